Source: an optimization exercise on an open RTL-to-GDS flow (aim: small area). Production flows keep margins and buffers that such runs may drop.
Function was checked by simulation only, so behaviour that the tests miss may differ from the original.
Order is by start time. A run may have started before the one above it ended, and the first run may already hold edits.
The series may have gaps, and a smaller design here may also do less where the tests do not look.
Power and IR drop assume default switching activity.

==> flow/design.v <==
package cellbuf_pkg;
    localparam int GROUP_W     = $clog2((8 / 4));
    localparam int CROW_W      = $clog2(8);
    localparam int CELL_ROW_W  = $clog2(4);
    localparam int CELL_ADDR_W = $clog2(8);
    typedef logic [8-1:0][8-1:0] pixel_row_t;
    typedef struct packed {
        pixel_row_t [4-1:0] lane;
    } pgroup_t;
    typedef struct packed {
        logic [GROUP_W-1:0]    group;
        logic [CROW_W-1:0]     crow;
        logic [CELL_ROW_W-1:0] cell_row;
    } cell_pos_t;
    typedef struct packed {
        pixel_row_t [0:8-1] interior;
        pixel_row_t                    top;
        pixel_row_t                    bottom;
    } cell_view_t;
    typedef logic [CELL_ADDR_W-1:0] cell_addr_t;
endpackage
`timescale 1ns/10ps
module pixel_pos_counter (
    input  logic                   clk,
    input  logic                   arst_n_i,
    input  logic                   pgroup_wr_i,
    output cellbuf_pkg::cell_pos_t pos_o
);
    localparam logic [cellbuf_pkg::GROUP_W-1:0]    LAST_GROUP    = cellbuf_pkg::GROUP_W'((8 / 4) - 1);
    localparam logic [cellbuf_pkg::CROW_W-1:0]     LAST_CROW     = cellbuf_pkg::CROW_W'(8 - 1);
    localparam logic [cellbuf_pkg::CELL_ROW_W-1:0] LAST_CELL_ROW = cellbuf_pkg::CELL_ROW_W'(4 - 1);
    cellbuf_pkg::cell_pos_t pos_q;
    cellbuf_pkg::cell_pos_t pos_d;
    always_comb begin
        pos_d = pos_q;
        if (pos_q.group == LAST_GROUP) begin
            pos_d.group = '0;
            if (pos_q.crow == LAST_CROW) begin
                pos_d.crow = '0;
                if (pos_q.cell_row == LAST_CELL_ROW) begin
                    pos_d.cell_row = '0;
                end else begin
                    pos_d.cell_row = pos_q.cell_row + 1'b1;
                end
            end else begin
                pos_d.crow = pos_q.crow + 1'b1;
            end
        end else begin
            pos_d.group = pos_q.group + 1'b1;
        end
    end
    always_ff @(posedge clk or negedge arst_n_i) begin
        if (!arst_n_i) begin
            pos_q <= '0;
        end else if (pgroup_wr_i) begin
            pos_q <= pos_d;
        end
    end
    assign pos_o = pos_q;
endmodule
`timescale 1ns/10ps
module row_hold_mux #(
    parameter int W = 64
) (
    input  logic         en,
    input  logic         en_n,
    input  logic [W-1:0] x,
    input  logic [W-1:0] q,
    output logic [W-1:0] d
);
    assign d = ({W{en}} & x) | ({W{en_n}} & q);
endmodule
`timescale 1ns/10ps
module cell_read_mux #(
    parameter int W = 64
) (
    input  logic [7:0]        sel,
    input  logic [7:0][W-1:0] d,
    output logic [W-1:0]      y
);
    logic [W-1:0] n0, n1, n2;
    read_aoi3 #(.W(W)) u_a0 (.sel(sel[2:0]), .d(d[2:0]), .y_n(n0));
    read_aoi3 #(.W(W)) u_a1 (.sel(sel[5:3]), .d(d[5:3]), .y_n(n1));
    read_aoi2 #(.W(W)) u_a2 (.sel(sel[7:6]), .d(d[7:6]), .y_n(n2));
    assign y = ~(n0 & n1 & n2);
endmodule
module read_aoi3 #(
    parameter int W = 64
) (
    input  logic [2:0]        sel,
    input  logic [2:0][W-1:0] d,
    output logic [W-1:0]      y_n
);
    assign y_n = ~(({W{sel[0]}} & d[0]) | ({W{sel[1]}} & d[1]) | ({W{sel[2]}} & d[2]));
endmodule
module read_aoi2 #(
    parameter int W = 64
) (
    input  logic [1:0]        sel,
    input  logic [1:0][W-1:0] d,
    output logic [W-1:0]      y_n
);
    assign y_n = ~(({W{sel[0]}} & d[0]) | ({W{sel[1]}} & d[1]));
endmodule
`timescale 1ns/10ps
module cellbuf_top (
    input  logic                    clk,
    input  logic                    arst_n_i,
    input  cellbuf_pkg::pgroup_t    pgroup_i,
    input  logic                    pgroup_wr_i,
    input  cellbuf_pkg::cell_addr_t cell_addr_i,
    input  logic                    cell_store_i,
    output cellbuf_pkg::cell_view_t cell_o
);
    localparam int NC  = 8;
    localparam int NR  = 8;
    localparam int NGC = 4;
    localparam int NS  = NR + 2;    
    cellbuf_pkg::cell_pos_t pos;
    pixel_pos_counter u_pos_counter (
        .clk         (clk),
        .arst_n_i    (arst_n_i),
        .pgroup_wr_i (pgroup_wr_i),
        .pos_o       (pos)
    );
    logic [cellbuf_pkg::CROW_W+cellbuf_pkg::GROUP_W-1:0] slot;
    assign slot = {pos.crow, pos.group};
    logic full_q;
    always_ff @(posedge clk or negedge arst_n_i) begin
        if (!arst_n_i) begin
            full_q <= 1'b0;
        end else if (pgroup_wr_i && (&slot)) begin
            full_q <= 1'b1;
        end
    end
    logic [NC-1:0] dec;
    for (genvar c = 0; c < NC; c++) begin : g_dec
        assign dec[c] = (cell_addr_i == cellbuf_pkg::CELL_ADDR_W'(c));
    end
    logic [NC-1:0] st_hit;
    assign st_hit = {NC{cell_store_i}} & dec;
    logic [1:0][NR-1:0] wr_en;
    logic [1:0]    frame_top_en;
    logic [1:0][NR-1:0] vld;
    for (genvar g = 0; g < 2; g++) begin : g_grp
        for (genvar r = 0; r < NR; r++) begin : g_row
            localparam logic [3:0] K = 4'(2*r + g);
            assign wr_en[g][r] = pgroup_wr_i && (slot == K);
            assign vld[g][r]   = full_q || (slot > K);
        end
        assign frame_top_en[g] = wr_en[g][0] && (pos.cell_row == '0);
    end
    logic [NC-1:0][NR-1:0][63:0] int_q, int_d;
    logic [NC-1:0][63:0]         top_q, top_d;
    logic [NC-1:0][63:0]         bot_q, bot_d;
    logic [NC-1:0]           top_vld_q;
    logic [NS-1:0][NC-1:0]   rd_sel;
    for (genvar c = 0; c < NC; c++) begin : g_cell
        localparam int LANE = c % NGC;
        localparam int GRP  = c / NGC;
        row_hold_mux u_bot_mux (
            .en   (wr_en[GRP][0]),
            .en_n (!wr_en[GRP][0]),
            .x    (pgroup_i.lane[LANE]),
            .q    (bot_q[c]),
            .d    (bot_d[c])
        );
        logic int0_en;
        assign int0_en = frame_top_en[GRP] || st_hit[c];
        row_hold_mux u_int0_mux (
            .en   (int0_en),
            .en_n (!int0_en),
            .x    (bot_d[c]),
            .q    (int_q[c][0]),
            .d    (int_d[c][0])
        );
        for (genvar r = 1; r < NR; r++) begin : g_row
            row_hold_mux u_int_mux (
                .en   (wr_en[GRP][r]),
                .en_n (!wr_en[GRP][r]),
                .x    (pgroup_i.lane[LANE]),
                .q    (int_q[c][r]),
                .d    (int_d[c][r])
            );
        end
        row_hold_mux u_top_mux (
            .en   (st_hit[c]),
            .en_n (!st_hit[c]),
            .x    (int_q[c][NR-1]),
            .q    (top_q[c]),
            .d    (top_d[c])
        );
        always_ff @(posedge clk) begin
            int_q[c] <= int_d[c];
            top_q[c] <= top_d[c];
            bot_q[c] <= bot_d[c];
        end
        always_ff @(posedge clk or negedge arst_n_i) begin
            if (!arst_n_i) begin
                top_vld_q[c] <= 1'b0;
            end else if (st_hit[c] && vld[GRP][NR-1]) begin
                top_vld_q[c] <= 1'b1;
            end
        end
        for (genvar r = 0; r < NR; r++) begin : g_sel
            assign rd_sel[r][c] = dec[c] && vld[GRP][r];
        end
        assign rd_sel[NR][c]   = dec[c] && top_vld_q[c];
        assign rd_sel[NR+1][c] = dec[c] && vld[GRP][0];
    end
    logic [NS-1:0][NC-1:0][63:0] rd_d;
    for (genvar c = 0; c < NC; c++) begin : g_rd_d
        for (genvar r = 0; r < NR; r++) begin : g_int
            assign rd_d[r][c] = int_q[c][r];
        end
        assign rd_d[NR][c]   = top_q[c];
        assign rd_d[NR+1][c] = bot_q[c];
    end
    for (genvar s = 0; s < NS; s++) begin : g_rd
        cell_read_mux u_rd (
            .sel (rd_sel[s]),
            .d   (rd_d[s]),
            .y   (cell_o[64*(NS-1-s) +: 64])
        );
    end
endmodule
==> flow/run.sh <==
#!/bin/bash
# synth_recipe.tcl (not shown) runs the flow's synth.tcl, then flattens the netlist and writes it again
# the make line also repeats each setting of config.mk as NAME=value (left out here)
make -C /OpenROAD-flow-scripts/flow DESIGN_CONFIG=/design/flow/config.mk WORK_HOME=/design/flow/orfs CLKGATE_MAP_FILE= SYNTH_SCRIPT=/design/flow/synth_recipe.tcl finish
==> flow/config.mk <==
export PLATFORM = sky130hd
export DESIGN_NAME = cellbuf_top
export DESIGN_NICKNAME = cellbuf_top
export VERILOG_FILES = /design/flow/design.v
export SDC_FILE = /design/flow/constraint.sdc
export NUM_CORES = 8
export LEC_CHECK = 0
export CAP_MARGIN = 20
export CORE_MARGIN = 2
export CORE_UTILIZATION = 45
export SLEW_MARGIN = 20
export SYNTH_HIERARCHICAL = 1
export SYNTH_MINIMUM_KEEP_SIZE = 0
==> flow/constraint.sdc <==
create_clock -name core_clock -period 10.0 [get_ports {clk}]
set_input_delay 2.0000 -clock core_clock [delete_from_list [all_inputs] [get_ports {clk}]]
set_output_delay 2.0000 -clock core_clock [all_outputs]
set_load 0.01 [all_outputs]
==> results.json, run 1 <==
{
  "outcome": "timing/DRC/antenna clean",
  "die_height_um": 651,
  "drt_iter0_drc": 26600,
  "final_max_slew_viol_count": 0,
  "clkSinkCount": 5135,
  "vias": 152000,
  "fp.dieW_um": 651,
  "syn_nets": 15000,
  "crit_required_ns": 8.00,
  "worstRegToRegCells": 5,
  "power.leakage_nw": 88.8,
  "antenna_found_initial": 54,
  "drive_gt1_share_pct": 11.3,
  "path_cells": "clkdlybuf4s50_1 -> or3b_1 -> a21oi_4 -> buf_4 -> a222oi_1 -> nand3_1 -> clkdlybuf4s50_1",
  "grt_pass1_vias": 142000,
  "grt_first_pass_wirelength_mm": 1150,
  "ioPinCount": 903,
  "regArea_um2": 103000,
  "core_area_um2": 417000,
  "cp_slowest_cell": "or3b_1",
  "ys_ff_latch": 5135,
  "finalClockSkew_ns": 0.0410,
  "syn_avg_cell_area_um2": 12.8,
  "power_density_nw_per_um2": 363,
  "ys_types": 45,
  "final_cell_mix": "5120 x a22o_1, 5120 x dfxtp_1, 1280 x a222oi_1, 847 x clkdlybuf4s50_1, 643 x nand3_1",
  "post-cts-setup-buffers": 0,
  "cts_tree": "done",
  "cp_common_cell": "clkdlybuf4s50_1",
  "hold_viol": 0,
  "firstDrtPassIters": 11,
  "maxCapViolations": 0,
  "dp.final_hpwl_mm": 496,
  "grt-ovfl-total": 0,
  "hold_path_class": "register to register",
  "holdPathStages": 1,
  "hold_buffers": 0,
  "yosysWarnings": 8,
  "cts_resized": 0,
  "cts-buffers-inserted": 542,
  "synthArstFlopShare_pct": 0.292,
  "synth_edf_count": 0,
  "clk_path_buf_depth": 4,
  "cts_max_level": 6,
  "die_area_um2": 424000,
  "tns_ns": 0,
  "initial_core_util_pct": 45.2,
  "cp-end-kind": "output pin",
  "synth_cells": 14700,
  "irDropWorstVdd_v": 0.000213,
  "nNetsFinal": 15300,
  "vias_per_cell": 7.26,
  "cts_root_buf": "clkbuf_16",
  "grt_max_degree": 161,
  "multi_input_area_um2": 68400,
  "drtAntennaViolNets": 0,
  "slowest_delay_ns": 0.90,
  "critPathMaxFanout": 29,
  "fillers": 36500,
  "ys.flop_type": "dfxtp_1",
  "start_kind": "primary input",
  "max_slew.worst_pin.slew_ns": 1.41,
  "dp.cells": 20000,
  "arrival_ns": 6.52,
  "place_congestion": 0.878,
  "synth_area_um2": 188000,
  "grt_usage_pct": 37.7,
  "fin_crit_ns": 8.52,
  "area_growth_pct": 11.7,
  "path_clk_slew_ns": 0.06,
  "finalCritPeriodShare_pct": 85.2,
  "wl_per_cell_um": 40.3,
  "critPathKind": "primary input to output pin",
  "relSlewSlack_pct": 5.71,
  "ys_seq_area_share_pct": 54.6,
  "fin_util_pct": 50.5,
  "rsz0062_at_grt": "false",
  "worstSkewPairLatency_ns": 1.06,
  "route.detailed.drc": 0,
  "placementRows": 237,
  "setup_viol": 0,
  "routed_wl_mm": 845,
  "stdcell_count": 21000,
  "fmax_mhz": 117,
  "io_buffers": 902
}
==> cell families (layout without fill, tap and decap cells) <==
family	after synthesis	count (layout)	share of synthesized area [%]
XOR/XNOR	1	1	0.00465
adder cells (fa/ha/maj)	3	3	0.0199
multiplexers	5	5	0.0299
other	0	25	0
flip-flops	5135	5135	54.6
buffers and inverters	1721	2448	9.67
AND/OR/NAND/NOR	764	764	2.05
AO/OA/AOI/OAI	7096	7096	33.6
==> registers in the layout, indices dropped and copies added, names as in the netlist <==
register             flops
bot_q                  512
full_q                   1
int_q                 4096
top_q                  512
top_vld_q                8
u_pos_counter.pos_q      6
==> power breakdown <==
group / internal, mW / leakage (nW) / switching [mW]
combinational: 10.0 / 36.9 / 9.72
sequential: 30.4 / 42.9 / 5.63
clock: 12.1 / 8.94 / 8.65
==> per-module statistics from Yosys, one instance, submodules excluded, excerpt <==
module             cells inside  times used  flops+latches
cell_read_mux                64          10              0
cellbuf_top                5345           1           5129
pixel_pos_counter            20           1              6
row_hold_mux                 78          80              0
==> per-layer routing <==
layer | GRT usage, % | up-vias | routed length (um)
met5 | 0.260 | - | 229
met4 | 23.9 | 17 | 63200
met3 | 9.93 | 2260 | 102000
met2 | 54.5 | 11500 | 350000
met1 | 49.8 | 77000 | 329000
li1 | - | 61500 | -
==> metrics by stage <==
stage	instance area, um2	setup slack [ns]	power (mW)	hold slack, ns
5_1_grt	210000	1.55	79.4	0.476
2_1_floorplan	188000	4.61	47.8	0.428
3_5_place_dp	192000	1.71	55.2	0.452
6_report	210000	1.48	76.5	0.468
4_1_cts	210000	1.70	75.9	0.471
3_3_place_gp	192000	1.61	54.8	0.451
==> area by class of cell <==
class / count / area share, %
Tap cell: 5497 / 3.27
Multi-Input combinational cell: 7869 / 32.5
Clock buffer: 788 / 7.63
Timing Repair Buffer: 1472 / 6.67
Clock inverter: 170 / 0.976
Sequential cell: 5135 / 48.9
Inverter: 18 / 0.0416
Antenna cell: 25 / 0.0297
==> synthesized netlist by cell type, drive strengths merged, types with 2 or more instances <==
cell / count / area [um2]
a211oi: 2 / 20.0
a21oi: 29 / 145
a222oi: 1280 / 12800
a22o: 5120 / 44800
a22oi: 640 / 5410
and3b: 2 / 17.5
buf: 1696 / 18100
clkbuf: 7 / 26.3
dfrtp: 15 / 375
dfxtp: 5120 / 102000
ha: 3 / 37.5
inv: 18 / 67.6
mux2: 5 / 56.3
nand2: 14 / 52.6
nand2b: 2 / 12.5
nand3: 647 / 3240
nand3b: 5 / 41.3
nand4b: 3 / 26.3
nand4bb: 3 / 33.8
nor2: 64 / 240
nor2b: 3 / 18.8
nor3: 9 / 55.1
nor4: 2 / 42.5
o21ai: 19 / 125
or3b: 4 / 35.0
==> path summary, 6_finish.rpt <==
kind	startpoint	end	slack [ns]
worst max-delay path	cell_addr_i[1]	cell_o[339]	1.48
worst min-delay path	int_q[3883]$_DFF_P_	int_q[3883]$_DFF_P_	0.47
worst max register to register	u_pos_counter.pos_q[4]$_DFFE_PN0P_	int_q[2649]$_DFF_P_	5.78
worst min register to register	int_q[3883]$_DFF_P_	int_q[3883]$_DFF_P_	0.47
max in group asynchronous	arst_n_i	top_vld_q[2]$_DFFE_PN0P_	8.61
min in group asynchronous	arst_n_i	u_pos_counter.pos_q[1]$_DFFE_PN0P_	0.96
==> worst max-delay path: cells and delay by family <==
kind / cells / cell delay (ns)
compound gates: 2 / 1.02
buf+inv: 3 / 2.03
simple gates: 2 / 1.37
==> run 2, diff against run 1 <==
==> flow/flow/run.sh (new file) <==
#!/bin/bash
# Standard ORFS layout, with the smallest buffer on the ports and a clock
# tree without dummy balancing loads.
set -euo pipefail
bash standard.sh \
    "BUFFER_PORTS_ARGS=-buffer_cell sky130_fd_sc_hd__buf_1" \
    "CTS_ARGS=-sink_clustering_enable -repair_clock_nets -dont_use_dummy_load" \
    finish > standard.log 2>&1
==> flow/standard.sh (new file) <==
#!/bin/bash
# synth_recipe.tcl (not shown) runs the flow's synth.tcl, then flattens the netlist and writes it again
# the make line also repeats each setting of config.mk as NAME=value (left out here)
make -C /OpenROAD-flow-scripts/flow DESIGN_CONFIG=/design/flow/config.mk WORK_HOME=/design/flow/orfs CLKGATE_MAP_FILE= SYNTH_SCRIPT=/design/flow/synth_recipe.tcl "${@:-finish}"
removed: flow/run.sh
==> results.json, run 2 <==
{
  "outcome": "timing/DRC/antenna clean",
  "vias": 151000,
  "arrival_ns": 5.81,
  "max_slew.worst_pin.slew_ns": 1.39,
  "hold_viol": 0,
  "ys.flop_type": "dfxtp_1",
  "irDropWorstVdd_v": 0.000217,
  "critPathMaxFanout": 34,
  "worstRegToRegCells": 6,
  "clkSinkCount": 5135,
  "grt_first_pass_wirelength_mm": 1140,
  "top_regs": "int_q x4096, bot_q x512, top_q x512",
  "ys_seq_area_share_pct": 54.6,
  "io_buffers": 902,
  "route.layer.met1.wl_mm": 324,
  "worstReg2RegStart": "u_pos_counter.pos_q[4]$_DFFE_PN0P_",
  "drive_gt1_share_pct": 9.42,
  "synthTopCellsByArea": "dfxtp_1 54%, a22o_1 24%, buf_6 9.2%, a222oi_1 6.8%, a22oi_1 2.1%",
  "drt_iter0_drc": 28300,
  "die_height_um": 651,
  "cp-end-kind": "output pin",
  "cts-buffers-inserted": 541,
  "start_kind": "primary input",
  "critPathBufInv": 3,
  "wl_per_cell_um": 40.9,
  "fin_crit_ns": 7.81,
  "power_mw": 71.6,
  "placed_cell_area_um2": 187000,
  "timing.hold.ws_ns": 0.466,
  "multi_input_area_um2": 68500,
  "power_density_nw_per_um2": 358,
  "ys_ff_latch": 5135,
  "tns_ns": 0,
  "grt-ovfl-total": 0,
  "cp_slowest_cell": "nor2_4",
  "crit_end": "cell_o[128]",
  "vias_per_cell": 7.38,
  "largest_reg_flops": 4096,
  "ys_top_cells_by_count": "5120 x a22o_1, 5120 x dfxtp_1, 1542 x buf_6",
  "finalCritPeriodShare_pct": 78.1,
  "hold_path_class": "register to register",
  "worstSkewPairLatency_ns": 1.05,
  "synth_cells": 14700,
  "largest_register": "int_q",
  "dr.max_layer_used": "met5",
  "routed_wl_mm": 840,
  "holdCritStartpoint": "int_q[163]$_DFF_P_",
  "grt_max_degree": 173,
  "met2_wirelength_mm": 347,
  "ys_types": 45,
  "regArea_um2": 103000,
  "syn_avg_cell_area_um2": 12.8,
  "yosysWarnings": 8,
  "critical_path_depth": 7,
  "r2r-end": "int_q[2050]$_DFF_P_",
  "area_growth_pct": 6.21,
  "syn_nets": 15000,
  "cts_root_buf": "clkbuf_16",
  "critical_path.startpoint": "cell_addr_i[2]",
  "yosys.area.top_type": "dfxtp_1",
  "antenna_found_initial": 71,
  "final_cell_mix": "5120 x a22o_1, 5120 x dfxtp_1, 1280 x a222oi_1, 845 x buf_1, 643 x nand3_1",
  "power.leakage_nw": 84.2,
  "synth_area_um2": 188000,
  "drtAntennaViolNets": 0,
  "route.detailed.drc": 0,
  "relSlewSlack_pct": 7.31,
  "clk_path_buf_depth": 4,
  "path_cells": "buf_1 -> nand3b_1 -> nor2_4 -> buf_12 -> a22oi_1 -> nand3_1 -> buf_1",
  "cts_max_level": 6,
  "place_congestion": 0.882,
  "final_max_slew_viol_count": 0,
  "critPathKind": "primary input to output pin",
  "maxCapViolations": 0,
  "grt_pass1_vias": 140000,
  "setup_viol": 0,
  "path_delay_family": "simple AND/OR/NAND/NOR gates",
  "placementRows": 237,
  "fillers": 37000,
  "synth_edf_count": 0,
  "ioPinCount": 903,
  "wl_met3_mm": 106,
  "finalClockSkew_ns": 0.0803,
  "rsz0062_at_grt": "false",
  "crit_required_ns": 8.00,
  "cp_common_cell": "buf_1",
  "cts_tree": "done",
  "firstDrtPassIters": 10,
  "synthArstFlopShare_pct": 0.292,
  "yosysTopAreaCellShare_pct": 54.4,
  "nNetsFinal": 15300,
  "hold_buffers": 0,
  "fin_area_um2": 200000,
  "grt_usage_pct": 37.4,
  "core_area_um2": 417000,
  "fp.dieW_um": 651,
  "die_area_um2": 424000,
  "dp.final_hpwl_mm": 491,
  "post-cts-setup-buffers": 0,
  "path_clk_slew_ns": 0.05,
  "fmax_mhz": 128,
  "initial_core_util_pct": 45.2,
  "r2r_slack_ns": 5.10,
  "cts_resized": 0,
  "slowest_delay_ns": 1.09
}
-- run 2: cell counts after synthesis --
No cell type changed its count.
-- run 2: where the power goes --
group	switching [mW]	total [mW]	internal, mW
Combinational	9.62	18.3	8.65
Sequential	5.72	36.1	30.4
Clock	7.80	17.3	9.47
-- run 2: cells by family (layout without fill, tap and decap cells) --
family | after synthesis | after routing | synth area share [%]
flip-flops | 5135 | 5135 | 54.6
multiplexers | 5 | 5 | 0.0299
adder cells (fa/ha/maj) | 3 | 3 | 0.0199
XOR/XNOR | 1 | 1 | 0.00465
AND/OR/NAND/NOR | 764 | 764 | 2.05
buffers and inverters | 1721 | 2012 | 9.67
AO/OA/AOI/OAI | 7096 | 7096 | 33.6
other | 0 | 14 | 0
-- run 2: worst min-delay path by stage --
stage                                     endpoint  cells after the start
after detailed placement         top_q[27]$_DFF_P_                      1
after global routing           int_q[2676]$_DFF_P_                      1
after floorplan           top_vld_q[1]$_DFFE_PN0P_                      2
after global placement          int_q[773]$_DFF_P_                      1
final                           int_q[163]$_DFF_P_                      1
after CTS                      int_q[2936]$_DFF_P_                      1
-- run 2: final cells by class --
cell class,count,area share [%]
repair buffers,1453,4.15
clock buffers,541,6.76
well taps,5497,3.44
multi-input cells,7869,34.2
diodes,14,0.0175
inverters,18,0.0438
flip-flops and latches,5135,51.4
-- run 2: stage by stage --
step	util, %	setup WS (ns)	instances
finish	48.0	2.19	20500
global route	48.0	2.17	20500
CTS	48.0	2.21	20500
detailed placement	44.7	2.19	20000
global placement	44.7	2.28	20000
floorplan	-	4.61	14700
-- run 2: per-layer routing --
layer / up-vias / global-route usage [%]
li1: 61000 / -
met5: - / 0.147
met3: 2391 / 10.2
met2: 11900 / 54.3
met1: 76200 / 49.2
met4: 24 / 23.3
-- run 2: Yosys stat by module (local to each module, per instance), excerpt --
module	cell area, um2	times used	flip-flops and latches
cellbuf_top	104000	1	5129
row_hold_mux	718	80	0
cell_read_mux	320	10	0
pixel_pos_counter	275	1	6
==> run 3, diff against run 2 <==
==> flow/flow/run.sh (replaced) <==
#!/bin/bash
# Standard ORFS layout, with the smallest buffer on the ports and a clock
# tree of clkbuf_16 with clkbuf_8 leaf buffers on clusters of at most 14
# flip-flops, without dummy balancing loads. Cells with slack are downsized
# after global routing.
set -euo pipefail
bash standard.sh \
    "BUFFER_PORTS_ARGS=-buffer_cell sky130_fd_sc_hd__buf_1" \
    "CTS_ARGS=-sink_clustering_enable -repair_clock_nets -dont_use_dummy_load -buf_list sky130_fd_sc_hd__clkbuf_16 -sink_clustering_buffer sky130_fd_sc_hd__clkbuf_8 -sink_clustering_size 14 -sink_clustering_max_diameter 50" \
    "RECOVER_POWER=100" \
    finish > standard.log 2>&1
--- a/flow/config.mk
+++ b/flow/config.mk
@@ -8,5 +8,5 @@
 export CAP_MARGIN = 20
 export CORE_MARGIN = 2
-export CORE_UTILIZATION = 45
+export CORE_UTILIZATION = 70
 export SLEW_MARGIN = 20
 export SYNTH_HIERARCHICAL = 1
==> results.json, run 3 <==
{
  "initial_core_util_pct": 70.3,
  "drtAntennaViolNets": 0,
  "firstDrtPassIters": 17,
  "ys.flop_type": "dfxtp_1",
  "arrival_ns": 10.46,
  "antenna_found_initial": 51,
  "placementRows": 190,
  "die_height_um": 523,
  "critPathBufInv": 4,
  "cp_slowest_cell": "clkbuf_1",
  "setup_viol": 0,
  "routed_wl_mm": 781,
  "power.switching_mw": 22.4,
  "hold_viol": 0,
  "path_delay_family": "buffers and inverters",
  "ys_seq_area_share_pct": 54.6,
  "path_clk_slew_ns": 0.07,
  "fin_util_pct": 70.8,
  "clk_path_buf_depth": 4,
  "dp.final_hpwl_mm": 446,
  "worstSkewPairLatency_ns": 0.97,
  "cts_tree": "done",
  "io_buffers": 902,
  "ys_top_cells_by_count": "5120 x a22o_1, 5120 x dfxtp_1, 1542 x buf_6",
  "fmax_mhz": 104,
  "maxCapViolations": 104,
  "relSlewSlack_pct": -229,
  "worstRegToRegCells": 7,
  "critical_path.startpoint": "cell_addr_i[2]",
  "largest_register": "int_q",
  "fillers": 19000,
  "power.group.top": "registers",
  "final_max_slew_viol_count": 5824,
  "max_slew.worst_pin.slew_ns": 4.94,
  "regArea_um2": 103000,
  "critPathMaxFanout": 34,
  "irDropWorstVdd_v": 0.000215,
  "cts_root_buf": "clkbuf_16",
  "start_kind": "primary input",
  "synthTopCellsByArea": "dfxtp_1 54%, a22o_1 24%, buf_6 9.2%, a222oi_1 6.8%, a22oi_1 2.1%",
  "crit_required_ns": 10.82,
  "cts_resized": 0,
  "comb_power_share_pct": 28.0,
  "ys_types": 45,
  "grt-ovfl-total": 0,
  "post-cts-setup-buffers": 0,
  "drt_iter0_drc": 34600,
  "place_congestion": 0.958,
  "vias_per_cell": 8.56,
  "p_clk_share_pct": 17.0,
  "synthArstFlopShare_pct": 0.292,
  "hold_path_class": "register to register",
  "pg_clk_mw": 11.2,
  "crit_end": "int_q[1044]$_DFF_P_",
  "die_area_um2": 273000,
  "slowest_delay_ns": 2.97,
  "multi_input_area_um2": 68100,
  "r2r_slack_ns": 1.19,
  "tns_ns": 0,
  "holdCritStartpoint": "int_q[2839]$_DFF_P_",
  "rsz0062_at_grt": "false",
  "synth_edf_count": 0,
  "area_growth_pct": 0.588,
  "holdPathStages": 1,
  "yosysWarnings": 8,
  "core_area_um2": 268000,
  "p_sw_share_pct": 34.0,
  "yosysTopAreaCellShare_pct": 54.4,
  "nNetsFinal": 15100,
  "finalClockSkew_ns": 0.0560,
  "outcome": "finished with violations",
  "timing.hold.ws_ns": 0.468,
  "pg_comb_mw": 18.4,
  "stdcell_count": 18400,
  "fin_crit_ns": 9.64,
  "worstReg2RegStart": "u_pos_counter.pos_q[3]$_DFFE_PN0P_",
  "fp.dieW_um": 523,
  "top_regs": "int_q x4096, bot_q x512, top_q x512",
  "syn_nets": 15000,
  "wl_per_cell_um": 42.3,
  "hold_buffers": 0,
  "power_density_nw_per_um2": 348,
  "grt_pass1_vias": 149000,
  "power.leakage_nw": 80.3,
  "yosys.area.top_type": "dfxtp_1",
  "so_faults": "capacitance limit, slew limit",
  "largest_reg_flops": 4096,
  "finalCritPeriodShare_pct": 96.4,
  "grt_usage_pct": 54.0,
  "vias": 158000,
  "path_cells": "clkbuf_1 -> nand4bb_1 -> clkbuf_1 -> clkbuf_1 -> o21ai_4 -> clkbuf_1 -> a22o_1",
  "r2r-end": "int_q[3637]$_DFF_P_",
  "seq_power_mw": 36.3,
  "grt_first_pass_wirelength_mm": 1080,
  "clkSinkCount": 5135,
  "critical_path_depth": 7,
  "syn_avg_cell_area_um2": 12.8,
  "cp-end-kind": "register",
  "cts-buffers-inserted": 458,
  "drive_gt1_share_pct": 8.11,
  "critPathKind": "primary input to register",
  "ys_ff_latch": 5135,
  "final_cell_mix": "5120 x a22o_1, 5120 x dfxtp_1, 1280 x a222oi_1, 677 x buf_1, 645 x nand3_1",
  "hold_path_end": "int_q[2839]$_DFF_P_",
  "route.detailed.drc": 0,
  "dp.cells": 17900,
  "power.internal_mw": 43.5,
  "synth_cells": 14700,
  "synth_area_um2": 188000,
  "ioPinCount": 903,
  "cp_common_cell": "clkbuf_1",
  "pwr-share-seq_pct": 55.0,
  "grt_max_degree": 201,
  "cts_max_level": 5
}
## run 3: final cells by class
type / instances / share of cell area (%)
flip-flops and latches: 5135 / 54.3
multi-input cells: 7869 / 35.9
repair buffers: 1370 / 3.83
clock buffers: 458 / 3.54
well taps: 3552 / 2.34
diodes: 40 / 0.0528
inverters: 18 / 0.0429
## run 3: worst max-delay path by stage
| stage | from | end | slack, ns | cells after the start |
|---|---|---|---|---|
| CTS | cell_addr_i[0] | cell_o[65] | 2.38 | 8 |
| floorplan | cell_addr_i[1] | cell_o[10] | 4.61 | 8 |
| detailed placement | cell_addr_i[2] | cell_o[451] | 2.39 | 7 |
| global placement | cell_addr_i[2] | cell_o[224] | 2.51 | 8 |
## run 3: metrics by stage
| step | power, mW | cell area [um2] | worst slack, ns |
|---|---|---|---|
| after global routing | 68.0 | 189000 | 1.14 |
| after floorplan | 47.8 | 188000 | 4.61 |
| final | 65.9 | 190000 | 0.358 |
| after global placement | 52.4 | 183000 | 2.51 |
| after CTS | 64.5 | 190000 | 2.38 |
| after detailed placement | 53.6 | 183000 | 2.39 |
## run 3: per-module statistics from Yosys (local to each module, per instance), excerpt
module	cells inside	copies in the design	flip-flops and latches	area [um2]
cell_read_mux	64	10	0	320
pixel_pos_counter	20	1	6	275
cellbuf_top	5345	1	5129	104000
row_hold_mux	78	80	0	718
## run 3: power groups by stage
stage	Combinational [mW]	Clock (mW)	Sequential (mW)
3_5_place_dp	17.4	0	36.2
4_1_cts	17.5	11.0	35.9
2_1_floorplan	13.3	0	34.5
3_3_place_gp	16.7	0	35.7
## run 3: logic make-up (layout without fill, tap and decap cells)
kind of cell	Yosys count	in the layout	share of synthesized area, %
muxes	5	5	0.0299
buffers and inverters	1721	1846	9.67
other	0	40	0
and+or+nand+nor	764	764	2.05
adders and majority gates	3	3	0.0199
AOI/OAI and AO/OA	7096	7096	33.6
DFF	5135	5135	54.6
xor gates and xnor gates	1	1	0.00465
## run 3: layer usage
layer / track usage (%) / part of all wire (%) / vias to the layer above
met5: 0.762 / 0.12 / -
li1: - / - / 60500
met2: 71.7 / 38 / 16500
met1: 67.4 / 33 / 76700
met4: 41.6 / 9.4 / 57
met3: 24.8 / 19 / 4030
==> run 4, diff against run 3 <==
==> flow/flow/run.sh (replaced) <==
#!/bin/bash
# Standard ORFS layout, with the smallest buffer on the ports and a clock
# tree of clkbuf_16 with clkbuf_8 leaf buffers on clusters of at most 14
# flip-flops, without dummy balancing loads.
set -euo pipefail
bash standard.sh \
    "BUFFER_PORTS_ARGS=-buffer_cell sky130_fd_sc_hd__buf_1" \
    "CTS_ARGS=-sink_clustering_enable -repair_clock_nets -dont_use_dummy_load -buf_list sky130_fd_sc_hd__clkbuf_16 -sink_clustering_buffer sky130_fd_sc_hd__clkbuf_8 -sink_clustering_size 14 -sink_clustering_max_diameter 50" \
    finish > standard.log 2>&1
==> results.json, run 4 <==
{
  "outcome": "timing/DRC/antenna clean",
  "synthXorXnorAreaFrac_pct": 0.00465,
  "vias_per_cell": 8.55,
  "core_area_um2": 268000,
  "largest_register": "int_q",
  "finalCritPeriodShare_pct": 79.7,
  "routed_wl_mm": 780,
  "finalClockSkew_ns": 0.0551,
  "syn_avg_cell_area_um2": 12.8,
  "post-cts-setup-buffers": 0,
  "route.detailed.drc": 0,
  "power_density_nw_per_um2": 346,
  "synth_edf_count": 0,
  "maxCapViolations": 0,
  "cts-buffers-inserted": 458,
  "grt-ovfl-total": 0,
  "wl_met3_mm": 147,
  "dp.cells": 17900,
  "route.layer.met1.wl_mm": 260,
  "initial_core_util_pct": 70.3,
  "start_kind": "primary input",
  "final_cell_mix": "5120 x a22o_1, 5120 x dfxtp_1, 1280 x a222oi_1, 785 x buf_1, 643 x nand3_1",
  "fin_crit_ns": 7.97,
  "met2_wirelength_mm": 298,
  "top_regs": "int_q x4096, bot_q x512, top_q x512",
  "stdcell_count": 18400,
  "synth_fa_ha_area_share_pct": 0.0199,
  "drive_gt1_share_pct": 8.83,
  "cp-end-kind": "output pin",
  "cts_resized": 0,
  "ys_top_cells_by_count": "5120 x a22o_1, 5120 x dfxtp_1, 1542 x buf_6",
  "grt_max_degree": 201,
  "ys_types": 45,
  "synthArstFlopShare_pct": 0.292,
  "cts_tree": "done",
  "antenna_found_initial": 53,
  "ys_seq_area_share_pct": 54.6,
  "drtAntennaViolNets": 0,
  "die_height_um": 523,
  "crit_required_ns": 8.00,
  "synth_compound_area_share_pct": 33.6,
  "r2r-end": "int_q[3228]$_DFF_P_",
  "path_clk_slew_ns": 0.04,
  "wl_per_cell_um": 42.3,
  "hold_buffers": 0,
  "clk_path_buf_depth": 4,
  "nNetsFinal": 15100,
  "max_slew.worst_pin.slew_ns": 1.37,
  "critPathMaxFanout": 33,
  "worstRegToRegCells": 6,
  "yosysWarnings": 8,
  "synthMuxAreaShare_pct": 0.0299,
  "setup_viol": 0,
  "synth_comb_area_leader": "compound AO/OA/AOI/OAI gates",
  "area_growth_pct": 0.992,
  "crit_end": "cell_o[65]",
  "critical_path.startpoint": "cell_addr_i[0]",
  "grt_pass1_vias": 149000,
  "hold_viol": 0,
  "place_ws_ns": 2.39,
  "place_congestion": 0.958,
  "final_max_slew_viol_count": 0,
  "dp.final_hpwl_mm": 446,
  "fmax_mhz": 125,
  "placementRows": 190,
  "yosys.area.top_type": "dfxtp_1",
  "synthSimpleGateAreaFrac_pct": 2.05,
  "ioPinCount": 903,
  "r2r_slack_ns": 5.36,
  "synthTopCellsByArea": "dfxtp_1 54%, a22o_1 24%, buf_6 9.2%, a222oi_1 6.8%, a22oi_1 2.1%",
  "hold_path_class": "register to register",
  "dr.max_layer_used": "met5",
  "tns_ns": 0,
  "grt_usage_pct": 54.0,
  "worstSkewPairLatency_ns": 0.97,
  "synth_area_um2": 188000,
  "io_buffers": 902,
  "ys_ff_latch": 5135,
  "synth_cells": 14700,
  "relSlewSlack_pct": 8.47,
  "irDropWorstVdd_v": 0.000216,
  "rsz0062_at_grt": "false",
  "clkSinkCount": 5135,
  "arrival_ns": 5.97,
  "critPathKind": "primary input to output pin",
  "drt_iter0_drc": 35100,
  "yosysTopAreaCellShare_pct": 54.4,
  "vias": 158000,
  "power.leakage_nw": 80.7,
  "cts_root_buf": "clkbuf_16",
  "firstDrtPassIters": 15,
  "fillers": 18900,
  "fin_ws_ns": 2.03,
  "die_area_um2": 273000,
  "worstReg2RegStart": "u_pos_counter.pos_q[4]$_DFFE_PN0P_",
  "grt_first_pass_wirelength_mm": 1080,
  "largest_reg_flops": 4096,
  "cts_max_level": 5,
  "ys.flop_type": "dfxtp_1",
  "syn_nets": 15000,
  "fp.dieW_um": 523
}
run 4: layout make-up:
type	instances	area (um2)	area share, %
antenna	35	87.6	0.0460
clock buffer	458	6720	3.53
inverter	18	87.6	0.0460
multi-input combinational	7869	68500	36.0
sequential	5135	103000	54.0
tap	3552	4440	2.33
timing repair buffer	1370	7650	4.02
run 4: cell families (layout without fill, tap and decap cells):
logic type	after synthesis	in the layout
muxes	5	5
AOI/OAI and AO/OA	7096	7096
other	0	35
xor gates and xnor gates	1	1
buffers and inverters	1721	1846
adders and majority gates	3	3
and+or+nand+nor	764	764
DFF	5135	5135
run 4: through the flow:
step	utilization (%)	instance area (um2)	hold slack (ns)	total power, mW
CTS	70.9	190000	0.471	64.5
global placement	68.4	183000	0.451	52.4
global route	71.0	190000	0.482	67.9
floorplan	-	188000	0.428	47.8
finish	71.0	190000	0.468	65.8
detailed placement	68.4	183000	0.452	53.6
run 4: worst max-delay path, stage by stage:
cell and delay [ns]:
buf_1 0.56, nand3b_1 0.90, nor2_4 0.28, buf_4 0.64, buf_4 0.71, a222oi_1 0.23
nand3_1 0.38, buf_1 0.21
run 4: how the worst min path moves through the flow:
| stage | cells past startpoint | start | slack [ns] | end |
|---|---|---|---|---|
| floorplan | 2 | top_vld_q[1]$_DFFE_PN0P_ | 0.43 | top_vld_q[1]$_DFFE_PN0P_ |
| global placement | 1 | top_q[105]$_DFF_P_ | 0.45 | top_q[105]$_DFF_P_ |
| detailed placement | 1 | top_q[296]$_DFF_P_ | 0.45 | top_q[296]$_DFF_P_ |
| CTS | 1 | int_q[3363]$_DFF_P_ | 0.47 | int_q[3363]$_DFF_P_ |
| global route | 1 | int_q[609]$_DFF_P_ | 0.48 | int_q[609]$_DFF_P_ |
| finish | 1 | int_q[2839]$_DFF_P_ | 0.47 | int_q[2839]$_DFF_P_ |
run 4: report_power, final:
part | internal, mW | total [mW] | switching [mW]
Sequential | 30.3 | 36.3 | 5.96
Combinational | 8.66 | 18.4 | 9.71
Clock | 4.43 | 11.2 | 6.77
Total | 43.4 | 65.8 | 22.4
run 4: modules after synthesis, one instance, submodules excluded, excerpt:
module / area [um2] / copies in the design / flip-flops and latches / cells
cellbuf_top: 104000 / 1 / 5129 / 5345
cell_read_mux: 320 / 10 / 0 / 64
pixel_pos_counter: 275 / 1 / 6 / 20
row_hold_mux: 718 / 80 / 0 / 78
run 4: per-layer routing:
metal | vias to the layer above | GRT usage, %
li1 | 60500 | -
met4 | 64 | 41.6
met3 | 4103 | 24.8
met5 | - | 0.762
met1 | 76700 | 67.4
met2 | 16400 | 71.7
==> run 5, diff against run 4 <==
--- a/flow/design.v
+++ b/flow/design.v
@@ -69,5 +69,18 @@
     output logic [W-1:0] d
 );
-    assign d = ({W{en}} & x) | ({W{en_n}} & q);
+    assign d = ~(({W{en_n}} | x) & ({W{en}} | q));
+endmodule
+module row_hold_mux3 #(
+    parameter int W = 64
+) (
+    input  logic         sel1,
+    input  logic         sel2,
+    input  logic         hold,
+    input  logic [W-1:0] x1,
+    input  logic [W-1:0] x2,
+    input  logic [W-1:0] q,
+    output logic [W-1:0] d
+);
+    assign d = ~(({W{sel1}} & x1) | ({W{sel2}} & x2) | ({W{hold}} & q));
 endmodule
 `timescale 1ns/10ps
@@ -77,4 +90,5 @@
     input  logic [7:0]        sel,
     input  logic [7:0][W-1:0] d,
+    input  logic              inv,
     output logic [W-1:0]      y
 );
@@ -83,5 +97,5 @@
     read_aoi3 #(.W(W)) u_a1 (.sel(sel[5:3]), .d(d[5:3]), .y_n(n1));
     read_aoi2 #(.W(W)) u_a2 (.sel(sel[7:6]), .d(d[7:6]), .y_n(n2));
-    assign y = ~(n0 & n1 & n2);
+    assign y = ~(n0 & n1 & n2) ^ {W{inv}};
 endmodule
 module read_aoi3 #(
@@ -151,4 +165,16 @@
         assign frame_top_en[g] = wr_en[g][0] && (pos.cell_row == '0);
     end
+    logic phase_q;
+    always_ff @(posedge clk or negedge arst_n_i) begin
+        if (!arst_n_i) begin
+            phase_q <= 1'b0;
+        end else begin
+            phase_q <= !phase_q;
+        end
+    end
+    logic [NGC-1:0][63:0] lane_x;
+    for (genvar j = 0; j < NGC; j++) begin : g_lane
+        assign lane_x[j] = pgroup_i.lane[j] ^ {64{phase_q}};
+    end
     logic [NC-1:0][NR-1:0][63:0] int_q, int_d;
     logic [NC-1:0][63:0]         top_q, top_d;
@@ -162,5 +188,5 @@
             .en   (wr_en[GRP][0]),
             .en_n (!wr_en[GRP][0]),
-            .x    (pgroup_i.lane[LANE]),
+            .x    (lane_x[LANE]),
             .q    (bot_q[c]),
             .d    (bot_d[c])
@@ -168,8 +194,10 @@
         logic int0_en;
         assign int0_en = frame_top_en[GRP] || st_hit[c];
-        row_hold_mux u_int0_mux (
-            .en   (int0_en),
-            .en_n (!int0_en),
-            .x    (bot_d[c]),
+        row_hold_mux3 u_int0_mux (
+            .sel1 (int0_en && wr_en[GRP][0]),
+            .sel2 (int0_en && !wr_en[GRP][0]),
+            .hold (!int0_en),
+            .x1   (lane_x[LANE]),
+            .x2   (bot_q[c]),
             .q    (int_q[c][0]),
             .d    (int_d[c][0])
@@ -179,5 +207,5 @@
                 .en   (wr_en[GRP][r]),
                 .en_n (!wr_en[GRP][r]),
-                .x    (pgroup_i.lane[LANE]),
+                .x    (lane_x[LANE]),
                 .q    (int_q[c][r]),
                 .d    (int_d[c][r])
@@ -221,4 +249,5 @@
             .sel (rd_sel[s]),
             .d   (rd_d[s]),
+            .inv (phase_q && (|rd_sel[s])),
             .y   (cell_o[64*(NS-1-s) +: 64])
         );
==> flow/flow/run.sh (replaced) <==
#!/bin/bash
# Standard ORFS layout with these changes:
#  - after synthesis, logic gates that ABC sized up are set back to x1
#    (flow/downsize.tcl); placement-time repair sizes up where needed;
#  - XOR gates above x1 are not used after synthesis, so their fanout is
#    buffered rather than the gate sized up;
#  - the smallest buffer on the ports;
#  - a clock tree of clkbuf_16 with clkbuf_8 leaf buffers on clusters of at
#    most 14 flip-flops, without dummy balancing loads.
# Each make run writes its full output to its own log file here.
set -euo pipefail
FLOW_DIR="$PWD/flow"
DONT_USE="$(make -s -C "$FLOW_HOME" DESIGN_CONFIG="$PWD/config.mk" WORK_HOME="$PWD/orfs" print-DONT_USE_CELLS | sed 's/^DONT_USE_CELLS: //')"
DONT_USE="$DONT_USE sky130_fd_sc_hd__xor2_2 sky130_fd_sc_hd__xor2_4 sky130_fd_sc_hd__xnor2_2 sky130_fd_sc_hd__xnor2_4"
ARGS=(
    "POST_SYNTH_TCL=$FLOW_DIR/downsize.tcl"
    "BUFFER_PORTS_ARGS=-buffer_cell sky130_fd_sc_hd__buf_1"
    "CTS_ARGS=-sink_clustering_enable -repair_clock_nets -dont_use_dummy_load -buf_list sky130_fd_sc_hd__clkbuf_16 -sink_clustering_buffer sky130_fd_sc_hd__clkbuf_8 -sink_clustering_size 14 -sink_clustering_max_diameter 50"
)
bash standard.sh "${ARGS[@]}" synth > standard_synth.log 2>&1
bash standard.sh "${ARGS[@]}" "DONT_USE_CELLS=$DONT_USE" finish > standard_layout.log 2>&1
==> flow/flow/downsize.tcl (new file) <==
# Run after synthesis (POST_SYNTH_TCL): set every logic gate that Yosys/ABC
# sized above x1 back to x1. Placement-time repair sizes up again where
# timing or slew needs it.
set db [ord::get_db]
set n 0
foreach inst [[ord::get_db_block] getInsts] {
  set m [[$inst getMaster] getName]
  if {![regexp {^(sky130_fd_sc_hd__[a-z0-9]+)_([0-9]+)$} $m -> base size]} { continue }
  if {$size <= 1} { continue }
  if {[regexp {__(df|dl|sdf|edf|buf|clk|bufinv|conb|tap|fill|decap|diode|ebuf|ha|fa|maj|probe|lpflow)} $base]} { continue }
  set small [$db findMaster ${base}_1]
  if {$small == "NULL" || $small == ""} { continue }
  $inst swapMaster $small
  incr n
}
puts "downsize: $n cells set to x1"

==> results.json, run 5 <==
{
  "final_common_cell": "dfxtp_1",
  "post-cts-setup-buffers": 0,
  "grt_max_degree": 182,
  "fmax_mhz": 122,
  "syn_avg_cell_area_um2": 11.7,
  "power.leakage_nw": 69.5,
  "p_clk_share_pct": 15.4,
  "io_buffers": 902,
  "critPathBufInv": 3,
  "clk_path_buf_depth": 4,
  "arrival_ns": 6.16,
  "path_clk_slew_ns": 0.08,
  "firstDrtPassIters": 19,
  "grt_pass1_vias": 159000,
  "cp_common_cell": "buf_1",
  "largest_reg_flops": 4096,
  "finalClockSkew_ns": 0.0825,
  "wl_per_cell_um": 41.3,
  "cts_tree": "done",
  "power_density_nw_per_um2": 386,
  "routed_wl_mm": 803,
  "drive_gt1_share_pct": 7.34,
  "placementRows": 188,
  "r2r_slack_ns": 3.93,
  "critical_path.startpoint": "cell_addr_i[1]",
  "final_cell_mix": "5120 x dfxtp_1, 4609 x o22ai_1, 1792 x a222oi_1, 900 x buf_1, 897 x xor2_1",
  "vias": 169000,
  "vias_per_cell": 8.69,
  "setup_viol": 0,
  "path_cells": "buf_1 -> and2_1 -> nand2b_1 -> nor2_4 -> buf_4 -> a222oi_1 -> nand3_1 -> xor2_1 -> buf_1",
  "power.switching_mw": 28.3,
  "cts_max_level": 5,
  "r2r-end": "int_q[2110]$_DFF_P_",
  "pwr-share-seq_pct": 52.5,
  "irDropWorstVdd_v": 0.000417,
  "cts_resized": 0,
  "ioPinCount": 903,
  "dp.final_hpwl_mm": 457,
  "worstReg2RegStart": "u_pos_counter.pos_q[2]$_DFFE_PN0P_",
  "cts-buffers-inserted": 450,
  "maxCapViolations": 0,
  "initial_core_util_pct": 70.4,
  "top_regs": "int_q x4096, bot_q x512, top_q x512",
  "fillers": 19000,
  "drtAntennaViolNets": 0,
  "start_kind": "primary input",
  "critPathMaxFanout": 25,
  "drt_iter0_drc": 42500,
  "core_area_um2": 263000,
  "fin_crit_ns": 8.16,
  "path_delay_family": "simple AND/OR/NAND/NOR gates",
  "grt-ovfl-total": 0,
  "critPathKind": "primary input to output pin",
  "hold_viol": 0,
  "largest_register": "int_q",
  "placed_cell_area_um2": 180000,
  "grt_first_pass_wirelength_mm": 1120,
  "comb_power_share_pct": 32.1,
  "die_height_um": 518,
  "hold_path_class": "register to register",
  "synth_cells": 15800,
  "cts_root_buf": "clkbuf_16",
  "crit_end": "cell_o[181]",
  "route.detailed.drc": 0,
  "worstSkewPairLatency_ns": 0.98,
  "antenna_found_initial": 56,
  "hold_buffers": 0,
  "crit_required_ns": 8.00,
  "max_slew.worst_pin.slew_ns": 1.45,
  "area_growth_pct": 1.34,
  "finalCritPeriodShare_pct": 81.6,
  "critical_path_depth": 9,
  "clkSinkCount": 5136,
  "tns_ns": 0,
  "fp.dieW_um": 518,
  "fin_area_um2": 187000,
  "cp-end-kind": "output pin",
  "cp_slowest_cell": "nor2_4",
  "relSlewSlack_pct": 3.49,
  "die_area_um2": 268000,
  "power_mw": 72.3,
  "synth_area_um2": 185000,
  "worstRegToRegCells": 7,
  "grt_usage_pct": 56.3,
  "power.internal_mw": 44.0,
  "p_sw_share_pct": 39.2,
  "slowest_delay_ns": 0.98,
  "outcome": "timing/DRC/antenna clean",
  "final_max_slew_viol_count": 0,
  "yosysWarnings": 8,
  "syn_nets": 16100,
  "nNetsFinal": 16100,
  "place_congestion": 0.980,
  "rsz0062_at_grt": "false"
}
[run 5: layer usage]
metal  wire (um)  track usage, %  vias to the layer above
met4       80300            44.1                       46
li1            -               -                    64800
met2      301000            74.0                    19100
met3      162000            29.4                     4884
met5        1230            2.08                        -
met1      258000            68.3                    80200
[run 5: layout make-up]
class / instances / area [um2] / share of cell area (%)
timing repair buffer: 1455 / 8080 / 4.31
inverter: 25 / 204 / 0.109
tap: 3515 / 4400 / 2.35
multi-input combinational: 8800 / 64900 / 34.7
sequential: 5136 / 103000 / 54.9
antenna: 74 / 185 / 0.0989
clock buffer: 450 / 6610 / 3.53
[run 5: worst register-to-register path, stage by stage (launching register included)]
cell and delay [ns]:
dfrtp_1 0.86, nor2b_1 0.37, nand2_4 0.68, buf_4 0.82, inv_8 0.56, a21oi_4 1.08
buf_4 1.01, a222oi_1 0.48
[run 5: how the worst min path moves through the flow]
stage,start,end,slack [ns],depth (start not counted)
after detailed placement,int_q[190]$_DFF_P_,int_q[190]$_DFF_P_,0.43,1
after CTS,bot_q[405]$_DFF_P_,int_q[3093]$_DFF_P_,0.44,1
after floorplan,int_q[126]$_DFF_P_,int_q[126]$_DFF_P_,0.41,1
after global placement,top_q[446]$_DFF_P_,top_q[446]$_DFF_P_,0.42,1
final,int_q[1062]$_DFF_P_,int_q[1062]$_DFF_P_,0.44,1
after global routing,bot_q[405]$_DFF_P_,int_q[3093]$_DFF_P_,0.44,1
[run 5: per-stage QoR]
step                instances  setup slack, ns  util, %  hold slack [ns]
floorplan               15800             4.46        -            0.410
global placement        18900             2.01     68.6            0.418
detailed placement      18900             2.23     68.7            0.427
CTS                     19400             2.24     71.2            0.439
global route            19400             1.92     71.3            0.442
finish                  19500             1.84     71.3            0.442
[run 5: power by group through the flow]
stage / clock network (mW) / logic [mW] / registers (mW)
floorplan: 0 / 15.0 / 36.0
global placement: 0 / 20.9 / 37.2
detailed placement: 0 / 21.8 / 37.8
CTS: 10.9 / 21.8 / 37.5
global route: 11.6 / 23.7 / 38.9
finish: 11.1 / 23.2 / 38.0
==> run 6, diff against run 5 <==
--- a/flow/design.v
+++ b/flow/design.v
@@ -71,17 +71,4 @@
     assign d = ~(({W{en_n}} | x) & ({W{en}} | q));
 endmodule
-module row_hold_mux3 #(
-    parameter int W = 64
-) (
-    input  logic         sel1,
-    input  logic         sel2,
-    input  logic         hold,
-    input  logic [W-1:0] x1,
-    input  logic [W-1:0] x2,
-    input  logic [W-1:0] q,
-    output logic [W-1:0] d
-);
-    assign d = ~(({W{sel1}} & x1) | ({W{sel2}} & x2) | ({W{hold}} & q));
-endmodule
 `timescale 1ns/10ps
 module cell_read_mux #(
@@ -173,7 +160,17 @@
         end
     end
-    logic [NGC-1:0][63:0] lane_x;
-    for (genvar j = 0; j < NGC; j++) begin : g_lane
-        assign lane_x[j] = pgroup_i.lane[j] ^ {64{phase_q}};
+    logic [1:0][NR-1:0] wp_q;
+    logic [1:0]         bot_wp_d;
+    logic [NC-1:0]      int0_wp_q;
+    logic [NC-1:0]      top_wp_q;
+    for (genvar g = 0; g < 2; g++) begin : g_wp
+        for (genvar r = 0; r < NR; r++) begin : g_row
+            always_ff @(posedge clk) begin
+                if (wr_en[g][r]) begin
+                    wp_q[g][r] <= phase_q;
+                end
+            end
+        end
+        assign bot_wp_d[g] = wr_en[g][0] ? phase_q : wp_q[g][0];
     end
     logic [NC-1:0][NR-1:0][63:0] int_q, int_d;
@@ -188,5 +185,5 @@
             .en   (wr_en[GRP][0]),
             .en_n (!wr_en[GRP][0]),
-            .x    (lane_x[LANE]),
+            .x    (pgroup_i.lane[LANE]),
             .q    (bot_q[c]),
             .d    (bot_d[c])
@@ -194,10 +191,8 @@
         logic int0_en;
         assign int0_en = frame_top_en[GRP] || st_hit[c];
-        row_hold_mux3 u_int0_mux (
-            .sel1 (int0_en && wr_en[GRP][0]),
-            .sel2 (int0_en && !wr_en[GRP][0]),
-            .hold (!int0_en),
-            .x1   (lane_x[LANE]),
-            .x2   (bot_q[c]),
+        row_hold_mux u_int0_mux (
+            .en   (int0_en),
+            .en_n (!int0_en),
+            .x    (bot_d[c]),
             .q    (int_q[c][0]),
             .d    (int_d[c][0])
@@ -207,5 +202,5 @@
                 .en   (wr_en[GRP][r]),
                 .en_n (!wr_en[GRP][r]),
-                .x    (lane_x[LANE]),
+                .x    (pgroup_i.lane[LANE]),
                 .q    (int_q[c][r]),
                 .d    (int_d[c][r])
@@ -224,4 +219,12 @@
             bot_q[c] <= bot_d[c];
         end
+        always_ff @(posedge clk) begin
+            if (int0_en) begin
+                int0_wp_q[c] <= bot_wp_d[GRP];
+            end
+            if (st_hit[c]) begin
+                top_wp_q[c] <= wp_q[GRP][NR-1];
+            end
+        end
         always_ff @(posedge clk or negedge arst_n_i) begin
             if (!arst_n_i) begin
@@ -245,9 +248,16 @@
         assign rd_d[NR+1][c] = bot_q[c];
     end
+    logic [NS-1:0] rd_ph;
+    for (genvar r = 1; r < NR; r++) begin : g_rd_ph
+        assign rd_ph[r] = phase_q ^ wp_q[cell_addr_i[2]][r];
+    end
+    assign rd_ph[0]    = !(phase_q ^ int0_wp_q[cell_addr_i]);
+    assign rd_ph[NR]   = phase_q ^ top_wp_q[cell_addr_i];
+    assign rd_ph[NR+1] = phase_q ^ wp_q[cell_addr_i[2]][0];
     for (genvar s = 0; s < NS; s++) begin : g_rd
         cell_read_mux u_rd (
             .sel (rd_sel[s]),
             .d   (rd_d[s]),
-            .inv (phase_q && (|rd_sel[s])),
+            .inv (rd_ph[s] && (|rd_sel[s])),
             .y   (cell_o[64*(NS-1-s) +: 64])
         );
--- a/flow/flow/run.sh
+++ b/flow/flow/run.sh
@@ -7,5 +7,5 @@
 #  - the smallest buffer on the ports;
 #  - a clock tree of clkbuf_16 with clkbuf_8 leaf buffers on clusters of at
-#    most 14 flip-flops, without dummy balancing loads.
+#    most 16 flip-flops, without dummy balancing loads.
 # Each make run writes its full output to its own log file here.
 set -euo pipefail
@@ -16,5 +16,5 @@
     "POST_SYNTH_TCL=$FLOW_DIR/downsize.tcl"
     "BUFFER_PORTS_ARGS=-buffer_cell sky130_fd_sc_hd__buf_1"
-    "CTS_ARGS=-sink_clustering_enable -repair_clock_nets -dont_use_dummy_load -buf_list sky130_fd_sc_hd__clkbuf_16 -sink_clustering_buffer sky130_fd_sc_hd__clkbuf_8 -sink_clustering_size 14 -sink_clustering_max_diameter 50"
+    "CTS_ARGS=-sink_clustering_enable -repair_clock_nets -dont_use_dummy_load -buf_list sky130_fd_sc_hd__clkbuf_16 -sink_clustering_buffer sky130_fd_sc_hd__clkbuf_8 -sink_clustering_size 16 -sink_clustering_max_diameter 55"
 )
 bash standard.sh "${ARGS[@]}" synth > standard_synth.log 2>&1
--- a/flow/config.mk
+++ b/flow/config.mk
@@ -8,5 +8,5 @@
 export CAP_MARGIN = 20
 export CORE_MARGIN = 2
-export CORE_UTILIZATION = 70
+export CORE_UTILIZATION = 60
 export SLEW_MARGIN = 20
 export SYNTH_HIERARCHICAL = 1
==> results.json, run 6 <==
{
  "die_height_um": 553,
  "power.leakage_nw": 68.3,
  "critPathMaxFanout": 26,
  "fmax_mhz": 115,
  "wl_met3_mm": 142,
  "setup_viol": 0,
  "cts_max_level": 5,
  "finalCritPeriodShare_pct": 87.0,
  "worstSkewPairLatency_ns": 0.97,
  "yosysWarnings": 8,
  "fin_crit_ns": 8.70,
  "path_clk_slew_ns": 0.07,
  "met2_wirelength_mm": 324,
  "critPathKind": "primary input to output pin",
  "path_cells": "buf_1 -> buf_4 -> nor2_1 -> nand2_1 -> nor2_4 -> buf_4 -> a222oi_1 -> nand3_1 -> xor2_1 -> buf_1",
  "start_kind": "primary input",
  "drive_gt1_share_pct": 7.31,
  "finalClockSkew_ns": 0.0727,
  "antenna_found_initial": 47,
  "ioPinCount": 903,
  "slowest_delay_ns": 0.92,
  "crit_required_ns": 8.00,
  "cp_slowest_cell": "a222oi_1",
  "hold_buffers": 0,
  "fin_ws_ns": 1.30,
  "hold_viol": 0,
  "vias": 161000,
  "power_density_nw_per_um2": 364,
  "maxCapViolations": 0,
  "io_buffers": 902,
  "irDropWorstVdd_v": 0.000217,
  "grt_max_degree": 201,
  "place_ws_ns": 1.72,
  "place_congestion": 0.958,
  "grt_usage_pct": 51.3,
  "drtAntennaViolNets": 0,
  "initial_core_util_pct": 60.4,
  "grt-ovfl-total": 0,
  "final_cell_mix": "5122 x dfxtp_1, 5121 x o22ai_1, 1280 x a222oi_1, 829 x buf_1, 645 x xor2_1",
  "power_mw": 67.0,
  "firstDrtPassIters": 12,
  "die_area_um2": 306000,
  "relSlewSlack_pct": 9.01,
  "final_max_slew_viol_count": 0,
  "cts_tree": "done",
  "largest_register": "int_q",
  "route.detailed.drc": 0,
  "route.layer.met1.wl_mm": 288,
  "vias_per_cell": 8.24,
  "placementRows": 201,
  "dp.final_hpwl_mm": 484,
  "path_delay_family": "simple AND/OR/NAND/NOR gates",
  "core_area_um2": 300000,
  "rsz0062_at_grt": "false",
  "cts_resized": 0,
  "arrival_ns": 6.70,
  "drt_iter0_drc": 34600,
  "synth_cells": 15500,
  "tns_ns": 0,
  "cts-buffers-inserted": 417,
  "grt_pass1_vias": 152000,
  "fillers": 24400,
  "cp-end-kind": "output pin",
  "hold_path_class": "register to register",
  "top_regs": "int_q x4096, bot_q x512, top_q x512",
  "largest_reg_flops": 4096,
  "dr.max_layer_used": "met5",
  "clkSinkCount": 5168,
  "syn_avg_cell_area_um2": 11.7,
  "wl_per_cell_um": 42.4,
  "max_slew.worst_pin.slew_ns": 1.36,
  "outcome": "timing/DRC/antenna clean",
  "grt_first_pass_wirelength_mm": 1150,
  "routed_wl_mm": 831,
  "fp.dieW_um": 553,
  "clk_path_buf_depth": 4,
  "syn_nets": 15800,
  "synth_area_um2": 181000,
  "cts_root_buf": "clkbuf_16",
  "post-cts-setup-buffers": 0,
  "final_common_cell": "dfxtp_1",
  "critPathBufInv": 4,
  "area_growth_pct": 1.63,
  "nNetsFinal": 15900
}
run 6: final cells by class:
type	instances	area (um2)	share of cell area [%]
antenna	35	87.6	0.0476
clock buffer	417	6160	3.34
inverter	32	260	0.141
multi-input combinational	8562	60800	33.0
sequential	5168	104000	56.4
tap	3958	4950	2.69
timing repair buffer	1405	7980	4.34
run 6: path summary, 6_finish.rpt:
check	depth (start not counted)	slack [ns]	to	start
max	10	1.30	cell_o[409]	cell_addr_i[2]
min	1	0.44	int_q[3774]$_DFF_P_	int_q[3774]$_DFF_P_
max reg2reg	6	5.51	int_q[2110]$_DFF_P_	u_pos_counter.pos_q[5]$_DFFE_PN0P_
min reg2reg	1	0.44	int_q[3774]$_DFF_P_	int_q[3774]$_DFF_P_
max in group asynchronous	1	8.50	u_pos_counter.pos_q[5]$_DFFE_PN0P_	arst_n_i
min in group asynchronous	1	1.03	u_pos_counter.pos_q[1]$_DFFE_PN0P_	arst_n_i
run 6: stage by stage:
stage	std cells	instance area, um2	hold slack (ns)	util [%]
final	19600	184000	0.439	61.4
after global routing	19500	184000	0.446	61.3
after CTS	19500	184000	0.440	61.2
after detailed placement	19100	178000	0.427	59.2
after global placement	19100	177000	0.419	59.2
after floorplan	15500	181000	0.410	-
run 6: worst reg2reg max path, stage by stage (launching register included):
cell     delay (ns)
dfrtp_1        0.60
nor2b_1        0.67
nand2_4        0.63
or3_1          0.80
nand2_4        0.75
buf_4          0.72
o22ai_1        0.19
run 6: routing by layer:
layer | track usage [%] | vias to the layer above
li1 | - | 63100
met3 | 21.6 | 3776
met2 | 69.9 | 15800
met5 | 0.656 | -
met4 | 38.4 | 34
met1 | 64.2 | 78700
run 6: report_power, final:
part	leakage, nW	total, mW	internal, mW	switching [mW]
sequential	43.9	37.6	31.5	6.08
combinational	21.1	18.6	7.09	11.5
clock	3.19	10.8	4.08	6.75
total	68.3	67.0	42.7	24.3
==> run 7, diff against run 6 <==
--- a/flow/flow/run.sh
+++ b/flow/flow/run.sh
@@ -6,6 +6,6 @@
 #    buffered rather than the gate sized up;
 #  - the smallest buffer on the ports;
-#  - a clock tree of clkbuf_16 with clkbuf_8 leaf buffers on clusters of at
-#    most 16 flip-flops, without dummy balancing loads.
+#  - a clock tree of clkbuf_16 on clusters of at most 28 flip-flops,
+#    without dummy balancing loads.
 # Each make run writes its full output to its own log file here.
 set -euo pipefail
@@ -16,5 +16,5 @@
     "POST_SYNTH_TCL=$FLOW_DIR/downsize.tcl"
     "BUFFER_PORTS_ARGS=-buffer_cell sky130_fd_sc_hd__buf_1"
-    "CTS_ARGS=-sink_clustering_enable -repair_clock_nets -dont_use_dummy_load -buf_list sky130_fd_sc_hd__clkbuf_16 -sink_clustering_buffer sky130_fd_sc_hd__clkbuf_8 -sink_clustering_size 16 -sink_clustering_max_diameter 55"
+    "CTS_ARGS=-sink_clustering_enable -repair_clock_nets -dont_use_dummy_load -buf_list sky130_fd_sc_hd__clkbuf_16 -sink_clustering_size 28 -sink_clustering_max_diameter 70"
 )
 bash standard.sh "${ARGS[@]}" synth > standard_synth.log 2>&1
==> results.json, run 7 <==
{
  "nNetsFinal": 15700,
  "fillers": 24300,
  "pwr-share-seq_pct": 56.3,
  "irDropWorstVdd_v": 0.000231,
  "synth_cells": 15500,
  "finalClockSkew_ns": 0.104,
  "vias_per_cell": 8.29,
  "grt-ovfl-total": 0,
  "max_slew.worst_pin.slew_ns": 1.39,
  "relSlewSlack_pct": 6.83,
  "area_growth_pct": 1.34,
  "dp.cells": 19100,
  "hold_path_end": "int_q[126]$_DFF_P_",
  "placed_cell_area_um2": 178000,
  "outcome": "timing/DRC/antenna clean",
  "path_clk_slew_ns": 0.09,
  "wl_per_cell_um": 42.7,
  "holdCritStartpoint": "int_q[126]$_DFF_P_",
  "setup_viol": 0,
  "hold_viol": 0,
  "firstDrtPassIters": 14,
  "worstSkewPairLatency_ns": 1.01,
  "grt_usage_pct": 51.1,
  "antenna_found_initial": 53,
  "placementRows": 201,
  "finalCritPeriodShare_pct": 87.5,
  "worstRegToRegCells": 6,
  "start_kind": "primary input",
  "core_area_um2": 300000,
  "cts_max_level": 4,
  "holdPathStages": 1,
  "largest_reg_flops": 4096,
  "io_buffers": 902,
  "post-cts-setup-buffers": 0,
  "fin_area_um2": 184000,
  "power.switching_mw": 24.1,
  "cts_root_buf": "clkbuf_16",
  "die_area_um2": 306000,
  "yosysWarnings": 8,
  "stdcell_count": 19400,
  "worstReg2RegStart": "u_pos_counter.pos_q[2]$_DFFE_PN0P_",
  "fmax_mhz": 114,
  "power_density_nw_per_um2": 363,
  "final_common_cell": "dfxtp_1",
  "drtAntennaViolNets": 0,
  "rsz0062_at_grt": "false",
  "syn_avg_cell_area_um2": 11.7,
  "syn_nets": 15800,
  "drive_gt1_share_pct": 6.15,
  "tns_ns": 0,
  "regArea_um2": 104000,
  "cts_tree": "done",
  "initial_core_util_pct": 60.4,
  "fin_crit_ns": 8.75,
  "final_max_slew_viol_count": 0,
  "ioPinCount": 903,
  "routed_wl_mm": 828,
  "p_sw_share_pct": 36.1,
  "vias": 161000,
  "cp-end-kind": "output pin",
  "maxCapViolations": 0,
  "cts-buffers-inserted": 226,
  "hold_buffers": 0,
  "p_clk_share_pct": 15.8,
  "grt_pass1_vias": 150000,
  "crit_required_ns": 8.00,
  "r2r_slack_ns": 5.43,
  "synth_area_um2": 181000,
  "die_height_um": 553,
  "grt_first_pass_wirelength_mm": 1140,
  "clkSinkCount": 5168,
  "top_regs": "int_q x4096, bot_q x512, top_q x512",
  "critPathMaxFanout": 26,
  "power.internal_mw": 42.6,
  "comb_power_share_pct": 27.9,
  "r2r-end": "int_q[2110]$_DFF_P_",
  "drt_iter0_drc": 34700,
  "dp.final_hpwl_mm": 484,
  "power.leakage_nw": 67.8,
  "largest_register": "int_q",
  "multi_input_area_um2": 60800,
  "critPathKind": "primary input to output pin",
  "grt_max_degree": 201,
  "cts_resized": 0,
  "final_cell_mix": "5122 x dfxtp_1, 5121 x o22ai_1, 1280 x a222oi_1, 829 x buf_1, 645 x xor2_1",
  "route.detailed.drc": 0,
  "hold_path_class": "register to register",
  "clk_path_buf_depth": 4,
  "fp.dieW_um": 553,
  "arrival_ns": 6.75,
  "place_congestion": 0.958
}
-- run 7: changes by cell type in the layout (fill, tap and decap cells not counted), sizes merged --
cell	previous run	this run
buf	1333	1332
clkbuf	489	298
diode	35	30
-- run 7: worst max path at each step --
stage	startpoint	to	slack (ns)	cells past startpoint
2_1_floorplan	cell_addr_i[1]	cell_o[100]	4.20	8
3_3_place_gp	cell_addr_i[2]	cell_o[114]	1.74	9
3_5_place_dp	cell_addr_i[2]	cell_o[180]	1.72	9
4_1_cts	cell_addr_i[2]	cell_o[180]	1.70	9
5_1_grt	cell_addr_i[2]	cell_o[409]	1.46	10
6_report	cell_addr_i[2]	cell_o[409]	1.25	10
-- run 7: layer usage --
| layer | GRT usage [%] | share of wire, % | vias up | routed length (um) |
|---|---|---|---|---|
| met3 | 21.4 | 17 | 3699 | 143000 |
| met1 | 64.2 | 35 | 78500 | 286000 |
| met5 | 0.891 | 0.072 | - | 593 |
| li1 | - | - | 62800 | - |
| met2 | 69.7 | 39 | 15600 | 324000 |
| met4 | 37.2 | 9.0 | 38 | 74500 |
-- run 7: cell type report --
class / instances / share of cell area [%]
clock buffer: 226 / 3.08
antenna: 30 / 0.0409
inverter: 32 / 0.142
timing repair buffer: 1404 / 4.34
sequential: 5168 / 56.6
tap: 3958 / 2.70
multi-input combinational: 8562 / 33.1
-- run 7: worst max-delay path, stage by stage --
cell	delay [ns]
buf_1	0.51
buf_4	0.46
nor2_1	0.16
nand2_1	0.68
nor2_4	0.43
buf_4	0.45
a222oi_1	0.91
nand3_1	0.62
xor2_1	0.29
buf_1	0.16
-- run 7: power by group through the flow --
stage	logic, mW	clock network, mW	registers, mW
floorplan	12.4	0	36.0
global route	19.4	11.1	38.5
CTS	17.7	10.4	37.2
global placement	17.0	0	37.1
detailed placement	17.8	0	37.5
finish	18.6	10.5	37.6
-- run 7: metrics by stage --
step	hold slack, ns	total power [mW]	worst slack, ns	util [%]
after floorplan	0.410	48.4	4.20	-
after global placement	0.419	54.0	1.74	59.2
after detailed placement	0.427	55.3	1.72	59.2
after CTS	0.439	65.4	1.70	61.1
after global routing	0.449	69.0	1.46	61.2
final	0.443	66.7	1.25	61.2
==> run 8, diff against run 7 <==
--- a/flow/design.v
+++ b/flow/design.v
@@ -152,25 +152,13 @@
         assign frame_top_en[g] = wr_en[g][0] && (pos.cell_row == '0);
     end
-    logic phase_q;
-    always_ff @(posedge clk or negedge arst_n_i) begin
-        if (!arst_n_i) begin
-            phase_q <= 1'b0;
-        end else begin
-            phase_q <= !phase_q;
-        end
-    end
-    logic [1:0][NR-1:0] wp_q;
-    logic [1:0]         bot_wp_d;
-    logic [NC-1:0]      int0_wp_q;
-    logic [NC-1:0]      top_wp_q;
-    for (genvar g = 0; g < 2; g++) begin : g_wp
+    logic [1:0][NR-1:0] ph_q;
+    logic [NC-1:0]      int0_ph_q;
+    logic [NC-1:0]      top_ph_q;
+    for (genvar g = 0; g < 2; g++) begin : g_ph
         for (genvar r = 0; r < NR; r++) begin : g_row
             always_ff @(posedge clk) begin
-                if (wr_en[g][r]) begin
-                    wp_q[g][r] <= phase_q;
-                end
+                ph_q[g][r] <= wr_en[g][r] || !ph_q[g][r];
             end
         end
-        assign bot_wp_d[g] = wr_en[g][0] ? phase_q : wp_q[g][0];
     end
     logic [NC-1:0][NR-1:0][63:0] int_q, int_d;
@@ -220,10 +208,6 @@
         end
         always_ff @(posedge clk) begin
-            if (int0_en) begin
-                int0_wp_q[c] <= bot_wp_d[GRP];
-            end
-            if (st_hit[c]) begin
-                top_wp_q[c] <= wp_q[GRP][NR-1];
-            end
+            int0_ph_q[c] <= int0_en ? (wr_en[GRP][0] || !ph_q[GRP][0]) : !int0_ph_q[c];
+            top_ph_q[c]  <= !(st_hit[c] ? ph_q[GRP][NR-1] : top_ph_q[c]);
         end
         always_ff @(posedge clk or negedge arst_n_i) begin
@@ -250,9 +234,9 @@
     logic [NS-1:0] rd_ph;
     for (genvar r = 1; r < NR; r++) begin : g_rd_ph
-        assign rd_ph[r] = phase_q ^ wp_q[cell_addr_i[2]][r];
-    end
-    assign rd_ph[0]    = !(phase_q ^ int0_wp_q[cell_addr_i]);
-    assign rd_ph[NR]   = phase_q ^ top_wp_q[cell_addr_i];
-    assign rd_ph[NR+1] = phase_q ^ wp_q[cell_addr_i[2]][0];
+        assign rd_ph[r] = ph_q[cell_addr_i[2]][r];
+    end
+    assign rd_ph[0]    = !int0_ph_q[cell_addr_i];
+    assign rd_ph[NR]   = top_ph_q[cell_addr_i];
+    assign rd_ph[NR+1] = ph_q[cell_addr_i[2]][0];
     for (genvar s = 0; s < NS; s++) begin : g_rd
         cell_read_mux u_rd (
--- a/flow/flow/run.sh
+++ b/flow/flow/run.sh
@@ -6,6 +6,6 @@
 #    buffered rather than the gate sized up;
 #  - the smallest buffer on the ports;
-#  - a clock tree of clkbuf_16 on clusters of at most 28 flip-flops,
-#    without dummy balancing loads.
+#  - a clock tree of clkbuf_16 with clkbuf_8 leaf buffers on clusters of at
+#    most 16 flip-flops, without dummy balancing loads.
 # Each make run writes its full output to its own log file here.
 set -euo pipefail
@@ -16,5 +16,5 @@
     "POST_SYNTH_TCL=$FLOW_DIR/downsize.tcl"
     "BUFFER_PORTS_ARGS=-buffer_cell sky130_fd_sc_hd__buf_1"
-    "CTS_ARGS=-sink_clustering_enable -repair_clock_nets -dont_use_dummy_load -buf_list sky130_fd_sc_hd__clkbuf_16 -sink_clustering_size 28 -sink_clustering_max_diameter 70"
+    "CTS_ARGS=-sink_clustering_enable -repair_clock_nets -dont_use_dummy_load -buf_list sky130_fd_sc_hd__clkbuf_16 -sink_clustering_buffer sky130_fd_sc_hd__clkbuf_8 -sink_clustering_size 16 -sink_clustering_max_diameter 55"
 )
 bash standard.sh "${ARGS[@]}" synth > standard_synth.log 2>&1
==> results.json, run 8 <==
{
  "vias_per_cell": 8.19,
  "fmax_mhz": 119,
  "drive_gt1_share_pct": 7.22,
  "rsz0062_at_grt": "false",
  "ioPinCount": 903,
  "maxCapViolations": 0,
  "r2r_slack_ns": 4.49,
  "final_common_cell": "dfxtp_1",
  "cp_slowest_cell": "buf_4",
  "cp_common_cell": "buf_1",
  "grt_max_degree": 214,
  "grt_usage_pct": 50.0,
  "cts_root_buf": "clkbuf_16",
  "cts_resized": 0,
  "dp.cells": 19100,
  "initial_core_util_pct": 60.3,
  "clk_path_buf_depth": 4,
  "synth_cells": 15600,
  "hold_path_class": "register to register",
  "power.switching_mw": 26.3,
  "crit_end": "cell_o[558]",
  "critical_path.startpoint": "cell_addr_i[1]",
  "syn_avg_cell_area_um2": 11.6,
  "vias": 160000,
  "top_regs": "int_q x4096, bot_q x512, top_q x512",
  "die_height_um": 553,
  "fin_crit_ns": 8.38,
  "core_area_um2": 300000,
  "path_clk_slew_ns": 0.05,
  "max_slew.worst_pin.slew_ns": 1.30,
  "stdcell_count": 19600,
  "place_congestion": 0.947,
  "outcome": "timing/DRC/antenna clean",
  "grt_first_pass_wirelength_mm": 1120,
  "fp.dieW_um": 553,
  "worstRegToRegCells": 9,
  "drtAntennaViolNets": 0,
  "p_clk_share_pct": 15.4,
  "largest_register": "int_q",
  "cts_max_level": 5,
  "final_max_slew_viol_count": 0,
  "fin_ws_ns": 1.62,
  "worstReg2RegStart": "u_pos_counter.pos_q[5]$_DFFE_PN0P_",
  "dr.max_layer_used": "met5",
  "path_cells": "buf_1 -> nor2b_1 -> nand2b_1 -> nor2_4 -> buf_4 -> a222oi_1 -> nand3_1 -> xor2_1 -> buf_1",
  "pwr-share-seq_pct": 54.1,
  "setup_viol": 0,
  "power_density_nw_per_um2": 379,
  "cp-end-kind": "output pin",
  "tns_ns": 0,
  "hold_viol": 0,
  "route.detailed.drc": 0,
  "yosysWarnings": 8,
  "p_sw_share_pct": 37.8,
  "critical_path_depth": 9,
  "finalCritPeriodShare_pct": 83.8,
  "routed_wl_mm": 808,
  "critPathBufInv": 3,
  "synth_area_um2": 181000,
  "post-cts-setup-buffers": 0,
  "clkSinkCount": 5167,
  "largest_reg_flops": 4096,
  "r2r-end": "int_q[3614]$_DFF_P_",
  "power_mw": 69.6,
  "grt_pass1_vias": 151000,
  "hold_buffers": 0,
  "arrival_ns": 6.38,
  "firstDrtPassIters": 14,
  "start_kind": "primary input",
  "placementRows": 201,
  "area_growth_pct": 1.40,
  "final_cell_mix": "5152 x dfxtp_1, 5120 x o22ai_1, 1280 x a222oi_1, 796 x buf_1, 645 x nand3_1",
  "power.leakage_nw": 68.8,
  "slowest_delay_ns": 0.76,
  "io_buffers": 902,
  "met2_wirelength_mm": 324,
  "place_ws_ns": 1.93,
  "relSlewSlack_pct": 13.4,
  "antenna_found_initial": 61,
  "die_area_um2": 306000,
  "critPathKind": "primary input to output pin",
  "route.layer.met1.wl_mm": 279,
  "wl_met3_mm": 134,
  "grt-ovfl-total": 0,
  "cts_tree": "done",
  "crit_required_ns": 8.00,
  "nNetsFinal": 15800,
  "finalClockSkew_ns": 0.0692,
  "critPathMaxFanout": 44,
  "worstSkewPairLatency_ns": 0.95,
  "cts-buffers-inserted": 411,
  "comb_power_share_pct": 30.5,
  "drt_iter0_drc": 32600,
  "irDropWorstVdd_v": 0.000208,
  "wl_per_cell_um": 41.3,
  "syn_nets": 15800,
  "power.internal_mw": 43.3,
  "dp.final_hpwl_mm": 472,
  "path_delay_family": "simple AND/OR/NAND/NOR gates"
}
run 8: stage by stage:
step	cell area [um2]	util [%]	hold slack, ns
2_1_floorplan	181000	-	0.358
3_3_place_gp	177000	59.1	0.365
3_5_place_dp	177000	59.1	0.368
4_1_cts	183000	61.1	0.382
5_1_grt	183000	61.2	0.401
6_report	183000	61.2	0.389
run 8: worst min path at each step:
stage,start,end,cells past startpoint
finish,ph_q[10]$_DFF_P_,ph_q[10]$_DFF_P_,1
floorplan,ph_q[1]$_DFF_P_,ph_q[1]$_DFF_P_,1
CTS,ph_q[10]$_DFF_P_,ph_q[10]$_DFF_P_,1
detailed placement,ph_q[9]$_DFF_P_,ph_q[9]$_DFF_P_,1
global route,ph_q[9]$_DFF_P_,ph_q[9]$_DFF_P_,1
global placement,ph_q[12]$_DFF_P_,ph_q[12]$_DFF_P_,1
run 8: cell type report:
| cell class | instances | area, um2 |
|---|---|---|
| flip-flops and latches | 5167 | 104000 |
| repair buffers | 1363 | 7640 |
| fillers | 24500 | 116000 |
| diodes | 36 | 90.1 |
| well taps | 3958 | 4950 |
| multi-input cells | 8576 | 60800 |
| clock buffers | 411 | 6070 |
| inverters | 44 | 325 |
run 8: power by group through the flow:
stage / combinational, mW / clock, mW / sequential (mW)
global placement: 19.5 / 0 / 37.2
global route: 22.0 / 11.4 / 38.6
finish: 21.2 / 10.7 / 37.6
detailed placement: 20.3 / 0 / 37.6
CTS: 20.3 / 10.6 / 37.3
floorplan: 13.8 / 0 / 36.0
run 8: per-layer routing:
metal  global-route usage, %  vias up
li1                        -    63000
met1                    61.8    78300
met2                    69.8    15100
met3                    20.5     3623
met4                    36.7       35
met5                   0.156        -
==> run 9, diff against run 8 <==
--- a/flow/flow/run.sh
+++ b/flow/flow/run.sh
@@ -6,6 +6,6 @@
 #    buffered rather than the gate sized up;
 #  - the smallest buffer on the ports;
-#  - a clock tree of clkbuf_16 with clkbuf_8 leaf buffers on clusters of at
-#    most 16 flip-flops, without dummy balancing loads.
+#  - a clock tree of clkbuf_16 on clusters of at most 28 flip-flops,
+#    without dummy balancing loads.
 # Each make run writes its full output to its own log file here.
 set -euo pipefail
@@ -16,5 +16,5 @@
     "POST_SYNTH_TCL=$FLOW_DIR/downsize.tcl"
     "BUFFER_PORTS_ARGS=-buffer_cell sky130_fd_sc_hd__buf_1"
-    "CTS_ARGS=-sink_clustering_enable -repair_clock_nets -dont_use_dummy_load -buf_list sky130_fd_sc_hd__clkbuf_16 -sink_clustering_buffer sky130_fd_sc_hd__clkbuf_8 -sink_clustering_size 16 -sink_clustering_max_diameter 55"
+    "CTS_ARGS=-sink_clustering_enable -repair_clock_nets -dont_use_dummy_load -buf_list sky130_fd_sc_hd__clkbuf_16 -sink_clustering_size 28 -sink_clustering_max_diameter 70"
 )
 bash standard.sh "${ARGS[@]}" synth > standard_synth.log 2>&1
==> results.json, run 9 <==
{
  "outcome": "timing/DRC/antenna clean",
  "largest_register": "int_q",
  "p_sw_share_pct": 37.6,
  "grt_usage_pct": 49.8,
  "final_common_cell": "dfxtp_1",
  "power_density_nw_per_um2": 379,
  "io_buffers": 902,
  "dp.final_hpwl_mm": 472,
  "hold_viol": 0,
  "antenna_found_initial": 61,
  "area_growth_pct": 1.16,
  "top_regs": "int_q x4096, bot_q x512, top_q x512",
  "hold_path_class": "register to register",
  "vias_per_cell": 8.22,
  "met2_wirelength_mm": 322,
  "clk_path_buf_depth": 4,
  "tns_ns": 0,
  "power.internal_mw": 43.2,
  "die_height_um": 553,
  "path_clk_slew_ns": 0.10,
  "pwr-share-seq_pct": 54.3,
  "firstDrtPassIters": 12,
  "crit_required_ns": 8.00,
  "maxCapViolations": 0,
  "yosysWarnings": 8,
  "largest_reg_flops": 4096,
  "p_clk_share_pct": 15.1,
  "relSlewSlack_pct": 11.2,
  "route.detailed.drc": 0,
  "final_max_slew_viol_count": 0,
  "grt-ovfl-total": 0,
  "cts-buffers-inserted": 225,
  "die_area_um2": 306000,
  "arrival_ns": 6.45,
  "wl_met3_mm": 135,
  "syn_avg_cell_area_um2": 11.6,
  "start_kind": "primary input",
  "post-cts-setup-buffers": 0,
  "vias": 159000,
  "grt_first_pass_wirelength_mm": 1120,
  "routed_wl_mm": 806,
  "final_cell_mix": "5152 x dfxtp_1, 5120 x o22ai_1, 1280 x a222oi_1, 796 x buf_1, 645 x nand3_1",
  "rsz0062_at_grt": "false",
  "grt_max_degree": 214,
  "clkSinkCount": 5167,
  "wl_per_cell_um": 41.6,
  "nNetsFinal": 15600,
  "dr.max_layer_used": "met5",
  "route.layer.met1.wl_mm": 278,
  "stdcell_count": 19400,
  "cts_max_level": 4,
  "worstSkewPairLatency_ns": 1.01,
  "fillers": 24400,
  "critPathMaxFanout": 14,
  "drt_iter0_drc": 32300,
  "fmax_mhz": 118,
  "place_congestion": 0.947,
  "critPathKind": "primary input to output pin",
  "comb_power_share_pct": 30.6,
  "power.leakage_nw": 68.4,
  "fin_crit_ns": 8.45,
  "synth_area_um2": 181000,
  "grt_pass1_vias": 149000,
  "drive_gt1_share_pct": 6.11,
  "dp.cells": 19100,
  "cp-end-kind": "output pin",
  "core_area_um2": 300000,
  "power.switching_mw": 26.1,
  "cts_tree": "done",
  "timing.hold.ws_ns": 0.390,
  "finalClockSkew_ns": 0.108,
  "drtAntennaViolNets": 0,
  "cts_root_buf": "clkbuf_16",
  "hold_buffers": 0,
  "power_mw": 69.3,
  "setup_viol": 0,
  "synth_cells": 15600,
  "fp.dieW_um": 553,
  "finalCritPeriodShare_pct": 84.5,
  "initial_core_util_pct": 60.3,
  "max_slew.worst_pin.slew_ns": 1.33,
  "irDropWorstVdd_v": 0.000243,
  "placementRows": 201,
  "ioPinCount": 903,
  "cts_resized": 0,
  "syn_nets": 15800
}
[run 9: path summary, 6_finish.rpt]
kind                                                    start                  endpoint  slack (ns)  cells past startpoint
max                                            cell_addr_i[1]                cell_o[66]        1.55                      9
min                                          ph_q[14]$_DFF_P_          ph_q[14]$_DFF_P_        0.39                      1
max reg2reg                u_pos_counter.pos_q[5]$_DFFE_PN0P_       int_q[3597]$_DFF_P_        4.54                      9
min reg2reg                                  ph_q[14]$_DFF_P_          ph_q[14]$_DFF_P_        0.39                      1
max in group asynchronous                            arst_n_i        full_q$_DFFE_PN0P_        8.55                      1
min in group asynchronous                            arst_n_i  top_vld_q[5]$_DFFE_PN0P_        1.02                      1
[run 9: through the flow]
step	worst slack [ns]	utilization [%]	cell area [um2]
6_report	1.55	61.0	183000
4_1_cts	1.89	61.0	183000
3_5_place_dp	1.93	59.1	177000
5_1_grt	1.64	61.0	183000
3_3_place_gp	2.00	59.1	177000
2_1_floorplan	4.41	-	181000
[run 9: cell type report]
class                      instances  area [um2]  share of cell area, %
antenna                           32        80.1                 0.0438
clock buffer                     225        5630                   3.08
inverter                          44         325                  0.178
multi-input combinational       8576       60800                   33.2
sequential                      5167      104000                   56.6
tap                             3958        4950                   2.71
timing repair buffer            1364        7660                   4.19
[run 9: layer usage]
metal,global-route usage (%),vias to the layer above
li1,-,62800
met1,61.8,77900
met2,69.6,14900
met3,20.5,3517
met4,36.0,38
met5,0,-
[run 9: critical path, stage by stage]
cell	delay (ns)
buf_1	0.49
nor2b_1	0.64
nand2b_1	0.73
nor2_4	0.86
buf_4	0.46
a222oi_1	0.11
nand3_1	0.14
xor2_1	0.76
buf_1	0.23
[run 9: power by group through the flow]
stage | clock network [mW] | registers (mW) | logic [mW]
after global routing | 11.1 | 38.6 | 22.0
final | 10.5 | 37.6 | 21.2
after CTS | 10.4 | 37.3 | 20.3
after detailed placement | 0 | 37.6 | 20.3
after global placement | 0 | 37.2 | 19.5
after floorplan | 0 | 36.0 | 13.8
==> run 10, diff against run 9 <==
--- a/flow/flow/run.sh
+++ b/flow/flow/run.sh
@@ -5,5 +5,7 @@
 #  - XOR gates above x1 are not used after synthesis, so their fanout is
 #    buffered rather than the gate sized up;
-#  - the smallest buffer on the ports;
+#  - a buf_4 on every input port (before global placement) and the smallest
+#    buffer on every output port (after global placement,
+#    flow/buffer_outputs.tcl);
 #  - a clock tree of clkbuf_16 on clusters of at most 28 flip-flops,
 #    without dummy balancing loads.
@@ -15,5 +17,6 @@
 ARGS=(
     "POST_SYNTH_TCL=$FLOW_DIR/downsize.tcl"
-    "BUFFER_PORTS_ARGS=-buffer_cell sky130_fd_sc_hd__buf_1"
+    "BUFFER_PORTS_ARGS=-inputs -buffer_cell sky130_fd_sc_hd__buf_4"
+    "POST_GLOBAL_PLACE_TCL=$FLOW_DIR/buffer_outputs.tcl"
     "CTS_ARGS=-sink_clustering_enable -repair_clock_nets -dont_use_dummy_load -buf_list sky130_fd_sc_hd__clkbuf_16 -sink_clustering_size 28 -sink_clustering_max_diameter 70"
 )
==> flow/flow/buffer_outputs.tcl (new file) <==
# Run after global placement (POST_GLOBAL_PLACE_TCL): buffer the output ports
# with the smallest buffer. The input ports were buffered before global
# placement (BUFFER_PORTS_ARGS -inputs), with a buffer strong enough to drive
# the incoming pixel lanes' fanout.
buffer_ports -outputs -buffer_cell sky130_fd_sc_hd__buf_1
==> results.json, run 10 <==
{
  "outcome": "timing/DRC/antenna clean",
  "initial_core_util_pct": 60.3,
  "finalCritPeriodShare_pct": 81.1,
  "wl_per_cell_um": 41.8,
  "cts_root_buf": "clkbuf_16",
  "fin_area_um2": 182000,
  "cp-end-kind": "output pin",
  "path_cells": "buf_4 -> nor2b_1 -> nand2b_1 -> nor2_4 -> buf_4 -> a222oi_1 -> nand3_1 -> xor2_1 -> buf_1",
  "antenna_found_initial": 59,
  "stdcell_count": 19200,
  "ioPinCount": 903,
  "relSlewSlack_pct": 13.0,
  "cp_common_cell": "buf_4",
  "tns_ns": 0,
  "setup_viol": 0,
  "syn_nets": 15800,
  "core_area_um2": 300000,
  "routed_wl_mm": 803,
  "worstRegToRegCells": 9,
  "cts-buffers-inserted": 222,
  "drtAntennaViolNets": 0,
  "drive_gt1_share_pct": 6.09,
  "pwr-share-seq_pct": 54.7,
  "cts_max_level": 4,
  "clkSinkCount": 5167,
  "worstSkewPairLatency_ns": 1.02,
  "critPathBufInv": 3,
  "hold_path_class": "register to register",
  "power.switching_mw": 25.6,
  "grt-ovfl-total": 0,
  "cp_slowest_cell": "nor2_4",
  "placed_cell_area_um2": 177000,
  "power.internal_mw": 43.2,
  "holdPathStages": 1,
  "fin_util_pct": 60.8,
  "worstReg2RegStart": "u_pos_counter.pos_q[2]$_DFFE_PN0P_",
  "route.detailed.drc": 0,
  "dp.cells": 18900,
  "maxCapViolations": 0,
  "cts_tree": "done",
  "final_max_slew_viol_count": 0,
  "hold_viol": 0,
  "r2r_slack_ns": 4.36,
  "path_clk_slew_ns": 0.07,
  "cts_resized": 0,
  "p_sw_share_pct": 37.2,
  "syn_avg_cell_area_um2": 11.6,
  "placementRows": 201,
  "grt_first_pass_wirelength_mm": 1110,
  "final_common_cell": "dfxtp_1",
  "top_regs": "int_q x4096, bot_q x512, top_q x512",
  "synth_area_um2": 181000,
  "fp.dieW_um": 553,
  "critPathMaxFanout": 29,
  "slowest_delay_ns": 0.84,
  "dp.final_hpwl_mm": 466,
  "critical_path.startpoint": "cell_addr_i[1]",
  "power_density_nw_per_um2": 377,
  "start_kind": "primary input",
  "max_slew.worst_pin.slew_ns": 1.30,
  "nNetsFinal": 15500,
  "p_clk_share_pct": 15.1,
  "vias_per_cell": 8.20,
  "synth_cells": 15600,
  "grt_usage_pct": 49.7,
  "finalClockSkew_ns": 0.0717,
  "fmax_mhz": 123,
  "grt_pass1_vias": 148000,
  "final_cell_mix": "5152 x dfxtp_1, 5120 x o22ai_1, 1280 x a222oi_1, 645 x nand3_1",
  "holdCritStartpoint": "ph_q[3]$_DFF_P_",
  "yosysWarnings": 8,
  "path_delay_family": "simple AND/OR/NAND/NOR gates",
  "arrival_ns": 6.11,
  "rsz0062_at_grt": "false",
  "r2r-end": "int_q[51]$_DFF_P_",
  "area_growth_pct": 0.831,
  "hold_buffers": 0,
  "fin_crit_ns": 8.11,
  "firstDrtPassIters": 14,
  "largest_register": "int_q",
  "clk_path_buf_depth": 4,
  "power.leakage_nw": 68.2,
  "crit_required_ns": 8.00,
  "drt_iter0_drc": 33100,
  "critPathKind": "primary input to output pin",
  "die_height_um": 553,
  "vias": 157000,
  "die_area_um2": 306000,
  "irDropWorstVdd_v": 0.000262,
  "io_buffers": 902,
  "grt_max_degree": 197,
  "hold_path_end": "ph_q[3]$_DFF_P_",
  "largest_reg_flops": 4096,
  "comb_power_share_pct": 30.2,
  "post-cts-setup-buffers": 0
}
[run 10: changes by cell type in the layout (fill, tap and decap cells not counted), sizes merged]
cell    previous run  this run
clkbuf           331       222
buf             1258      1196
clkinv             0         1
diode             32        33
inv               44        43
[run 10: layer usage]
layer | global-route usage [%] | share of wire (%) | up-vias
li1 | - | - | 62500
met1 | 61.6 | 35 | 77400
met2 | 68.7 | 40 | 14400
met3 | 20.1 | 16 | 3288
met4 | 37.3 | 8.9 | 28
met5 | 0.453 | 0.041 | -
[run 10: worst max-delay path by stage]
stage,depth (start not counted),to,slack [ns]
floorplan,10,cell_o[10],4.41
global placement,8,cell_o[463],2.23
detailed placement,9,cell_o[463],2.08
CTS,9,cell_o[463],2.09
global route,9,cell_o[463],1.89
finish,9,cell_o[126],1.89
[run 10: metrics by stage]
| stage | total power, mW | setup slack (ns) | hold slack [ns] |
|---|---|---|---|
| 3_3_place_gp | 55.0 | 2.23 | 0.365 |
| 3_5_place_dp | 57.5 | 2.08 | 0.369 |
| 6_report | 68.8 | 1.89 | 0.389 |
| 5_1_grt | 71.3 | 1.89 | 0.403 |
| 4_1_cts | 67.5 | 2.09 | 0.389 |
| 2_1_floorplan | 49.8 | 4.41 | 0.358 |
[run 10: cell type report]
class | instances | area, um2
multi-input cells | 8576 | 60800
repair buffers | 1196 | 7120
well taps | 3958 | 4950
diodes | 33 | 82.6
flip-flops and latches | 5167 | 104000
fillers | 24200 | 117000
inverters | 44 | 330
clock buffers | 222 | 5560
[run 10: power groups by stage]
stage               Clock [mW]  Sequential, mW  Combinational [mW]
global route              11.0            38.6                21.6
floorplan                    0            36.0                13.8
global placement             0            37.1                17.8
finish                    10.4            37.6                20.7
detailed placement           0            37.6                19.9
CTS                       10.3            37.3                19.9

==> afterwards: timing with drivers on the ports <==
No port has a modelled driver above. Below, the same layouts with a new extraction and two added sets of constraints. Step 1 (the two cells are an assumption about what drives the block):
set clk [get_ports {clk}]
set_driving_cell -lib_cell sky130_fd_sc_hd__clkbuf_16 $clk
set_driving_cell -lib_cell sky130_fd_sc_hd__buf_2 [delete_from_list [all_inputs] $clk]
Step 2 moves the port delays by t, midway between the first and last clock arrival at a register: inputs arrive t later, outputs are due t later. That takes back most of the time a late clock gives input paths. Slacks: ideal / step 1 / step 2; pairs: ideal / step 1.
run | shift t [ns] | setup WS [ns] | worst hold slack (ns) | clock arrival spread, ns | worst register clock-pin slew, ns
run 1 | 1.168 | 1.484 / 1.305 / 1.305 | 0.468 / 0.468 / 0.468 | 0.058 / 0.058 | 0.07 / 0.07
run 2 | 1.146 | 2.186 / 1.987 / 1.987 | 0.466 / 0.466 / 0.466 | 0.118 / 0.118 | 0.07 / 0.07
run 3 | 1.060 | 0.358 / 0.260 / -0.800 | 0.468 / 0.468 / 0.468 | 0.065 / 0.064 | 0.10 / 0.10
run 4 | 1.065 | 2.032 / 1.823 / 1.823 | 0.468 / 0.468 / 0.468 | 0.072 / 0.071 | 0.10 / 0.10
run 5 | 1.051 | 1.836 / 1.596 / 1.596 | 0.442 / 0.442 / 0.442 | 0.083 / 0.084 | 0.10 / 0.10
run 6 | 1.046 | 1.301 / 1.275 / 1.275 | 0.439 / 0.439 / 0.439 | 0.073 / 0.073 | 0.11 / 0.11
run 7 | 1.080 | 1.250 / 1.225 / 1.225 | 0.443 / 0.443 / 0.443 | 0.104 / 0.104 | 0.11 / 0.11
run 8 | 1.048 | 1.623 / 1.414 / 1.414 | 0.389 / 0.389 / 0.389 | 0.097 / 0.098 | 0.11 / 0.11
run 9 | 1.074 | 1.553 / 1.332 / 1.332 | 0.390 / 0.390 / 0.390 | 0.112 / 0.112 | 0.12 / 0.12
run 10 | 1.099 | 1.886 / 1.654 / 1.654 | 0.389 / 0.389 / 0.389 | 0.085 / 0.085 | 0.11 / 0.11
The setup slack of run 3, which loses most, moves by -0.098 ns with the drivers and by -1.158 ns with both steps.
